Background: an optimization exercise with open tools, aiming at small area. Do not read the settings as production practice. Function was checked by simulation only, so behaviour that the tests miss may differ from the original. Runs are listed by start time; runs that overlapped did not see each other's results, and the first one shown may already differ from the original design. Some runs may be left out. An edit can pass the tests and still lose a function that they never use. Power is estimated from default activity; no workload was simulated.

**design.v**
```verilog
module wb_grf_hold (
  input  logic q,
  input  logic w,
  input  logic s,
  input  logic sn,
  output logic d
);
  assign d = (q & sn) | (w & s);
endmodule
module wb_grf_aoi222 (
  input  logic a1, a2, b1, b2, c1, c2,
  output logic y
);
  assign y = ~((a1 & a2) | (b1 & b2) | (c1 & c2));
endmodule
module wb_grf_aoi22 (
  input  logic a1, a2, b1, b2,
  output logic y
);
  assign y = ~((a1 & a2) | (b1 & b2));
endmodule
module wb_grf_ao22 (
  input  logic a1, a2, b1, b2,
  output logic y
);
  assign y = (a1 & a2) | (b1 & b2);
endmodule
module wb_grf_rdbit (
  input  logic [31:0] d,
  input  logic [31:0] s,
  output logic        y
);
  logic [10:0] n;
  for (genvar k = 0; k < 10; k++) begin : g_aoi
    wb_grf_aoi222 u_aoi (
      .a1(d[3*k]),   .a2(s[3*k]),
      .b1(d[3*k+1]), .b2(s[3*k+1]),
      .c1(d[3*k+2]), .c2(s[3*k+2]),
      .y (n[k])
    );
  end
  logic p;
  wb_grf_ao22 u_ao_last (
    .a1(d[30]), .a2(s[30]),
    .b1(d[31]), .b2(s[31]),
    .y (p)
  );
  assign n[10] = 1'b1;
  assign y = ~&n[9:0] | p;
endmodule
module wb_grf #(
  parameter int DW          = 32,
  parameter int NREG        = 32,
  parameter int PC_LINK_OFS = 8
) (
  input  logic          clk,
  input  logic          reset,
  input  logic [DW-1:0] wb_dm_data,
  input  logic [DW-1:0] wb_alu_out,
  input  logic [4:0]    wb_waddr,
  input  logic [DW-1:0] wb_pc,
  input  logic [1:0]    wb_mem_to_reg,
  input  logic [4:0]    rs_addr,
  input  logic [4:0]    rt_addr,
  output logic [DW-1:0] rs_data,
  output logic [DW-1:0] rt_data,
  output logic [DW-1:0] wb_wdata,
  output logic          wb_we
);
  logic [DW-1:0]   regs [1:NREG-1];
  logic [DW-1:0]   regs_d [1:NREG-1];
  logic [NREG-1:1] valid;
  always_comb begin
    case (wb_mem_to_reg)
      2'd0:    wb_wdata = wb_alu_out;
      2'd1:    wb_wdata = wb_dm_data;
      2'd2:    wb_wdata = wb_pc + DW'(PC_LINK_OFS);
      default: wb_wdata = '0;
    endcase
    wb_we = (wb_waddr != 5'd0);
  end
  logic [NREG-1:1] wsel, wsel_n;
  always_comb begin
    for (int i = 1; i < NREG; i++) begin
      wsel[i]   = (wb_waddr == 5'(i));
      wsel_n[i] = (wb_waddr != 5'(i));
    end
  end
  logic            rs_byp, rt_byp;
  logic [NREG-1:1] rd_ok;
  logic [NREG-1:0] rs_sel, rt_sel;
  always_comb begin
    rs_byp = wb_we && (rs_addr == wb_waddr);
    rt_byp = wb_we && (rt_addr == wb_waddr);
    rs_sel[0] = rs_byp;
    rt_sel[0] = rt_byp;
    for (int i = 1; i < NREG; i++) begin
      rd_ok[i]  = valid[i] && wsel_n[i];
      rs_sel[i] = (rs_addr == 5'(i)) && rd_ok[i];
      rt_sel[i] = (rt_addr == 5'(i)) && rd_ok[i];
    end
  end
  for (genvar b = 0; b < DW; b++) begin : g_bit
    logic [NREG-1:0] col;
    assign col[0] = wb_wdata[b];
    for (genvar i = 1; i < NREG; i++) begin : g_reg
      assign col[i] = regs[i][b];
      wb_grf_hold u_hold (
        .q (regs[i][b]),
        .w (wb_wdata[b]),
        .s (wsel[i]),
        .sn(wsel_n[i]),
        .d (regs_d[i][b])
      );
    end
    wb_grf_rdbit u_rs (.d(col), .s(rs_sel), .y(rs_data[b]));
    wb_grf_rdbit u_rt (.d(col), .s(rt_sel), .y(rt_data[b]));
  end
  always_ff @(posedge clk or posedge reset) begin
    if (reset) begin
      valid <= '0;
    end else begin
      valid <= valid | wsel;
    end
  end
  always_ff @(posedge clk) begin
    for (int i = 1; i < NREG; i++) begin
      regs[i] <= regs_d[i];
    end
  end
endmodule
```
**run.sh**
```bash
#!/bin/bash
# synth_recipe.tcl (not shown) runs the flow's synth.tcl, then flattens the netlist and writes it again
# the make line also repeats each setting of config.mk as NAME=value (left out here)
make -C /OpenROAD-flow-scripts/flow DESIGN_CONFIG=/design/flow/config.mk WORK_HOME=/design/flow/orfs CLKGATE_MAP_FILE= SYNTH_SCRIPT=/design/flow/synth_recipe.tcl finish
```
**config.mk**
```make
export PLATFORM = sky130hd
export DESIGN_NAME = wb_grf
export DESIGN_NICKNAME = wb_grf
export VERILOG_FILES = /design/flow/design.v
export SDC_FILE = /design/flow/constraint.sdc
export NUM_CORES = 4
export LEC_CHECK = 0
export CAP_MARGIN = 0
export CELL_PAD_IN_SITES_DETAIL_PLACEMENT = 0
export CELL_PAD_IN_SITES_GLOBAL_PLACEMENT = 0
export CORE_MARGIN = 2
export CORE_UTILIZATION = 35
export CTS_BUF_LIST = sky130_fd_sc_hd__clkbuf_8
export CTS_CLUSTER_DIAMETER = 80
export CTS_CLUSTER_SIZE = 16
export PLACE_DENSITY = 0.4
export SLEW_MARGIN = 0
export SYNTH_HIERARCHICAL = 1
export SYNTH_MINIMUM_KEEP_SIZE = 0
```
**constraint.sdc**
```tcl
create_clock -name core_clock -period 7.5 [get_ports {clk}]
set_input_delay 1.5000 -clock core_clock [delete_from_list [all_inputs] [get_ports {clk}]]
set_output_delay 1.5000 -clock core_clock [all_outputs]
set_load 0.01 [all_outputs]
```
==> results of run 1 <==
-- flip-flops by register name, indices dropped and copies added (netlist names) --
signal and cells:
valid 31, regs 992
-- power by group --
group	switching [mW]	internal (mW)
clock network	2.00	1.04
registers	0.923	6.57
logic	1.25	1.31
total	4.17	8.92
-- worst paths after layout --
path,start,end,slack (ps),depth (start not counted)
setup / recovery,rs_addr[1],rs_data[11],130,8
min in group asynchronous,reset,valid[15]$_DFF_PP0_,1080,3
setup reg to reg,valid[23]$_DFF_PP0_,valid[23]$_DFF_PP0_,6700,1
max in group asynchronous,reset,valid[13]$_DFF_PP0_,6020,3
hold / removal,valid[20]$_DFF_PP0_,valid[20]$_DFF_PP0_,470,1
hold reg to reg,valid[20]$_DFF_PP0_,valid[20]$_DFF_PP0_,470,1
-- routing by layer --
metal	vias to the layer above	global-route usage, %	wire, um
li1	16500	-	-
met1	20700	49.5	91700
met2	3169	53.7	96700
met3	496	8.07	25500
met4	10	20.1	14300
met5	-	0	67
-- layout by cell type (no fill, tap or decap), types with 17 or more instances in the layout --
cell                              count
sky130_fd_sc_hd__nand2_1             61
sky130_fd_sc_hd__clkdlybuf4s50_1    209
sky130_fd_sc_hd__o21ai_4             17
sky130_fd_sc_hd__a22o_1            1056
sky130_fd_sc_hd__xnor2_1             25
sky130_fd_sc_hd__a222oi_1           640
sky130_fd_sc_hd__inv_1               43
sky130_fd_sc_hd__nand2_2             31
sky130_fd_sc_hd__clkbuf_8            85
sky130_fd_sc_hd__nand4_1            133
sky130_fd_sc_hd__dfxtp_1            992
sky130_fd_sc_hd__buf_4              213
sky130_fd_sc_hd__nor3_2              57
sky130_fd_sc_hd__nand3b_1            70
sky130_fd_sc_hd__mux2i_1             21
sky130_fd_sc_hd__or3_1               67
sky130_fd_sc_hd__nand2b_1            36
sky130_fd_sc_hd__dfrtp_1             31
-- per-module statistics from Yosys, one instance, submodules excluded --
module	area (um2)	flops+latches
wb_grf	23400	1023
wb_grf_ao22	8.76	0
wb_grf_aoi222	10.0	0
wb_grf_hold	8.76	0
wb_grf_rdbit	26.3	0
-- stage by stage --
| stage | setup WS, ps | std cells | util (%) | hold WS [ps] | power [mW] |
|---|---|---|---|---|---|
| 6_report | 130 | 5458 | 41.7 | 474 | 13.1 |
| 5_1_grt | 187 | 5455 | 41.7 | 495 | 13.6 |
| 4_1_cts | 282 | 5448 | 41.6 | 477 | 13.0 |
| 3_5_place_dp | 282 | 5347 | 40.5 | 455 | 10.1 |
| 3_3_place_gp | 253 | 5347 | 40.5 | 450 | 9.96 |
| 2_1_floorplan | 501 | 3454 | - | 435 | 8.82 |
-- worst max-delay path: cells and delay by family --
| family | cells | cell delay, ps |
|---|---|---|
| and+or+nand+nor | 4 | 2360 |
| AOI/OAI and AO/OA | 1 | 150 |
| buffers and inverters | 3 | 1840 |
-- cells by family after synthesis --
logic type | synth area share, %
multiplexers | 0.516
XOR/XNOR | 0.752
adder cells (fa/ha/maj) | 0.0307
flip-flops | 50.6
AND/OR/NAND/NOR | 7.71
AO/OA/AOI/OAI | 39.1
buffers and inverters | 1.31
-- cell type report --
cell class / instances / area, um2 / share of cell area, %
flip-flops and latches: 1023 / 20600 / 42.7
clock buffers: 85 / 1170 / 2.42
multi-input cells: 2331 / 20400 / 42.3
inverters: 37 / 139 / 0.288
well taps: 1524 / 1910 / 3.95
clock inverters: 16 / 121 / 0.251
repair buffers: 433 / 3870 / 8.02
diodes: 9 / 22.5 / 0.0466
-- cells in the mapped netlist (2+ instances only) --
cell	count	area share, %
sky130_fd_sc_hd__a21o_1	2	0.037
sky130_fd_sc_hd__a222oi_1	640	16
sky130_fd_sc_hd__a22o_1	1056	23
sky130_fd_sc_hd__a22oi_1	6	0.11
sky130_fd_sc_hd__and3_1	4	0.061
sky130_fd_sc_hd__and4_1	2	0.043
sky130_fd_sc_hd__buf_1	3	0.028
sky130_fd_sc_hd__buf_2	2	0.025
sky130_fd_sc_hd__buf_4	32	0.59
sky130_fd_sc_hd__buf_6	4	0.11
sky130_fd_sc_hd__clkbuf_1	20	0.18
sky130_fd_sc_hd__dfrtp_1	31	1.9
sky130_fd_sc_hd__dfxtp_1	992	49
sky130_fd_sc_hd__inv_1	37	0.34
sky130_fd_sc_hd__mux2i_1	21	0.52
sky130_fd_sc_hd__nand2_1	92	0.85
sky130_fd_sc_hd__nand2b_1	37	0.57
sky130_fd_sc_hd__nand3_1	14	0.17
sky130_fd_sc_hd__nand3b_1	70	1.3
sky130_fd_sc_hd__nand4_1	133	2.0
sky130_fd_sc_hd__nand4_2	2	0.061
sky130_fd_sc_hd__nor2_1	15	0.14
sky130_fd_sc_hd__nor2b_1	3	0.046
sky130_fd_sc_hd__nor3_1	59	0.72
sky130_fd_sc_hd__nor3_2	6	0.15
sky130_fd_sc_hd__nor3b_1	3	0.055
sky130_fd_sc_hd__nor4_1	9	0.14
sky130_fd_sc_hd__nor4_2	2	0.061
sky130_fd_sc_hd__o21ai_0	19	0.23
sky130_fd_sc_hd__o21ai_1	3	0.037
sky130_fd_sc_hd__o22ai_1	13	0.20
sky130_fd_sc_hd__or2_2	7	0.11
sky130_fd_sc_hd__or3_1	67	1.0
sky130_fd_sc_hd__xnor2_1	25	0.54
sky130_fd_sc_hd__xor2_1	10	0.21
==> impl_summary.txt, run 1 <==
----------------------------------------------------
[Global routing]
  Aggregate global-route resource usage ... 36.5%
  Global route overflow ... 0
  Initial antenna violation count ... 26
  Via count of the first global-routing pass ... 39.0k
  Pin count of the biggest net entering global routing ... 35
  Wire length of the first global-routing pass ... 316 mm

[Clocking]
  Clock edge transition at the registers on the reported setup and hold paths ... 100 ps
  Total clock buffers created by CTS ... 77
  Root Buffer ... sky130_fd_sc_hd__clkbuf_8
  CTS tree ... built
  Max H-tree Level ... 3
  Sinks on the clock net ... 1023
  Largest buffer count on any clock path ... 3
  Number of buffers inserted by hold repair at cts ... 0
  Post_cts resized ... 0
  Buffer count from post-CTS setup fixing ... 0
  Worst-Skew Late Latency ... 780 ps

[Layout]
  Fill cell instance count of the final layout ... 10.9k
  Fraction of layout cells with a size suffix above 1 ... 11.9%
  Area of all placed cells without fillers ... 0.0483 mm2
  P&R area growth vs syn ... 18.5%
  Fin nets ... 4019

[Setup path]
  Most frequent CP cell ... sky130_fd_sc_hd__clkdlybuf4s50_1
  Critical Path Sink Type ... primary output
  Chain of cells forming the critical path ... clkdlybuf4s50_1 > nand2b_1 > nor3_2 > buf_4 > a222oi_1 > nand4_1 > or3_1 > clkdlybuf4s50_1
  Critical Path Start Type ... input pin
  Largest driver fanout on the critical path ... 14
  Worst Path Class, Setup ... input pin to primary output
  CP max stage cell ... sky130_fd_sc_hd__nor3_2
  Required time of the critical path ... 6000 ps
  Arrival time reported for the critical path endpoint ... 5870 ps
  Delay contributed by the slowest stage of the critical path ... 1230 ps

[Logic synthesis]
  Register bit count reported by yosys ... 1023
  Share of synthesized flip-flops with an asynchronous set or reset ... 3.03%
  Sequential element share of the synthesized area ... 50.6%
  Cell Area, Synth ... 0.0408 mm2
  Number of instances in the synthesized netlist ... 3454
  Number of library cell types mapped by synthesis ... 48
  Number of enable-type register cells in the synthesized netlist ... 0
  Most common flop cell mapped by yosys ... sky130_fd_sc_hd__dfxtp_1
  Mean Syn Cell Area ... 11.8 um2
  Number of warning messages in the yosys log ... 10
  Post-synth net total ... 3570

[Place]
  Count of input and output buffers ... 211
  Placement-stage cell area ... 0.0470 mm2
  Routability congestion estimate ... 0.977
  Hpwl dp ... 147 mm

[Detailed routing]
  DRC errors left ... 0
  Drt first-iter violations ... 8110
  DR vias/cell ... 7.51
  Number of optimization iterations in the first detailed-route pass ... 12
  Drt wl/cell ... 41.8 um
  Post-route ant nets ... 0
  Total detailed-routing wirelength ... 228 mm
  Via total after detailed routing ... 41.0k

[Job]
  Max Cap Violations ... 1

[Die]
  Top-level I/O count ... 212
  Std cell rows ... 125
  Starting density of the core ... 35.2%
  Floorplan die width ... 345 um
  Die area ... 0.119 mm2
  Core region area ... 0.116 mm2
  Die Span Y ... 345 um

[Timing]
  Slew at the pin with the worst max-slew slack ... 1470 ps
  Post-Route Setup TNS ... 0 ps
  Final critical-path share of the clock period ... 98.3%
  Worst-case clock skew ... 0 ps
  Max-slew headroom ... 1.23%
  Number of max-slew violations in the final report ... 0
  Unrepaired setup endpoints after global routing ... no
  Final-report hold violation count ... 0
  Min Tclk post-route ... 7370 ps
  Achievable clock frequency ... 0.136 GHz
  Final number of setup-violating endpoints ... 0

[Run status]
  Failing layout criteria ..... capacitance limit
  Result of the run ... complete, but fails checks

[Pwr]
  Leakage power summed over all cells ... 18.0 nW
  Maximum ir drop on the vdd rail ... 134 uV
  Power per cell area ... 271 mW/mm2

[Hold path]
  Type of the worst min-delay path ... flop to flop

----------------------------------------------------
==> run 2, diff against run 1 <==
==> flow/run.sh (new file) <==
#!/bin/bash
# Own layout flow: the standard flow (standard synthesis unchanged), with
# two changes to how the layout is made:
#  - the port buffers are plain buf_1 cells instead of the resizer's default
#    pick (a clkdlybuf4s50_1 delay cell); every port still gets its buffer;
#  - clock tree synthesis without dummy loads, using clkbuf_8 leaf clusters.
set -euo pipefail
cat >> config.mk <<'EOF'
export BUFFER_PORTS_ARGS = -buffer_cell sky130_fd_sc_hd__buf_1
export CTS_ARGS = -sink_clustering_enable -repair_clock_nets -dont_use_dummy_load -buf_list sky130_fd_sc_hd__clkbuf_8 -sink_clustering_size 16 -sink_clustering_max_diameter 80
EOF
bash standard.sh > standard_flow.log 2>&1
==> standard.sh (new file) <==
#!/bin/bash
# synth_recipe.tcl (not shown) runs the flow's synth.tcl, then flattens the netlist and writes it again
# the make line also repeats each setting of config.mk as NAME=value (left out here)
make -C /OpenROAD-flow-scripts/flow DESIGN_CONFIG=/design/flow/config.mk WORK_HOME=/design/flow/orfs CLKGATE_MAP_FILE= SYNTH_SCRIPT=/design/flow/synth_recipe.tcl "${@:-finish}"
--- a/config.mk
+++ b/config.mk
@@ -19 +19,3 @@
 export SYNTH_MINIMUM_KEEP_SIZE = 0
+export BUFFER_PORTS_ARGS = -buffer_cell sky130_fd_sc_hd__buf_1
+export CTS_ARGS = -sink_clustering_enable -repair_clock_nets -dont_use_dummy_load -buf_list sky130_fd_sc_hd__clkbuf_8 -sink_clustering_size 16 -sink_clustering_max_diameter 80
removed: run.sh
==> run 2 against run 1 <==
Now clean on timing, DRC and antenna. Clock-buffer cell count is 10 lower. Global-route usage is 1.9 points higher. Die area stayed put. Critical endpoint is now rt_data[21]. Largest cell class unchanged. Highest routed layer unchanged.
==> impl_summary.txt, run 2 <==
----------------------------------------------------
[Run status]
  Result of the run ... no timing/DRC/antenna violations

[Logic synthesis]
  Share of synthesized flip-flops with an asynchronous set or reset ... 3.03% (unchanged)
  Biggest area contributors in the synthesized netlist ... sky130_fd_sc_hd__dfxtp_1 49%, sky130_fd_sc_hd__a22o_1 23%, sky130_fd_sc_hd__a222oi_1 16%
  Top-count cell post-synth ... sky130_fd_sc_hd__a22o_1
  Number of enable-type register cells in the synthesized netlist ... 0 (unchanged)
  Mean Syn Cell Area ... 11.8 um2 (unchanged)
  Cell Area, Synth ... 0.0408 mm2 (unchanged)
  Number of library cell types mapped by synthesis ... 48 (unchanged)
  Register bit count reported by yosys ... 1023 (unchanged)
  Most common flop cell mapped by yosys ... sky130_fd_sc_hd__dfxtp_1
  Number of warning messages in the yosys log ... 10 (unchanged)
  Number of instances in the synthesized netlist ... 3454 (unchanged)
  Cell accounting for the most synthesized area ... sky130_fd_sc_hd__dfxtp_1
  Top post-synthesis cells by count ... 1056 x sky130_fd_sc_hd__a22o_1, 992 x sky130_fd_sc_hd__dfxtp_1, 640 x sky130_fd_sc_hd__a222oi_1, 133 x sky130_fd_sc_hd__nand4_1, 92 x sky130_fd_sc_hd__nand2_1
  Post-synth net total ... 3570 (unchanged)
  Share of Yosys cell area claimed by the top area cell type ... 48.7% (unchanged)
  Sequential element share of the synthesized area ... 50.6% (unchanged)

[Die]
  Die area ... 0.119 mm2 (unchanged)
  Floorplan die width ... 345 um (unchanged)
  Starting density of the core ... 35.2% (unchanged)
  Std cell rows ... 125 (unchanged)
  Top-level I/O count ... 212 (unchanged)
  Die Span Y ... 345 um (unchanged)
  Core region area ... 0.116 mm2 (unchanged)

[Global routing]
  Via count of the first global-routing pass ... 40.7k (+4.4%)
  Aggregate global-route resource usage ... 38.4% (+1.9 points)
  Wire length of the first global-routing pass ... 328 mm (+3.9%)
  Pin count of the biggest net entering global routing ... 35 (unchanged)
  Global route overflow ... 0 (unchanged)
  Initial antenna violation count ... 14 (-46%)

[Pwr]
  Internal portion of total power ... 8.61 mW (-3.5%)
  Clock network power share ... 22.3% (-1.0 points)
  Post-layout total power ... 12.6 mW (-3.4%)
  Power per cell area ... 273 mW/mm2 (+0.57%)
  Combinational power share ... 18.6% (-1.0 points)
  Switching Power ... 4.04 mW (-3.3%)
  Leakage power summed over all cells ... 17.1 nW (-5.0%)
  Maximum ir drop on the vdd rail ... 146 uV (+8.8%)
  Switching share of power ... 31.9% (+0.053 points)
  Share of total power in sequential cells ... 59.1% (+1.9 points)

[Timing]
  Min setup slack post-route ... 796 ps (+666 ps)
  Post-Route Setup TNS ... 0 ps (unchanged)
  Worst-case clock skew ... 0 ps (unchanged)
  Slew at the pin with the worst max-slew slack ... 1290 ps (-183 ps)
  Final critical-path share of the clock period ... 89.4% (-8.9 points)
  Min Tclk post-route ... 6700 ps (-666 ps)
  Final number of setup-violating endpoints ... 0 (unchanged)
  Unrepaired setup endpoints after global routing ... no
  Final-report hold violation count ... 0 (unchanged)
  Number of max-slew violations in the final report ... 0 (unchanged)
  Max-slew headroom ... 14.0% (+13 points)
  Fin Hold WS ... 473 ps (-1.24 ps)
  Achievable clock frequency ... 0.149 GHz (+9.9%)

[Layout]
  Number of flip-flops in the largest register ... 992 (unchanged)
  Most used cells in the layout excluding fill and tap cells ... 1056 x sky130_fd_sc_hd__a22o_1, 992 x sky130_fd_sc_hd__dfxtp_1, 640 x sky130_fd_sc_hd__a222oi_1
  Core Util, Final ... 40.0% (-1.7 points)
  Fraction of layout cells with a size suffix above 1 ... 10.6% (-1.3 points)
  Commonest non-fill, non-tap cell in the layout ... sky130_fd_sc_hd__a22o_1
  Register with the highest flop count ... regs
  Area of all placed cells without fillers ... 0.0464 mm2 (-4.0%)
  Largest regs ... regs x992, valid x31
  Fin nets ... 3979 (-1.0%)
  P&R area growth vs syn ... 13.7%
  Post-route insts no fill ... 5400 (-1.1%)

[Setup path]
  Number of buffers and inverters on the critical path ... 4 (+1)
  Delay contributed by the slowest stage of the critical path ... 730 ps (-500 ps)
  Top Family by Delay on Critical Path ... simple AND/OR/NAND/NOR gates
  Startpoint of the worst register-to-register path ... valid[15]$_DFF_PP0_
  Start point of the critical path ... wb_waddr[2]
  CP max stage cell ... sky130_fd_sc_hd__a222oi_1
  Critical Path Sink Type ... primary output
  Worst Path Class, Setup ... input pin to primary output
  Arrival time reported for the critical path endpoint ... 5200 ps (-670 ps)
  Chain of cells forming the critical path ... buf_1 > nor3b_1 > buf_4 > nand2_2 > nand2_1 > nor3_2 > buf_4 > a222oi_1 > nand4_1 > or3_1 > buf_1
  Largest driver fanout on the critical path ... 32 (+18)
  Critical Path Start Type ... input pin
  Required time of the critical path ... 6000 ps (about the same)

[Clocking]
  Worst-Skew Late Latency ... 770 ps (about the same)
  Number of buffers inserted by hold repair at cts ... 0 (unchanged)
  CTS tree ... built
  Clock edge transition at the registers on the reported setup and hold paths ... 70 ps (-30 ps)
  Max H-tree Level ... 3 (unchanged)
  Sinks on the clock net ... 1023 (unchanged)
  Total clock buffers created by CTS ... 75 (-2.6%)
  Post_cts resized ... 0 (unchanged)
  Root Buffer ... sky130_fd_sc_hd__clkbuf_8
  Buffer count from post-CTS setup fixing ... 0 (unchanged)
  Largest buffer count on any clock path ... 3 (unchanged)

[Hold path]
  Type of the worst min-delay path ... flop to flop
  Hold path startpoint ... valid[20]$_DFF_PP0_

[Job]
  Max Cap Violations ... 0 (-1)

[Place]
  Routability congestion estimate ... 0.925 (-5.3%)
  Hpwl dp ... 142 mm (-3.6%)
  Count of input and output buffers ... 211 (unchanged)
  Number of instances in the placed design ... 5310 (-0.69%)
  Place WS ... 953 ps (+671 ps)
  Placement-stage cell area ... 0.0453 mm2 (-3.5%)

[Detailed routing]
  Number of optimization iterations in the first detailed-route pass ... 13 (+1)
  Via total after detailed routing ... 41.8k (+1.9%)
  Drt wl/cell ... 44.5 um (+6.5%)
  Drt first-iter violations ... 8299 (+2.3%)
  DR vias/cell ... 7.73 (+3.0%)
  Post-route ant nets ... 0 (unchanged)
  Total detailed-routing wirelength ... 241 mm (+5.4%)
  DRC errors left ... 0 (unchanged)

----------------------------------------------------
-- run 2: cell families (layout without fill, tap and decap cells) --
group,after synthesis,in the layout,synth area share [%]
DFF,1023,1023,50.6
other,0,15,0
buffers and inverters,100,507,1.31
adders and majority gates,1,1,0.0307
xor gates and xnor gates,35,35,0.752
AOI/OAI and AO/OA,1742,1742,39.1
and+or+nand+nor,532,532,7.71
muxes,21,21,0.516
-- run 2: power by group through the flow --
stage          Combinational (mW)  Sequential (mW)  Clock, mW
4_1_cts                      2.32             7.42       2.85
2_1_floorplan                1.52             7.31          0
6_report                     2.36             7.47       2.82
3_3_place_gp                 2.26             7.47          0
3_5_place_dp                 2.32             7.53          0
5_1_grt                      2.47             7.60       3.05
-- run 2: per-layer routing --
| layer | up-vias | routed length (um) | global-route usage [%] |
|---|---|---|---|
| met1 | 21200 | 92500 | 48.0 |
| met4 | 4 | 16100 | 24.6 |
| met2 | 3413 | 103000 | 57.4 |
| li1 | 16500 | - | - |
| met5 | - | 34 | 0.480 |
| met3 | 642 | 28800 | 11.5 |
-- run 2: worst paths after layout --
path | depth (start not counted) | end | slack, ps
min | 1 | valid[20]$_DFF_PP0_ | 470
min reg2reg | 1 | valid[20]$_DFF_PP0_ | 470
max in group asynchronous | 3 | valid[28]$_DFF_PP0_ | 6320
min in group asynchronous | 3 | valid[31]$_DFF_PP0_ | 810
max | 11 | rt_data[21] | 800
max reg2reg | 1 | valid[15]$_DFF_PP0_ | 6700
-- run 2: final cells by class --
type,instances,area [um2]
flip-flops and latches,1023,20600
diodes,15,37.5
repair buffers,395,2210
multi-input cells,2331,20400
clock buffers,75,1030
inverters,37,139
well taps,1524,1910
fillers,11200,69500
-- run 2: Yosys stat by module, one instance, submodules excluded --
module         flops+latches  times used
wb_grf_rdbit               0          64
wb_grf_aoi222              0         640
wb_grf_ao22                0          64
wb_grf_hold                0         992
wb_grf                  1023           1
==> run 3, diff against run 2 <==
==> run.sh (new file) <==
#!/bin/bash
# synth_recipe.tcl (not shown) runs the flow's synth.tcl, then flattens the netlist and writes it again
# the make line also repeats each setting of config.mk as NAME=value (left out here)
make -C /OpenROAD-flow-scripts/flow DESIGN_CONFIG=/design/flow/config.mk WORK_HOME=/design/flow/orfs CLKGATE_MAP_FILE= SYNTH_SCRIPT=/design/flow/synth_recipe.tcl finish
--- a/config.mk
+++ b/config.mk
@@ -7,3 +7,3 @@
 export LEC_CHECK = 0
-export CAP_MARGIN = 0
+export CAP_MARGIN = 15
 export CELL_PAD_IN_SITES_DETAIL_PLACEMENT = 0
@@ -16,6 +16,4 @@
 export PLACE_DENSITY = 0.4
-export SLEW_MARGIN = 0
+export SLEW_MARGIN = 10
 export SYNTH_HIERARCHICAL = 1
 export SYNTH_MINIMUM_KEEP_SIZE = 0
-export BUFFER_PORTS_ARGS = -buffer_cell sky130_fd_sc_hd__buf_1
-export CTS_ARGS = -sink_clustering_enable -repair_clock_nets -dont_use_dummy_load -buf_list sky130_fd_sc_hd__clkbuf_8 -sink_clustering_size 16 -sink_clustering_max_diameter 80
removed: flow/run.sh
removed: standard.sh
==> run 3 against run 2 <==
Worst setup slack worse by 610 ps. Non-clock buffer count rose by 45. Clock-buffer cell count grew 5. Largest power group unchanged. Largest cell class unchanged. Sequential share of layout area shrank 1.8 points. Final cell count rose by 1.1%. Synthesized cell count is the same. Core utilization up 1.6 points. Die area is the same. Combinational power grew 8.5%.
==> impl_summary.txt, run 3 <==
----------------------------------------------------
[Run status]
  Result of the run ... no timing/DRC/antenna violations

[Layout]
  Commonest non-fill, non-tap cell in the layout ... sky130_fd_sc_hd__a22o_1
  Fin nets ... 4025 (+1.2%)
  Largest regs ... regs x992, valid x31
  Post-route insts no fill ... 5461 (+1.1%)
  Register with the highest flop count ... regs
  Fraction of layout cells with a size suffix above 1 ... 11.8% (+1.3 points)
  Area of all placed cells without fillers ... 0.0483 mm2 (+4.1%)
  Number of flip-flops in the largest register ... 992 (unchanged)
  P&R area growth vs syn ... 18.4%
  Core Util, Final ... 41.7% (+1.6 points)
  Most used cells in the layout excluding fill and tap cells ... 1056 x sky130_fd_sc_hd__a22o_1, 992 x sky130_fd_sc_hd__dfxtp_1, 640 x sky130_fd_sc_hd__a222oi_1

[Clocking]
  Clock edge transition at the registers on the reported setup and hold paths ... 110 ps (+40 ps)
  Total clock buffers created by CTS ... 76 (+1.3%)
  Post_cts resized ... 0 (unchanged)
  CTS tree ... built
  Largest buffer count on any clock path ... 3 (unchanged)
  Worst-Skew Late Latency ... 770 ps (about the same)
  Root Buffer ... sky130_fd_sc_hd__clkbuf_8
  Sinks on the clock net ... 1023 (unchanged)
  Buffer count from post-CTS setup fixing ... 0 (unchanged)
  Number of buffers inserted by hold repair at cts ... 0 (unchanged)
  Max H-tree Level ... 3 (unchanged)

[Logic synthesis]
  Sequential element share of the synthesized area ... 50.6% (unchanged)
  Top-count cell post-synth ... sky130_fd_sc_hd__a22o_1
  Number of library cell types mapped by synthesis ... 48 (unchanged)
  Number of instances in the synthesized netlist ... 3454 (unchanged)
  Cell accounting for the most synthesized area ... sky130_fd_sc_hd__dfxtp_1
  Biggest area contributors in the synthesized netlist ... sky130_fd_sc_hd__dfxtp_1 49%, sky130_fd_sc_hd__a22o_1 23%, sky130_fd_sc_hd__a222oi_1 16%
  Most common flop cell mapped by yosys ... sky130_fd_sc_hd__dfxtp_1
  Post-synth net total ... 3570 (unchanged)
  Arithmetic-cell share of the synthesized area counting full adders, half adders and majority gates ... 0.0307% (unchanged)
  Mean Syn Cell Area ... 11.8 um2 (unchanged)
  Share of synthesized area spent on multiplexers ... 0.516% (unchanged)
  Synthesized-area fraction occupied by xor and xnor cells ... 0.752% (unchanged)
  Number of warning messages in the yosys log ... 10 (unchanged)
  Number of enable-type register cells in the synthesized netlist ... 0 (unchanged)
  Combinational family with the most area after synthesis ... compound AO/OA/AOI/OAI gates
  Share of synthesized flip-flops with an asynchronous set or reset ... 3.03% (unchanged)
  Register bit count reported by yosys ... 1023 (unchanged)
  Simple-Gate Fraction of Synth Area ... 7.71% (unchanged)
  Share of Yosys cell area claimed by the top area cell type ... 48.7% (unchanged)
  Top post-synthesis cells by count ... 1056 x sky130_fd_sc_hd__a22o_1, 992 x sky130_fd_sc_hd__dfxtp_1, 640 x sky130_fd_sc_hd__a222oi_1, 133 x sky130_fd_sc_hd__nand4_1, 92 x sky130_fd_sc_hd__nand2_1
  Cell Area, Synth ... 0.0408 mm2 (unchanged)
  Compound-cell area share of the yosys netlist ... 39.1% (unchanged)

[Timing]
  Number of max-slew violations in the final report ... 0 (unchanged)
  Final-report hold violation count ... 0 (unchanged)
  Post-Route Setup TNS ... 0 ps (unchanged)
  Unrepaired setup endpoints after global routing ... no
  Fin Hold WS ... 478 ps (+4.77 ps)
  Final critical-path share of the clock period ... 97.5% (+8.1 points)
  Min Tclk post-route ... 7310 ps (+609 ps)
  Max-slew headroom ... 15.5% (+1.6 points)
  Final number of setup-violating endpoints ... 0 (unchanged)
  Slew at the pin with the worst max-slew slack ... 1260 ps (-30.6 ps)
  Min setup slack post-route ... 187 ps (-609 ps)
  Worst-case clock skew ... 0 ps (unchanged)
  Achievable clock frequency ... 0.137 GHz (-8.3%)

[Global routing]
  Initial antenna violation count ... 23 (+9)
  Global route overflow ... 0 (unchanged)
  Via count of the first global-routing pass ... 39.2k (-3.7%)
  Aggregate global-route resource usage ... 36.5% (-1.9 points)
  Wire length of the first global-routing pass ... 316 mm (-3.5%)
  Pin count of the biggest net entering global routing ... 35 (unchanged)

[Detailed routing]
  DR vias/cell ... 7.52 (-2.7%)
  Drt first-iter violations ... 8139 (-1.9%)
  DRC errors left ... 0 (unchanged)
  Met2 wirelength from detailed routing ... 97.6 mm (-5.3%)
  Total detailed-routing wirelength ... 228 mm (-5.1%)
  Wire length on met1 ... 91.2 mm (-1.4%)
  Drt wl/cell ... 41.8 um (-6.2%)
  Highest Signal Layer ... met5
  Via total after detailed routing ... 41.1k (-1.6%)
  Post-route ant nets ... 0 (unchanged)
  Detail Route met3 WL ... 25.1 mm (-13%)
  Number of optimization iterations in the first detailed-route pass ... 15 (+2)

[Pwr]
  Leakage power summed over all cells ... 18.0 nW (+5.3%)
  Maximum ir drop on the vdd rail ... 131 uV (-11%)
  Post-layout total power ... 13.0 mW (+2.9%)
  Power per cell area ... 269 mW/mm2 (-1.2%)

[Setup path]
  Startpoint of the worst register-to-register path ... valid[23]$_DFF_PP0_
  Largest driver fanout on the critical path ... 32 (unchanged)
  Required time of the critical path ... 6000 ps (about the same)
  Setup slack of the worst register-to-register path ... 6690 ps (about the same)
  Worst Path Class, Setup ... input pin to primary output
  Critical Path Start Type ... input pin
  Reg2reg end ... valid[23]$_DFF_PP0_
  Worst Reg2Reg Path Length in Cells ... 1 (unchanged)
  Critical Path Sink Type ... primary output
  Arrival time reported for the critical path endpoint ... 5810 ps (+610 ps)

[Place]
  Routability congestion estimate ... 0.977 (+5.6%)
  Hpwl dp ... 147 mm (+4.1%)
  Count of input and output buffers ... 211 (unchanged)
  Number of instances in the placed design ... 5351 (+0.77%)
  Place WS ... 284 ps (-669 ps)
  Placement-stage cell area ... 0.0470 mm2 (+3.8%)

[Die]
  Floorplan die width ... 345 um (unchanged)
  Core region area ... 0.116 mm2 (unchanged)
  Top-level I/O count ... 212 (unchanged)
  Die Span Y ... 345 um (unchanged)
  Die area ... 0.119 mm2 (unchanged)
  Std cell rows ... 125 (unchanged)
  Starting density of the core ... 35.2% (unchanged)

[Hold path]
  Hold endpoint ... valid[10]$_DFF_PP0_
  Type of the worst min-delay path ... flop to flop
  Hold path startpoint ... valid[10]$_DFF_PP0_
  Hold Path Stages ... 1 (unchanged)

[Job]
  Max Cap Violations ... 0 (unchanged)

----------------------------------------------------
run 3: cell counts after synthesis:
Identical to the previous run, type by type.
run 3: area by class of cell:
| type | instances | area, um2 |
|---|---|---|
| diodes | 12 | 30.0 |
| clock buffers | 80 | 1100 |
| clock inverters | 14 | 97.6 |
| fillers | 10900 | 67600 |
| inverters | 37 | 139 |
| multi-input cells | 2331 | 20400 |
| flip-flops and latches | 1023 | 20600 |
| well taps | 1524 | 1910 |
| repair buffers | 440 | 3940 |
run 3: modules after synthesis, one instance, submodules excluded:
module	flops+latches	area (um2)
wb_grf	1023	23400
wb_grf_rdbit	0	26.3
wb_grf_aoi222	0	10.0
wb_grf_ao22	0	8.76
wb_grf_hold	0	8.76
run 3: worst max path at each step:
| stage | startpoint | endpoint | slack [ps] | depth (start not counted) |
|---|---|---|---|---|
| after global placement | rs_addr[0] | rs_data[0] | 250 | 9 |
| after global routing | rs_addr[1] | rs_data[0] | 260 | 9 |
| final | rs_addr[1] | rs_data[0] | 190 | 9 |
| after detailed placement | rs_addr[0] | rs_data[0] | 280 | 9 |
| after CTS | rs_addr[0] | rs_data[0] | 270 | 9 |
| after floorplan | wb_waddr[4] | rs_data[0] | 500 | 8 |
run 3: routing by layer:
metal	global-route usage, %	up-vias
li1	-	16600
met1	48.9	21000
met2	54.5	3050
met3	8.51	478
met4	19.3	8
met5	0	-
run 3: cells by family (layout without fill, tap and decap cells):
| kind of cell | count (synthesis) | count (layout) |
|---|---|---|
| compound gates | 1742 | 1742 |
| flops | 1023 | 1023 |
| simple gates | 532 | 532 |
| buf+inv | 100 | 571 |
| xor+xnor | 35 | 35 |
| mux | 21 | 21 |
| fa+ha+maj | 1 | 1 |
| other cells | 0 | 12 |
run 3: report_power, final:
part	switching [mW]	total, mW	internal [mW]
logic	1.25	2.56	1.31
clock network	1.98	2.96	0.983
registers	0.925	7.49	6.57
total	4.15	13.0	8.86
run 3: worst max-delay path, cell delays in order:
cell	delay [ps]
sky130_fd_sc_hd__clkdlybuf4s50_1	710
sky130_fd_sc_hd__nand2b_1	480
sky130_fd_sc_hd__or2_2	360
sky130_fd_sc_hd__nor3_2	80
sky130_fd_sc_hd__buf_4	300
sky130_fd_sc_hd__a222oi_1	630
sky130_fd_sc_hd__nand4_1	610
sky130_fd_sc_hd__or3_1	580
sky130_fd_sc_hd__clkdlybuf4s50_1	500
==> run 4, diff against run 3 <==
==> flow/run.sh (new file) <==
#!/bin/bash
# Own layout flow: the standard flow (standard synthesis unchanged), with
# two changes to how the layout is made:
#  - the port buffers are plain buf_1 cells instead of the resizer's default
#    pick (a clkdlybuf4s50_1 delay cell); every port still gets its buffer;
#  - clock tree synthesis without dummy loads, using clkbuf_8 leaf clusters.
set -euo pipefail
cat >> config.mk <<'EOF'
export BUFFER_PORTS_ARGS = -buffer_cell sky130_fd_sc_hd__buf_1
export CTS_ARGS = -sink_clustering_enable -repair_clock_nets -dont_use_dummy_load -buf_list sky130_fd_sc_hd__clkbuf_8 -sink_clustering_size 16 -sink_clustering_max_diameter 80
EOF
bash standard.sh > standard_flow.log 2>&1
==> standard.sh (new file) <==
#!/bin/bash
# synth_recipe.tcl (not shown) runs the flow's synth.tcl, then flattens the netlist and writes it again
# the make line also repeats each setting of config.mk as NAME=value (left out here)
make -C /OpenROAD-flow-scripts/flow DESIGN_CONFIG=/design/flow/config.mk WORK_HOME=/design/flow/orfs CLKGATE_MAP_FILE= SYNTH_SCRIPT=/design/flow/synth_recipe.tcl "${@:-finish}"
--- a/config.mk
+++ b/config.mk
@@ -7,3 +7,3 @@
 export LEC_CHECK = 0
-export CAP_MARGIN = 15
+export CAP_MARGIN = 0
 export CELL_PAD_IN_SITES_DETAIL_PLACEMENT = 0
@@ -11,3 +11,3 @@
 export CORE_MARGIN = 2
-export CORE_UTILIZATION = 35
+export CORE_UTILIZATION = 50
 export CTS_BUF_LIST = sky130_fd_sc_hd__clkbuf_8
@@ -15,5 +15,7 @@
 export CTS_CLUSTER_SIZE = 16
-export PLACE_DENSITY = 0.4
-export SLEW_MARGIN = 10
+export PLACE_DENSITY = 0.6
+export SLEW_MARGIN = 0
 export SYNTH_HIERARCHICAL = 1
 export SYNTH_MINIMUM_KEEP_SIZE = 0
+export BUFFER_PORTS_ARGS = -buffer_cell sky130_fd_sc_hd__buf_1
+export CTS_ARGS = -sink_clustering_enable -repair_clock_nets -dont_use_dummy_load -buf_list sky130_fd_sc_hd__clkbuf_8 -sink_clustering_size 16 -sink_clustering_max_diameter 80
removed: run.sh
==> run 4 against run 3 <==
Register-to-register slack is essentially flat. Sequential share of layout area grew 2.4 points. Power shrank 3.3%. Routed wire length shrank 4.5%. Hold slack lost 2.4 ps. Final cell count shrank 9.7%. Area after synthesis is the same. Die area shrank 30%. Clock power shrank 7.8%. Via count grew 5.1%. Core utilization grew 15 points.
==> impl_summary.txt, run 4 <==
----------------------------------------------------
[Layout]
  Largest regs ... regs x992, valid x31
  Number of flip-flops in the largest register ... 992 (unchanged)
  Fraction of layout cells with a size suffix above 1 ... 9.94% (-1.9 points)
  Post-route insts no fill ... 4930 (-9.7%)
  P&R area growth vs syn ... 12.0%
  Area of all placed cells without fillers ... 0.0457 mm2 (-5.4%)
  Register with the highest flop count ... regs
  Most used cells in the layout excluding fill and tap cells ... 1056 x sky130_fd_sc_hd__a22o_1, 992 x sky130_fd_sc_hd__dfxtp_1, 640 x sky130_fd_sc_hd__a222oi_1
  Fin nets ... 3971 (-1.3%)
  Commonest non-fill, non-tap cell in the layout ... sky130_fd_sc_hd__a22o_1

[Logic synthesis]
  Number of library cell types mapped by synthesis ... 48 (unchanged)
  Compound-cell area share of the yosys netlist ... 39.1% (unchanged)
  Top post-synthesis cells by count ... 1056 x sky130_fd_sc_hd__a22o_1, 992 x sky130_fd_sc_hd__dfxtp_1, 640 x sky130_fd_sc_hd__a222oi_1, 133 x sky130_fd_sc_hd__nand4_1, 92 x sky130_fd_sc_hd__nand2_1
  Register bit count reported by yosys ... 1023 (unchanged)
  Share of synthesized flip-flops with an asynchronous set or reset ... 3.03% (unchanged)
  Number of instances in the synthesized netlist ... 3454 (unchanged)
  Number of enable-type register cells in the synthesized netlist ... 0 (unchanged)
  Cell accounting for the most synthesized area ... sky130_fd_sc_hd__dfxtp_1
  Post-synth net total ... 3570 (unchanged)
  Arithmetic-cell share of the synthesized area counting full adders, half adders and majority gates ... 0.0307% (unchanged)
  Sequential element share of the synthesized area ... 50.6% (unchanged)
  Share of Yosys cell area claimed by the top area cell type ... 48.7% (unchanged)
  Biggest area contributors in the synthesized netlist ... sky130_fd_sc_hd__dfxtp_1 49%, sky130_fd_sc_hd__a22o_1 23%, sky130_fd_sc_hd__a222oi_1 16%
  Top-count cell post-synth ... sky130_fd_sc_hd__a22o_1
  Share of synthesized area spent on multiplexers ... 0.516% (unchanged)
  Simple-Gate Fraction of Synth Area ... 7.71% (unchanged)
  Mean Syn Cell Area ... 11.8 um2 (unchanged)
  Combinational family with the most area after synthesis ... compound AO/OA/AOI/OAI gates
  Most common flop cell mapped by yosys ... sky130_fd_sc_hd__dfxtp_1
  Synthesized-area fraction occupied by xor and xnor cells ... 0.752% (unchanged)
  Number of warning messages in the yosys log ... 10 (unchanged)
  Cell Area, Synth ... 0.0408 mm2 (unchanged)

[Timing]
  Final-report hold violation count ... 0 (unchanged)
  Max-slew headroom ... 17.8% (+2.2 points)
  Final number of setup-violating endpoints ... 0 (unchanged)
  Post-Route Setup TNS ... 0 ps (unchanged)
  Achievable clock frequency ... 0.151 GHz (+10%)
  Min Tclk post-route ... 6630 ps (-687 ps)
  Worst-case clock skew ... 0 ps (unchanged)
  Unrepaired setup endpoints after global routing ... no
  Slew at the pin with the worst max-slew slack ... 1230 ps (-27.9 ps)
  Final critical-path share of the clock period ... 88.3% (-9.2 points)
  Min setup slack post-route ... 874 ps (+687 ps)
  Number of max-slew violations in the final report ... 0 (unchanged)

[Pwr]
  Post-layout total power ... 12.6 mW (-3.3%)
  Power per cell area ... 276 mW/mm2 (+2.3%)
  Switching Power ... 3.98 mW (-4.1%)
  Switching share of power ... 31.6% (-0.28 points)
  Share of total power in sequential cells ... 59.6% (+2.0 points)
  Clock network power share ... 21.7% (-1.1 points)
  Combinational power share ... 18.7% (-1.0 points)
  Maximum ir drop on the vdd rail ... 162 uV (+24%)
  Internal portion of total power ... 8.61 mW (-2.9%)
  Leakage power summed over all cells ... 17.0 nW (-5.5%)

[Place]
  Placement-stage cell area ... 0.0446 mm2 (-5.1%)
  Count of input and output buffers ... 211 (unchanged)
  Routability congestion estimate ... 1.01 (+3.2%)
  Place WS ... 1100 ps (+812 ps)
  Hpwl dp ... 124 mm (-16%)
  Number of instances in the placed design ... 4838 (-9.6%)

[Die]
  Starting density of the core ... 50.5% (+15 points)
  Top-level I/O count ... 212 (unchanged)
  Die Span Y ... 290 um (-16%)
  Floorplan die width ... 290 um (-16%)
  Std cell rows ... 104 (-17%)
  Core region area ... 0.0807 mm2 (-30%)
  Die area ... 0.0838 mm2 (-30%)

[Detailed routing]
  DR vias/cell ... 8.76 (+16%)
  Total detailed-routing wirelength ... 218 mm (-4.5%)
  Post-route ant nets ... 0 (unchanged)
  Number of optimization iterations in the first detailed-route pass ... 15 (unchanged)
  Drt wl/cell ... 44.2 um (+5.8%)
  Drt first-iter violations ... 9333 (+15%)
  Via total after detailed routing ... 43.2k (+5.1%)
  DRC errors left ... 0 (unchanged)

[Global routing]
  Global route overflow ... 0 (unchanged)
  Pin count of the biggest net entering global routing ... 35 (unchanged)
  Aggregate global-route resource usage ... 49.8% (+13 points)
  Via count of the first global-routing pass ... 41.5k (+5.9%)
  Initial antenna violation count ... 31 (+35%)
  Wire length of the first global-routing pass ... 301 mm (-4.8%)

[Clocking]
  Total clock buffers created by CTS ... 75 (-1.3%)
  CTS tree ... built
  Sinks on the clock net ... 1023 (unchanged)
  Number of buffers inserted by hold repair at cts ... 0 (unchanged)
  Worst-Skew Late Latency ... 730 ps (-40 ps)
  Clock edge transition at the registers on the reported setup and hold paths ... 40 ps (-70 ps)
  Buffer count from post-CTS setup fixing ... 0 (unchanged)
  Largest buffer count on any clock path ... 3 (unchanged)
  Max H-tree Level ... 3 (unchanged)
  Root Buffer ... sky130_fd_sc_hd__clkbuf_8
  Post_cts resized ... 0 (unchanged)

[Setup path]
  Worst Path Class, Setup ... input pin to primary output
  Largest driver fanout on the critical path ... 32 (unchanged)
  Required time of the critical path ... 6000 ps (about the same)
  Critical Path Start Type ... input pin
  Arrival time reported for the critical path endpoint ... 5130 ps (-680 ps)
  Critical Path Sink Type ... primary output

[Job]
  Max Cap Violations ... 0 (unchanged)

[Hold path]
  Type of the worst min-delay path ... flop to flop

[Run status]
  Result of the run ... no timing/DRC/antenna violations

----------------------------------------------------
[run 4: cell count changes in the layout (fill, tap and decap cells not counted), moves of 11 or more]
| cell | previous run | this run |
|---|---|---|
| sky130_fd_sc_hd__buf_1 | 0 | 209 |
| sky130_fd_sc_hd__buf_4 | 216 | 173 |
| sky130_fd_sc_hd__clkdlybuf4s50_1 | 209 | 0 |
| sky130_fd_sc_hd__inv_1 | 44 | 33 |
| sky130_fd_sc_hd__nand2_1 | 61 | 80 |
| sky130_fd_sc_hd__nand2_2 | 31 | 12 |
[run 4: final timing paths]
check	from	to	slack (ps)	cells past startpoint
setup / recovery	wb_waddr[1]	rs_data[29]	870	10
hold / removal	valid[31]$_DFF_PP0_	valid[31]$_DFF_PP0_	480	1
setup reg to reg	valid[15]$_DFF_PP0_	valid[15]$_DFF_PP0_	6680	1
hold reg to reg	valid[31]$_DFF_PP0_	valid[31]$_DFF_PP0_	480	1
max in group asynchronous	reset	valid[31]$_DFF_PP0_	6150	3
min in group asynchronous	reset	valid[24]$_DFF_PP0_	920	3
[run 4: power by group through the flow]
stage          sequential [mW]  combinational (mW)  clock, mW
3_3_place_gp              7.48                2.19          0
6_report                  7.50                2.36       2.73
2_1_floorplan             7.31                1.52          0
5_1_grt                   7.61                2.44       2.89
4_1_cts                   7.45                2.26       2.70
3_5_place_dp              7.56                2.26          0
[run 4: logic make-up (layout without fill, tap and decap cells)]
kind of cell,Yosys count,count (layout)
xor gates and xnor gates,35,35
other,0,17
adders and majority gates,1,1
and+or+nand+nor,532,532
muxes,21,21
AOI/OAI and AO/OA,1742,1742
DFF,1023,1023
buffers and inverters,100,499
[run 4: modules after synthesis, one instance, submodules excluded]
module / flops+latches / cells inside
wb_grf_ao22: 0 / 1
wb_grf: 1023 / 1502
wb_grf_aoi222: 0 / 1
wb_grf_rdbit: 0 / 4
wb_grf_hold: 0 / 1
[run 4: layout make-up]
class	instances	area [um2]
multi-input cells	2331	20300
well taps	1060	1330
diodes	17	42.5
fillers	6922	35000
clock buffers	75	1030
flip-flops and latches	1023	20600
repair buffers	387	2150
inverters	37	139
[run 4: worst max-delay path, cell delays in order]
cell and delay (ps):
sky130_fd_sc_hd__buf_1 340, sky130_fd_sc_hd__nor2b_1 730, sky130_fd_sc_hd__nand2_1 250, sky130_fd_sc_hd__nand2_1 200
sky130_fd_sc_hd__nor3_2 60, sky130_fd_sc_hd__buf_4 310, sky130_fd_sc_hd__a222oi_1 840, sky130_fd_sc_hd__nand3b_1 180
sky130_fd_sc_hd__or3_1 480, sky130_fd_sc_hd__buf_1 180
[run 4: metal layers]
metal | global-route usage (%) | part of all wire, % | vias to the layer above
met2 | 70.2 | 40 | 4507
li1 | - | - | 16500
met5 | 1.48 | 0.087 | -
met4 | 36.2 | 8.9 | 30
met1 | 59.5 | 34 | 20900
met3 | 22.5 | 17 | 1328
[run 4: metrics by stage]
stage	hold slack, ps	utilization [%]
after floorplan	435	-
after global placement	453	55.3
after detailed placement	452	55.3
after CTS	467	56.6
after global routing	482	56.6
final	475	56.6
==> run 5, diff against run 4 <==
--- a/design.v
+++ b/design.v
@@ -27,2 +27,16 @@
 endmodule
+module wb_grf_nand4 (
+  input  logic a, b, c, d,
+  output logic y
+);
+  assign y = ~(a & b & c & d);
+endmodule
+module wb_grf_tail (
+  input  logic n8, n9, a1, a2, b1, b2,
+  output logic z
+);
+  logic m;
+  assign m = ~((a1 & a2) | (b1 & b2));
+  assign z = ~(n8 & n9 & m);
+endmodule
 module wb_grf_rdbit (
@@ -32,3 +46,4 @@
 );
-  logic [10:0] n;
+  logic [9:0] n;
+  logic       z;
   for (genvar k = 0; k < 10; k++) begin : g_aoi
@@ -41,10 +56,12 @@
   end
-  logic p;
-  wb_grf_ao22 u_ao_last (
+  wb_grf_tail u_tail (
+    .n8(n[8]), .n9(n[9]),
     .a1(d[30]), .a2(s[30]),
     .b1(d[31]), .b2(s[31]),
-    .y (p)
+    .z (z)
   );
-  assign n[10] = 1'b1;
-  assign y = ~&n[9:0] | p;
+  logic [1:0] g;
+  wb_grf_nand4 u_g0 (.a(n[0]), .b(n[1]), .c(n[2]), .d(n[3]), .y(g[0]));
+  wb_grf_nand4 u_g1 (.a(n[4]), .b(n[5]), .c(n[6]), .d(n[7]), .y(g[1]));
+  assign y = g[0] | g[1] | z;
 endmodule
--- a/flow/run.sh
+++ b/flow/run.sh
@@ -9,3 +9,3 @@
 export BUFFER_PORTS_ARGS = -buffer_cell sky130_fd_sc_hd__buf_1
-export CTS_ARGS = -sink_clustering_enable -repair_clock_nets -dont_use_dummy_load -buf_list sky130_fd_sc_hd__clkbuf_8 -sink_clustering_size 16 -sink_clustering_max_diameter 80
+export CTS_ARGS = -sink_clustering_enable -repair_clock_nets -dont_use_dummy_load -buf_list sky130_fd_sc_hd__clkbuf_8 -sink_clustering_size 14 -sink_clustering_max_diameter 70
 EOF
--- a/config.mk
+++ b/config.mk
@@ -13,4 +13,4 @@
 export CTS_BUF_LIST = sky130_fd_sc_hd__clkbuf_8
-export CTS_CLUSTER_DIAMETER = 80
-export CTS_CLUSTER_SIZE = 16
+export CTS_CLUSTER_DIAMETER = 70
+export CTS_CLUSTER_SIZE = 14
 export PLACE_DENSITY = 0.6
@@ -20,2 +20,2 @@
 export BUFFER_PORTS_ARGS = -buffer_cell sky130_fd_sc_hd__buf_1
-export CTS_ARGS = -sink_clustering_enable -repair_clock_nets -dont_use_dummy_load -buf_list sky130_fd_sc_hd__clkbuf_8 -sink_clustering_size 16 -sink_clustering_max_diameter 80
+export CTS_ARGS = -sink_clustering_enable -repair_clock_nets -dont_use_dummy_load -buf_list sky130_fd_sc_hd__clkbuf_8 -sink_clustering_size 14 -sink_clustering_max_diameter 70
==> run 5 against run 4 <==
Clock skew is the same. First-iteration DRC count grew 12%. Via count shrank 0.42%. Critical endpoint is now rs_data[16]. Highest routed layer unchanged.
==> impl_summary.txt, run 5 <==
----------------------------------------------------
[Run status]
  Result of the run ... no timing/DRC/antenna violations

[Die]
  Die area ... 0.0834 mm2 (-0.58%)
  Std cell rows ... 104 (unchanged)
  Floorplan die width ... 289 um (-0.29%)
  Top-level I/O count ... 212 (unchanged)
  Core region area ... 0.0804 mm2 (-0.32%)
  Die Span Y ... 289 um (-0.29%)
  Starting density of the core ... 50.4% (-0.13 points)

[Clocking]
  Number of buffers inserted by hold repair at cts ... 0 (unchanged)
  Total clock buffers created by CTS ... 83 (+11%)
  Worst-Skew Late Latency ... 710 ps (-20 ps)
  Clock edge transition at the registers on the reported setup and hold paths ... 80 ps (+40 ps)
  Sinks on the clock net ... 1023 (unchanged)
  Buffer count from post-CTS setup fixing ... 0 (unchanged)
  Max H-tree Level ... 3 (unchanged)
  Post_cts resized ... 0 (unchanged)
  Largest buffer count on any clock path ... 3 (unchanged)
  Root Buffer ... sky130_fd_sc_hd__clkbuf_8
  CTS tree ... built

[Timing]
  Max-slew headroom ... 11.1% (-6.6 points)
  Final-report hold violation count ... 0 (unchanged)
  Number of max-slew violations in the final report ... 0 (unchanged)
  Achievable clock frequency ... 0.149 GHz (-1.2%)
  Post-Route Setup TNS ... 0 ps (unchanged)
  Final critical-path share of the clock period ... 89.4% (+1.1 points)
  Slew at the pin with the worst max-slew slack ... 1330 ps (+95.8 ps)
  Worst-case clock skew ... 0 ps (unchanged)
  Min Tclk post-route ... 6710 ps (+81.1 ps)
  Final number of setup-violating endpoints ... 0 (unchanged)
  Unrepaired setup endpoints after global routing ... no

[Detailed routing]
  Drt wl/cell ... 42.2 um (-4.6%)
  Number of optimization iterations in the first detailed-route pass ... 14 (-1)
  Total detailed-routing wirelength ... 208 mm (-4.4%)
  DR vias/cell ... 8.71 (-0.58%)
  Drt first-iter violations ... 10.5k (+12%)
  Via total after detailed routing ... 43.0k (-0.42%)
  DRC errors left ... 0 (unchanged)
  Post-route ant nets ... 0 (unchanged)

[Setup path]
  Top Family by Delay on Critical Path ... simple AND/OR/NAND/NOR gates
  Required time of the critical path ... 6000 ps (about the same)
  Number of buffers and inverters on the critical path ... 3 (unchanged)
  Chain of cells forming the critical path ... buf_1 > nand3b_1 > nor3_2 > buf_4 > a222oi_1 > nand4_1 > or3_1 > buf_1
  Most frequent CP cell ... sky130_fd_sc_hd__buf_1
  Critical Path Sink Type ... primary output
  Largest driver fanout on the critical path ... 21 (-34%)
  Arrival time reported for the critical path endpoint ... 5210 ps (+80 ps)
  CP max stage cell ... sky130_fd_sc_hd__nor3_2
  Critical Path Start Type ... input pin
  Delay contributed by the slowest stage of the critical path ... 1110 ps (+270 ps)
  Worst Path Class, Setup ... input pin to primary output

[Global routing]
  Initial antenna violation count ... 13 (-58%)
  Aggregate global-route resource usage ... 47.7% (-2.1 points)
  Global route overflow ... 0 (unchanged)
  Pin count of the biggest net entering global routing ... 36 (+2.9%)
  Via count of the first global-routing pass ... 40.4k (-2.7%)
  Wire length of the first global-routing pass ... 290 mm (-3.5%)

[Hold path]
  Type of the worst min-delay path ... flop to flop

[Layout]
  Register with the highest flop count ... regs
  P&R area growth vs syn ... 12.4%
  Fin nets ... 3983 (+0.30%)
  Most used cells in the layout excluding fill and tap cells ... 992 x sky130_fd_sc_hd__a22o_1, 992 x sky130_fd_sc_hd__dfxtp_1, 640 x sky130_fd_sc_hd__a222oi_1
  Fraction of layout cells with a size suffix above 1 ... 10.5% (+0.56 points)
  Fill cell instance count of the final layout ... 6854 (-0.98%)
  Core Util, Final ... 56.7% (+0.063 points)
  Number of flip-flops in the largest register ... 992 (unchanged)
  Largest regs ... regs x992, valid x31

[Logic synthesis]
  Number of warning messages in the yosys log ... 10 (unchanged)
  Share of Yosys cell area claimed by the top area cell type ... 49.0% (+0.29 points)
  Number of enable-type register cells in the synthesized netlist ... 0 (unchanged)
  Mean Syn Cell Area ... 11.7 um2 (-0.56%)
  Share of synthesized flip-flops with an asynchronous set or reset ... 3.03% (unchanged)
  Number of instances in the synthesized netlist ... 3453 (-0.029%)
  Sequential element share of the synthesized area ... 50.9% (+0.30 points)
  Cell Area, Synth ... 0.0405 mm2 (-0.59%)
  Top post-synthesis cells by count ... 992 x sky130_fd_sc_hd__a22o_1, 992 x sky130_fd_sc_hd__dfxtp_1, 640 x sky130_fd_sc_hd__a222oi_1, 133 x sky130_fd_sc_hd__nand4_1, 91 x sky130_fd_sc_hd__nand2_1
  Cell accounting for the most synthesized area ... sky130_fd_sc_hd__dfxtp_1
  Most common flop cell mapped by yosys ... sky130_fd_sc_hd__dfxtp_1
  Number of library cell types mapped by synthesis ... 48 (unchanged)
  Biggest area contributors in the synthesized netlist ... sky130_fd_sc_hd__dfxtp_1 49%, sky130_fd_sc_hd__a22o_1 21%, sky130_fd_sc_hd__a222oi_1 16%
  Post-synth net total ... 3569 (-0.028%)
  Register bit count reported by yosys ... 1023 (unchanged)

[Place]
  Hpwl dp ... 122 mm (-1.6%)
  Count of input and output buffers ... 211 (unchanged)
  Routability congestion estimate ... 0.980 (-2.8%)

[Pwr]
  Share of total power in sequential cells ... 59.5% (about the same)
  Power per cell area ... 277 mW/mm2 (+0.38%)
  Maximum ir drop on the vdd rail ... 174 uV (+7.6%)
  Post-layout total power ... 12.6 mW (+0.17%)
  Combinational power share ... 18.0% (-0.7 points)
  Clock network power share ... 22.5% (+0.8 points)
  Switching share of power ... 31.1% (-0.57 points)
  Internal portion of total power ... 8.69 mW (+1.0%)
  Switching Power ... 3.92 mW (-1.6%)
  Leakage power summed over all cells ... 17.0 nW (about the same)

[Job]
  Max Cap Violations ... 0 (unchanged)

----------------------------------------------------
## run 5: changes by cell type after synthesis, moves of 64 or more
cell	before	now
sky130_fd_sc_hd__a22o_1	1056	992
sky130_fd_sc_hd__a22oi_1	6	70
sky130_fd_sc_hd__nand3_1	14	78
sky130_fd_sc_hd__nand3b_1	70	6
## run 5: cell families after synthesis
group,share of synthesized area [%]
buffers and inverters,1.32
muxes,0.519
DFF,50.9
adders and majority gates,0.0309
AOI/OAI and AO/OA,39.1
xor gates and xnor gates,0.756
and+or+nand+nor,7.36
## run 5: metal layers
layer | share of wire, % | routed length (um) | vias to the layer above | GRT usage [%]
met5 | 0.028 | 58 | - | 1.53
met4 | 6.8 | 14200 | 10 | 27.1
met3 | 18 | 36600 | 1005 | 19.7
met2 | 40 | 83500 | 4546 | 67.2
met1 | 35 | 73900 | 21000 | 61.1
li1 | - | - | 16500 | -
## run 5: power groups by stage
stage | Sequential (mW) | Clock [mW] | Combinational, mW
after detailed placement | 7.55 | 0 | 2.19
after global routing | 7.61 | 3.00 | 2.36
after global placement | 7.48 | 0 | 2.12
final | 7.50 | 2.84 | 2.27
after floorplan | 7.31 | 0 | 1.51
after CTS | 7.44 | 2.81 | 2.19
## run 5: final timing paths
path	from	endpoint	slack, ps	cells after the start
setup / recovery	rs_addr[1]	rs_data[16]	790	8
hold / removal	valid[30]$_DFF_PP0_	valid[30]$_DFF_PP0_	470	1
setup reg to reg	valid[15]$_DFF_PP0_	valid[15]$_DFF_PP0_	6700	1
hold reg to reg	valid[30]$_DFF_PP0_	valid[30]$_DFF_PP0_	470	1
max in group asynchronous	reset	valid[12]$_DFF_PP0_	6250	3
min in group asynchronous	reset	valid[21]$_DFF_PP0_	830	3
## run 5: area by class of cell
cell class	count	area, um2	area share (%)
Antenna cell	13	32.5	0.0714
Clock buffer	83	1140	2.51
Inverter	37	139	0.305
Multi-Input combinational cell	2330	20100	44.2
Sequential cell	1023	20600	45.3
Tap cell	1060	1330	2.91
Timing Repair Buffer	392	2170	4.75
## run 5: through the flow
step	instance area, um2	hold WS, ps	worst slack [ps]	std cells
after global placement	44400	449	1120	4842
final	45600	472	793	4938
after CTS	45500	475	1100	4925
after floorplan	40500	435	504	3453
after global routing	45600	483	801	4930
after detailed placement	44400	452	1130	4842
## run 5: modules after synthesis, one instance, submodules excluded
module         times used  flops+latches  cells inside
wb_grf_nand4          128              0             1
wb_grf_hold           992              0             1
wb_grf                  1           1023          1501
wb_grf_aoi222         640              0             1
wb_grf_tail            64              0             2
wb_grf_rdbit           64              0             1
==> run 6, diff against run 5 <==
--- a/config.mk
+++ b/config.mk
@@ -11,3 +11,3 @@
 export CORE_MARGIN = 2
-export CORE_UTILIZATION = 50
+export CORE_UTILIZATION = 35
 export CTS_BUF_LIST = sky130_fd_sc_hd__clkbuf_8
@@ -15,3 +15,3 @@
 export CTS_CLUSTER_SIZE = 14
-export PLACE_DENSITY = 0.6
+export PLACE_DENSITY = 0.4
 export SLEW_MARGIN = 0
==> run 6 against run 5 <==
The layout now fails its checks (capacitance limit, slew limit). Clock-buffer cell count grew 9. Maximum frequency shrank 6.6%. Hold slack lost 5.6 ps. Area after synthesis is the same. First-iteration DRC count shrank 14%. Register-to-register slack is essentially flat. Synthesized cell count is the same. Largest power group unchanged.
==> impl_summary.txt, run 6 <==
----------------------------------------------------
[Place]
  Routability congestion estimate ... 0.924 (-5.8%)
  Number of instances in the placed design ... 5314 (+9.7%)
  Count of input and output buffers ... 211 (unchanged)
  Placement-stage cell area ... 0.0451 mm2 (+1.7%)
  Hpwl dp ... 147 mm (+21%)
  Place WS ... 660 ps (-472 ps)

[Timing]
  Post-Route Setup TNS ... 0 ps (unchanged)
  Final-report hold violation count ... 0 (unchanged)
  Worst-case clock skew ... 0 ps (unchanged)
  Fin Hold WS ... 466 ps (-5.57 ps)
  Number of max-slew violations in the final report ... 9 (+9)
  Min setup slack post-route ... 316 ps (-477 ps)
  Final number of setup-violating endpoints ... 0 (unchanged)
  Slew at the pin with the worst max-slew slack ... 1630 ps (+299 ps)
  Unrepaired setup endpoints after global routing ... no
  Min Tclk post-route ... 7180 ps (+477 ps)
  Achievable clock frequency ... 0.139 GHz (-6.6%)
  Max-slew headroom ... -9.06% (-20 points)
  Final critical-path share of the clock period ... 95.8% (+6.4 points)

[Logic synthesis]
  Top post-synthesis cells by count ... 992 x sky130_fd_sc_hd__a22o_1, 992 x sky130_fd_sc_hd__dfxtp_1, 640 x sky130_fd_sc_hd__a222oi_1, 133 x sky130_fd_sc_hd__nand4_1, 91 x sky130_fd_sc_hd__nand2_1
  Cell accounting for the most synthesized area ... sky130_fd_sc_hd__dfxtp_1
  Share of synthesized flip-flops with an asynchronous set or reset ... 3.03% (unchanged)
  Number of enable-type register cells in the synthesized netlist ... 0 (unchanged)
  Post-synth net total ... 3569 (unchanged)
  Number of warning messages in the yosys log ... 10 (unchanged)
  Share of Yosys cell area claimed by the top area cell type ... 49.0% (unchanged)
  Number of library cell types mapped by synthesis ... 48 (unchanged)
  Most common flop cell mapped by yosys ... sky130_fd_sc_hd__dfxtp_1
  Sequential element share of the synthesized area ... 50.9% (unchanged)
  Cell Area, Synth ... 0.0405 mm2 (unchanged)
  Biggest area contributors in the synthesized netlist ... sky130_fd_sc_hd__dfxtp_1 49%, sky130_fd_sc_hd__a22o_1 21%, sky130_fd_sc_hd__a222oi_1 16%
  Register bit count reported by yosys ... 1023 (unchanged)
  Mean Syn Cell Area ... 11.7 um2 (unchanged)
  Number of instances in the synthesized netlist ... 3453 (unchanged)

[Clocking]
  Root Buffer ... sky130_fd_sc_hd__clkbuf_8
  Sinks on the clock net ... 1023 (unchanged)
  Max H-tree Level ... 3 (unchanged)
  Post_cts resized ... 0 (unchanged)
  Largest buffer count on any clock path ... 3 (unchanged)
  Buffer count from post-CTS setup fixing ... 0 (unchanged)
  Number of buffers inserted by hold repair at cts ... 0 (unchanged)
  Total clock buffers created by CTS ... 92 (+11%)
  CTS tree ... built
  Clock edge transition at the registers on the reported setup and hold paths ... 50 ps (-30 ps)
  Worst-Skew Late Latency ... 820 ps (+110 ps)

[Pwr]
  Clock network power share ... 23.9% (+1.4 points)
  Internal portion of total power ... 8.80 mW (+1.2%)
  Maximum ir drop on the vdd rail ... 125 uV (-28%)
  Switching Power ... 4.13 mW (+5.5%)
  Post-layout total power ... 12.9 mW (+2.6%)
  Leakage power summed over all cells ... 17.2 nW (+1.2%)
  Share of total power in sequential cells ... 57.9% (-1.6 points)
  Switching share of power ... 32.0% (+0.91 points)
  Power per cell area ... 278 mW/mm2 (+0.64%)
  Combinational power share ... 18.3% (+0.3 points)

[Setup path]
  Largest driver fanout on the critical path ... 25 (+19%)
  Delay contributed by the slowest stage of the critical path ... 1280 ps (+170 ps)
  Number of buffers and inverters on the critical path ... 3 (unchanged)
  Critical Path Sink Type ... primary output
  Arrival time reported for the critical path endpoint ... 5680 ps (+470 ps)
  Top Family by Delay on Critical Path ... simple AND/OR/NAND/NOR gates
  Required time of the critical path ... 6000 ps (about the same)
  Startpoint of the worst register-to-register path ... valid[23]$_DFF_PP0_
  CP max stage cell ... sky130_fd_sc_hd__nor3_2
  Worst Path Class, Setup ... input pin to primary output
  Chain of cells forming the critical path ... buf_1 > nand2b_1 > or2_2 > nor3_2 > buf_4 > a222oi_1 > nand4_1 > or3_1 > buf_1
  Setup slack of the worst register-to-register path ... 6710 ps (about the same)
  Start point of the critical path ... rt_addr[1]
  Critical Path Start Type ... input pin
  Most frequent CP cell ... sky130_fd_sc_hd__buf_1

[Global routing]
  Wire length of the first global-routing pass ... 328 mm (+13%)
  Initial antenna violation count ... 17 (+4)
  Aggregate global-route resource usage ... 39.4% (-8.3 points)
  Via count of the first global-routing pass ... 40.0k (-0.82%)
  Pin count of the biggest net entering global routing ... 35 (-2.8%)
  Global route overflow ... 0 (unchanged)

[Hold path]
  Hold path startpoint ... valid[24]$_DFF_PP0_
  Type of the worst min-delay path ... flop to flop

[Detailed routing]
  DR vias/cell ... 7.75 (-11%)
  Drt wl/cell ... 45.1 um (+6.9%)
  Wire length on met1 ... 93.4 mm (+26%)
  Number of optimization iterations in the first detailed-route pass ... 14 (unchanged)
  Post-route ant nets ... 0 (unchanged)
  Drt first-iter violations ... 8999 (-14%)
  Met2 wirelength from detailed routing ... 101 mm (+21%)
  Highest Signal Layer ... met5
  DRC errors left ... 0 (unchanged)
  Total detailed-routing wirelength ... 244 mm (+17%)
  Via total after detailed routing ... 41.9k (-2.5%)
  Detail Route met3 WL ... 32.7 mm (-11%)

[Layout]
  Post-route insts no fill ... 5413 (+9.6%)
  Fin nets ... 4013 (+0.75%)
  Core Util, Final ... 40.5% (-16 points)
  Most used cells in the layout excluding fill and tap cells ... 992 x sky130_fd_sc_hd__a22o_1, 992 x sky130_fd_sc_hd__dfxtp_1, 640 x sky130_fd_sc_hd__a222oi_1
  Register with the highest flop count ... regs
  Number of flip-flops in the largest register ... 992 (unchanged)
  Area of all placed cells without fillers ... 0.0464 mm2 (+1.9%)
  P&R area growth vs syn ... 14.6%
  Largest regs ... regs x992, valid x31
  Fraction of layout cells with a size suffix above 1 ... 11.4% (+0.92 points)
  Fill cell instance count of the final layout ... 10.9k (+59%)

[Die]
  Top-level I/O count ... 212 (unchanged)
  Std cell rows ... 124 (+19%)
  Floorplan die width ... 344 um (+19%)
  Starting density of the core ... 35.4% (-15 points)
  Die Span Y ... 344 um (+19%)
  Core region area ... 0.115 mm2 (+43%)
  Die area ... 0.119 mm2 (+42%)

[Job]
  Max Cap Violations ... 2 (+2)

[Run status]
  Failing layout criteria ..... capacitance limit, slew limit
  Result of the run ... complete, but fails checks

----------------------------------------------------
[run 6: cell counts after synthesis]
Identical to the previous run, type by type.
[run 6: worst paths after layout]
kind,endpoint,cells after the start
max reg2reg,valid[23]$_DFF_PP0_,1
min in group asynchronous,valid[31]$_DFF_PP0_,3
min,valid[24]$_DFF_PP0_,1
max,rt_data[9],9
max in group asynchronous,valid[3]$_DFF_PP0_,3
min reg2reg,valid[24]$_DFF_PP0_,1
[run 6: modules after synthesis (local to each module, per instance)]
module / cell area, um2 / flops+latches / cells
wb_grf: 23400 / 1023 / 1501
wb_grf_aoi222: 10.0 / 0 / 1
wb_grf_hold: 8.76 / 0 / 1
wb_grf_nand4: 6.26 / 0 / 1
wb_grf_rdbit: 6.26 / 0 / 1
wb_grf_tail: 12.5 / 0 / 2
[run 6: area by class of cell]
type | count | area [um2] | share of cell area, %
sequential | 1023 | 20600 | 44.4
tap | 1512 | 1890 | 4.07
antenna | 6 | 15.0 | 0.0323
multi-input combinational | 2330 | 20200 | 43.4
inverter | 37 | 139 | 0.299
timing repair buffer | 413 | 2320 | 5.00
clock buffer | 92 | 1270 | 2.73
[run 6: logic make-up (layout without fill, tap and decap cells)]
logic type               after synthesis  after routing  share of synthesized area [%]
multiplexers                          21             21                          0.519
buffers and inverters                100            542                           1.32
AND/OR/NAND/NOR                      531            531                           7.36
flip-flops                          1023           1023                           50.9
other                                  0              6                              0
XOR/XNOR                              35             35                          0.756
AO/OA/AOI/OAI                       1742           1742                           39.1
adder cells (fa/ha/maj)                1              1                         0.0309
[run 6: power by group through the flow]
stage               registers [mW]  logic [mW]  clock network [mW]
global route                  7.60        2.48                3.28
floorplan                     7.31        1.51                   0
finish                        7.48        2.37                3.09
CTS                           7.43        2.32                3.10
detailed placement            7.54        2.32                   0
global placement              7.48        2.26                   0
[run 6: metal layers]
layer,global-route usage (%),up-vias
met5,0,-
met4,23.9,12
met3,13.1,755
met2,57.0,3564
met1,50.6,21100
li1,-,16500
==> run 7, diff against run 6 <==
--- a/config.mk
+++ b/config.mk
@@ -7,3 +7,3 @@
 export LEC_CHECK = 0
-export CAP_MARGIN = 0
+export CAP_MARGIN = 20
 export CELL_PAD_IN_SITES_DETAIL_PLACEMENT = 0
@@ -11,3 +11,3 @@
 export CORE_MARGIN = 2
-export CORE_UTILIZATION = 35
+export CORE_UTILIZATION = 50
 export CTS_BUF_LIST = sky130_fd_sc_hd__clkbuf_8
@@ -15,4 +15,4 @@
 export CTS_CLUSTER_SIZE = 14
-export PLACE_DENSITY = 0.4
-export SLEW_MARGIN = 0
+export PLACE_DENSITY = 0.6
+export SLEW_MARGIN = 20
 export SYNTH_HIERARCHICAL = 1
==> run 7 against run 6 <==
Now clean on timing, DRC and antenna. Critical endpoint is now rt_data[21]. Worst setup slack improved by 550 ps. Critical path type unchanged. Maximum frequency increased by 8.2%. Final cell count decreased by 8.9%.
==> impl_summary.txt, run 7 <==
----------------------------------------------------
[Clocking]
  Post_cts resized ... 0 (unchanged)
  Root Buffer ... sky130_fd_sc_hd__clkbuf_8
  Total clock buffers created by CTS ... 83 (-9.8%)
  CTS tree ... built
  Worst-Skew Late Latency ... 710 ps (-110 ps)
  Largest buffer count on any clock path ... 3 (unchanged)
  Buffer count from post-CTS setup fixing ... 0 (unchanged)
  Sinks on the clock net ... 1023 (unchanged)
  Number of buffers inserted by hold repair at cts ... 0 (unchanged)
  Max H-tree Level ... 3 (unchanged)
  Clock edge transition at the registers on the reported setup and hold paths ... 100 ps (+50 ps)

[Logic synthesis]
  Number of instances in the synthesized netlist ... 3453 (unchanged)
  Cell accounting for the most synthesized area ... sky130_fd_sc_hd__dfxtp_1
  Simple-Gate Fraction of Synth Area ... 7.36% (unchanged)
  Combinational family with the most area after synthesis ... compound AO/OA/AOI/OAI gates
  Arithmetic-cell share of the synthesized area counting full adders, half adders and majority gates ... 0.0309% (unchanged)
  Share of synthesized area spent on multiplexers ... 0.519% (unchanged)
  Number of library cell types mapped by synthesis ... 48 (unchanged)
  Share of synthesized flip-flops with an asynchronous set or reset ... 3.03% (unchanged)
  Compound-cell area share of the yosys netlist ... 39.1% (unchanged)
  Most common flop cell mapped by yosys ... sky130_fd_sc_hd__dfxtp_1
  Synthesized-area fraction occupied by xor and xnor cells ... 0.756% (unchanged)
  Number of enable-type register cells in the synthesized netlist ... 0 (unchanged)
  Share of Yosys cell area claimed by the top area cell type ... 49.0% (unchanged)
  Number of warning messages in the yosys log ... 10 (unchanged)
  Cell Area, Synth ... 0.0405 mm2 (unchanged)
  Biggest area contributors in the synthesized netlist ... sky130_fd_sc_hd__dfxtp_1 49%, sky130_fd_sc_hd__a22o_1 21%, sky130_fd_sc_hd__a222oi_1 16%
  Mean Syn Cell Area ... 11.7 um2 (unchanged)
  Post-synth net total ... 3569 (unchanged)
  Top post-synthesis cells by count ... 992 x sky130_fd_sc_hd__a22o_1, 992 x sky130_fd_sc_hd__dfxtp_1, 640 x sky130_fd_sc_hd__a222oi_1, 133 x sky130_fd_sc_hd__nand4_1, 91 x sky130_fd_sc_hd__nand2_1
  Register bit count reported by yosys ... 1023 (unchanged)
  Sequential element share of the synthesized area ... 50.9% (unchanged)

[Place]
  Hpwl dp ... 122 mm (-17%)
  Place WS ... 1200 ps (+543 ps)
  Number of instances in the placed design ... 4843 (-8.9%)
  Routability congestion estimate ... 0.980 (+6.1%)
  Placement-stage cell area ... 0.0444 mm2 (-1.6%)
  Count of input and output buffers ... 211 (unchanged)

[Timing]
  Min setup slack post-route ... 862 ps (+546 ps)
  Post-Route Setup TNS ... 0 ps (unchanged)
  Number of max-slew violations in the final report ... 0 (-9)
  Final number of setup-violating endpoints ... 0 (unchanged)
  Slew at the pin with the worst max-slew slack ... 1260 ps (-366 ps)
  Min Tclk post-route ... 6640 ps (-546 ps)
  Fin Hold WS ... 477 ps (+10.7 ps)
  Max-slew headroom ... 15.4% (+25 points)
  Unrepaired setup endpoints after global routing ... no
  Final-report hold violation count ... 0 (unchanged)
  Achievable clock frequency ... 0.151 GHz (+8.2%)
  Worst-case clock skew ... 0 ps (unchanged)
  Final critical-path share of the clock period ... 88.5% (-7.3 points)

[Setup path]
  Delay contributed by the slowest stage of the critical path ... 650 ps (-630 ps)
  Critical Path Sink Type ... primary output
  Largest driver fanout on the critical path ... 32 (+28%)
  Number of buffers and inverters on the critical path ... 4 (+1)
  Top Family by Delay on Critical Path ... simple AND/OR/NAND/NOR gates
  Required time of the critical path ... 6000 ps (about the same)
  Chain of cells forming the critical path ... buf_1 > buf_4 > nand2b_1 > or2_2 > nor3_2 > buf_4 > a222oi_1 > nand4_1 > or3_1 > buf_1
  Worst Path Class, Setup ... input pin to primary output
  Arrival time reported for the critical path endpoint ... 5140 ps (-540 ps)
  CP max stage cell ... sky130_fd_sc_hd__nand4_1
  Critical Path Start Type ... input pin

[Global routing]
  Global route overflow ... 0 (unchanged)
  Wire length of the first global-routing pass ... 291 mm (-11%)
  Fraction of met2 tracks used by global routing ... 66.1% (+9.1 points)
  Met3 GRT Util ... 21.3% (+8.2 points)
  Aggregate global-route resource usage ... 47.7% (+8.3 points)
  Pin count of the biggest net entering global routing ... 36 (+2.9%)
  Initial antenna violation count ... 17 (unchanged)
  Busiest metal layer after global routing ... met2
  Via count of the first global-routing pass ... 40.3k (+0.70%)
  Met1 Resource Use GR ... 60.3% (+9.7 points)

[Pwr]
  Power per cell area ... 277 mW/mm2 (-0.50%)
  Maximum ir drop on the vdd rail ... 151 uV (+21%)
  Leakage power summed over all cells ... 17.0 nW (-1.0%)

[Detailed routing]
  Drt first-iter violations ... 10.2k (+13%)
  Drt wl/cell ... 42.3 um (-6.0%)
  Total detailed-routing wirelength ... 209 mm (-14%)
  DRC errors left ... 0 (unchanged)
  Via total after detailed routing ... 42.8k (+2.2%)
  Number of optimization iterations in the first detailed-route pass ... 14 (unchanged)
  DR vias/cell ... 8.69 (+12%)
  Post-route ant nets ... 0 (unchanged)

[Hold path]
  Type of the worst min-delay path ... flop to flop

[Layout]
  Number of flip-flops in the largest register ... 992 (unchanged)
  Register with the highest flop count ... regs
  Area of all placed cells without fillers ... 0.0456 mm2 (-1.8%)
  P&R area growth vs syn ... 12.5%
  Most used cells in the layout excluding fill and tap cells ... 992 x sky130_fd_sc_hd__a22o_1, 992 x sky130_fd_sc_hd__dfxtp_1, 640 x sky130_fd_sc_hd__a222oi_1
  Post-route insts no fill ... 4930 (-8.9%)
  Fraction of layout cells with a size suffix above 1 ... 10.5% (-0.90 points)
  Largest regs ... regs x992, valid x31
  Fin nets ... 3984 (-0.72%)

[Job]
  Max Cap Violations ... 0 (-2)

[Die]
  Die area ... 0.0834 mm2 (-30%)
  Starting density of the core ... 50.4% (+15 points)
  Floorplan die width ... 289 um (-16%)
  Core region area ... 0.0804 mm2 (-30%)
  Die Span Y ... 289 um (-16%)
  Top-level I/O count ... 212 (unchanged)
  Std cell rows ... 104 (-16%)

[Run status]
  Result of the run ... no timing/DRC/antenna violations

----------------------------------------------------
==> run 7: cell counts after synthesis <==
No cell type changed its count.
==> run 7: cell families (layout without fill, tap and decap cells) <==
kind of cell,count (synthesis),count (layout)
compound gates,1742,1742
flops,1023,1023
simple gates,531,531
buf+inv,100,513
xor+xnor,35,35
mux,21,21
fa+ha+maj,1,1
other cells,0,4
==> run 7: stage by stage <==
stage          utilization [%]  power, mW
2_1_floorplan                -       8.82
3_3_place_gp              55.2       9.60
3_5_place_dp              55.3       9.74
4_1_cts                   56.7       12.5
5_1_grt                   56.7       13.0
6_report                  56.7       12.6
==> run 7: worst paths after layout <==
path,endpoint,slack [ps],cells past startpoint,start
max reg2reg,valid[15]$_DFF_PP0_,6700,1,valid[15]$_DFF_PP0_
max in group asynchronous,valid[31]$_DFF_PP0_,6290,3,reset
min reg2reg,valid[17]$_DFF_PP0_,480,1,valid[17]$_DFF_PP0_
min in group asynchronous,valid[16]$_DFF_PP0_,840,3,reset
max,rt_data[21],860,10,rt_addr[0]
min,valid[17]$_DFF_PP0_,480,1,valid[17]$_DFF_PP0_
==> run 7: Yosys stat by module, one instance, submodules excluded <==
module         cell area [um2]  copies in the design
wb_grf_aoi222             10.0                   640
wb_grf                   23400                     1
wb_grf_rdbit              6.26                    64
wb_grf_tail               12.5                    64
wb_grf_hold               8.76                   992
wb_grf_nand4              6.26                   128
==> run 7: per-layer routing <==
metal  part of all wire, %  vias to the layer above
li1                      -                    16500
met1                    35                    20900
met2                    40                     4400
met3                    18                     1082
met4                   7.3                       16
met5                 0.064                        -
==> run 7: layout make-up <==
cell class	count	area [um2]
Antenna cell	4	10.0
Clock buffer	83	1140
Fill cell	6882	34800
Inverter	37	139
Multi-Input combinational cell	2330	20200
Sequential cell	1023	20600
Tap cell	1060	1330
Timing Repair Buffer	393	2190
==> run 7: power by group <==
part | switching (mW) | total [mW] | internal, mW
clock network | 1.87 | 2.86 | 0.992
registers | 0.928 | 7.50 | 6.57
logic | 1.14 | 2.28 | 1.14
==> run 8, diff against run 7 <==
--- a/design.v
+++ b/design.v
@@ -40,2 +40,12 @@
   assign z = ~(n8 & n9 & m);
+endmodule
+module wb_grf_rdsel (
+  input  logic [7:0]  hi,
+  input  logic [3:0]  lo,
+  input  logic [31:1] ok,
+  output logic [31:1] sel
+);
+  for (genvar i = 1; i < 32; i++) begin : g_sel
+    assign sel[i] = hi[i / 4] && lo[i % 4] && ok[i];
+  end
 endmodule
@@ -107,3 +117,13 @@
   logic [NREG-1:1] rd_ok;
-  logic [NREG-1:0] rs_sel, rt_sel;
+  logic [7:0]      rs_hi, rt_hi;
+  logic [3:0]      rs_lo, rt_lo;
+  for (genvar k = 0; k < 8; k++) begin : g_hi
+    assign rs_hi[k] = (rs_addr[4:2] == 3'(k));
+    assign rt_hi[k] = (rt_addr[4:2] == 3'(k));
+  end
+  for (genvar j = 0; j < 4; j++) begin : g_lo
+    assign rs_lo[j] = (rs_addr[1:0] == 2'(j));
+    assign rt_lo[j] = (rt_addr[1:0] == 2'(j));
+  end
+  logic [NREG-1:0] rs_sel_lo, rt_sel_lo, rs_sel_hi, rt_sel_hi;
   always_comb begin
@@ -111,10 +131,14 @@
     rt_byp = wb_we && (rt_addr == wb_waddr);
-    rs_sel[0] = rs_byp;
-    rt_sel[0] = rt_byp;
     for (int i = 1; i < NREG; i++) begin
-      rd_ok[i]  = valid[i] && wsel_n[i];
-      rs_sel[i] = (rs_addr == 5'(i)) && rd_ok[i];
-      rt_sel[i] = (rt_addr == 5'(i)) && rd_ok[i];
+      rd_ok[i] = valid[i] && wsel_n[i];
     end
   end
+  assign rs_sel_lo[0] = rs_byp;
+  assign rs_sel_hi[0] = rs_byp;
+  assign rt_sel_lo[0] = rt_byp;
+  assign rt_sel_hi[0] = rt_byp;
+  wb_grf_rdsel u_rs_lo (.hi(rs_hi), .lo(rs_lo), .ok(rd_ok), .sel(rs_sel_lo[NREG-1:1]));
+  wb_grf_rdsel u_rs_hi (.hi(rs_hi), .lo(rs_lo), .ok(rd_ok), .sel(rs_sel_hi[NREG-1:1]));
+  wb_grf_rdsel u_rt_lo (.hi(rt_hi), .lo(rt_lo), .ok(rd_ok), .sel(rt_sel_lo[NREG-1:1]));
+  wb_grf_rdsel u_rt_hi (.hi(rt_hi), .lo(rt_lo), .ok(rd_ok), .sel(rt_sel_hi[NREG-1:1]));
   for (genvar b = 0; b < DW; b++) begin : g_bit
@@ -132,4 +156,12 @@
     end
-    wb_grf_rdbit u_rs (.d(col), .s(rs_sel), .y(rs_data[b]));
-    wb_grf_rdbit u_rt (.d(col), .s(rt_sel), .y(rt_data[b]));
+    logic [NREG-1:0] rs_s, rt_s;
+    if (b < DW/2) begin : g_lo
+      assign rs_s = rs_sel_lo;
+      assign rt_s = rt_sel_lo;
+    end else begin : g_hi
+      assign rs_s = rs_sel_hi;
+      assign rt_s = rt_sel_hi;
+    end
+    wb_grf_rdbit u_rs (.d(col), .s(rs_s), .y(rs_data[b]));
+    wb_grf_rdbit u_rt (.d(col), .s(rt_s), .y(rt_data[b]));
   end
==> run 8 against run 7 <==
Power is 0.30% lower. Final cell count is 0.75% higher. Via count is 2.0% lower. Routed wire length is 9.4% lower. Critical path depth is 1 lower. Non-clock buffer count is 76 lower. Critical path type unchanged. Largest cell class unchanged.
==> impl_summary.txt, run 8 <==
----------------------------------------------------
[Global routing]
  Aggregate global-route resource usage ... 42.2% (-5.4 points)
  Global route overflow ... 0 (unchanged)
  Initial antenna violation count ... 13 (-4)
  Wire length of the first global-routing pass ... 271 mm (-6.6%)
  Pin count of the biggest net entering global routing ... 37 (+2.8%)
  Via count of the first global-routing pass ... 39.3k (-2.6%)

[Logic synthesis]
  Number of instances in the synthesized netlist ... 3548 (+2.8%)
  Number of enable-type register cells in the synthesized netlist ... 0 (unchanged)
  Most common flop cell mapped by yosys ... sky130_fd_sc_hd__dfxtp_1
  Cell Area, Synth ... 0.0413 mm2 (+1.8%)
  Share of synthesized flip-flops with an asynchronous set or reset ... 3.03% (unchanged)
  Top post-synthesis cells by count ... 992 x sky130_fd_sc_hd__a22o_1, 992 x sky130_fd_sc_hd__dfxtp_1, 640 x sky130_fd_sc_hd__a222oi_1, 140 x sky130_fd_sc_hd__nand4_1, 135 x sky130_fd_sc_hd__and3_1
  Cell accounting for the most synthesized area ... sky130_fd_sc_hd__dfxtp_1
  Number of warning messages in the yosys log ... 10 (unchanged)
  Biggest area contributors in the synthesized netlist ... sky130_fd_sc_hd__dfxtp_1 48%, sky130_fd_sc_hd__a22o_1 21%, sky130_fd_sc_hd__a222oi_1 16%
  Mean Syn Cell Area ... 11.6 um2 (-0.92%)
  Post-synth net total ... 3664 (+2.7%)
  Register bit count reported by yosys ... 1023 (unchanged)
  Number of library cell types mapped by synthesis ... 54 (+13%)
  Share of Yosys cell area claimed by the top area cell type ... 48.1% (-0.87 points)
  Sequential element share of the synthesized area ... 50.0% (-0.90 points)

[Clocking]
  Root Buffer ... sky130_fd_sc_hd__clkbuf_8
  Clock edge transition at the registers on the reported setup and hold paths ... 100 ps (about the same)
  Largest buffer count on any clock path ... 3 (unchanged)
  Buffer count from post-CTS setup fixing ... 0 (unchanged)
  Worst-Skew Late Latency ... 740 ps (+30 ps)
  Number of buffers inserted by hold repair at cts ... 0 (unchanged)
  Total clock buffers created by CTS ... 84 (+1.2%)
  Max H-tree Level ... 3 (unchanged)
  CTS tree ... built
  Post_cts resized ... 0 (unchanged)
  Sinks on the clock net ... 1023 (unchanged)

[Die]
  Floorplan die width ... 291 um (+0.88%)
  Top-level I/O count ... 212 (unchanged)
  Starting density of the core ... 50.4% (about the same)
  Std cell rows ... 105 (+0.96%)
  Die area ... 0.0848 mm2 (+1.8%)
  Die Span Y ... 291 um (+0.88%)
  Core region area ... 0.0818 mm2 (+1.8%)

[Run status]
  Result of the run ... no timing/DRC/antenna violations

[Timing]
  Min Tclk post-route ... 6730 ps (+92.0 ps)
  Min setup slack post-route ... 770 ps (-92.0 ps)
  Worst-case clock skew ... 0 ps (unchanged)
  Final number of setup-violating endpoints ... 0 (unchanged)
  Final-report hold violation count ... 0 (unchanged)
  Post-Route Setup TNS ... 0 ps (unchanged)
  Final critical-path share of the clock period ... 89.7% (+1.2 points)
  Unrepaired setup endpoints after global routing ... no
  Fin Hold WS ... 467 ps (-9.64 ps)
  Max-slew headroom ... 18.3% (+2.8 points)
  Slew at the pin with the worst max-slew slack ... 1230 ps (-35.8 ps)
  Achievable clock frequency ... 0.149 GHz (-1.4%)
  Number of max-slew violations in the final report ... 0 (unchanged)

[Place]
  Hpwl dp ... 118 mm (-3.8%)
  Placement-stage cell area ... 0.0442 mm2 (-0.46%)
  Number of instances in the placed design ... 4875 (+0.66%)
  Routability congestion estimate ... 1.03 (+5.1%)
  Count of input and output buffers ... 211 (unchanged)
  Place WS ... 1010 ps (-198 ps)

[Hold path]
  Type of the worst min-delay path ... flop to flop

[Layout]
  Fraction of layout cells with a size suffix above 1 ... 6.71% (-3.8 points)
  Post-route insts no fill ... 4967 (+0.75%)
  Number of flip-flops in the largest register ... 992 (unchanged)
  Area of all placed cells without fillers ... 0.0454 mm2 (-0.37%)
  Register with the highest flop count ... regs
  Most used cells in the layout excluding fill and tap cells ... 992 x sky130_fd_sc_hd__a22o_1, 992 x sky130_fd_sc_hd__dfxtp_1, 640 x sky130_fd_sc_hd__a222oi_1
  P&R area growth vs syn ... 10.1%
  Fin nets ... 4008 (+0.60%)
  Largest regs ... regs x992, valid x31

[Setup path]
  Arrival time reported for the critical path endpoint ... 5230 ps (+90 ps)
  Chain of cells forming the critical path ... buf_1 > nor3b_1 > nand2_1 > and2_1 > and3_1 > a222oi_1 > nand4_1 > or3_1 > buf_1
  Critical Path Start Type ... input pin
  Critical Path Sink Type ... primary output
  Largest driver fanout on the critical path ... 16 (-50%)
  Delay contributed by the slowest stage of the critical path ... 590 ps (-60 ps)
  Worst Path Class, Setup ... input pin to primary output
  Most frequent CP cell ... sky130_fd_sc_hd__buf_1
  CP max stage cell ... sky130_fd_sc_hd__and3_1
  Required time of the critical path ... 6000 ps (about the same)

[Job]
  Max Cap Violations ... 0 (unchanged)

[Detailed routing]
  DR vias/cell ... 8.45 (-2.7%)
  Post-route ant nets ... 0 (unchanged)
  Drt first-iter violations ... 9526 (-6.2%)
  Via total after detailed routing ... 42.0k (-2.0%)
  Total detailed-routing wirelength ... 189 mm (-9.4%)
  Drt wl/cell ... 38.1 um (-10%)
  Number of optimization iterations in the first detailed-route pass ... 21 (+7)
  DRC errors left ... 0 (unchanged)

[Pwr]
  Maximum ir drop on the vdd rail ... 155 uV (+2.4%)
  Power per cell area ... 277 mW/mm2 (about the same)
  Leakage power summed over all cells ... 17.1 nW (+0.55%)

----------------------------------------------------
## run 8: cell types whose count changed after synthesis, sizes merged, moves of 12 or more
cell / before / now
nor2: 14 / 39
and3: 4 / 135
nand2b: 37 / 25
nor3: 65 / 8
nand2: 91 / 52
nor2b: 3 / 20
and2: 1 / 24
xnor2: 25 / 13
## run 8: where the power goes
part	switching, mW	internal [mW]
clock network	1.82	1.00
logic	1.10	1.15
registers	0.951	6.57
## run 8: per-stage QoR
step | utilization [%] | power [mW]
6_report | 55.5 | 12.6
5_1_grt | 55.5 | 13.0
4_1_cts | 55.4 | 12.5
3_5_place_dp | 54.0 | 9.75
3_3_place_gp | 54.0 | 9.60
2_1_floorplan | - | 8.85
## run 8: kinds of logic after synthesis
| logic type | synth area share, % |
|---|---|
| mux | 0.631 |
| flops | 50.0 |
| simple gates | 9.20 |
| xor+xnor | 0.361 |
| buf+inv | 1.17 |
| fa+ha+maj | 0.0303 |
| compound gates | 38.6 |
## run 8: per-module statistics from Yosys (local to each module, per instance), excerpt
| module | cells inside | flip-flops and latches |
|---|---|---|
| wb_grf | 1472 | 1023 |
| wb_grf_nand4 | 1 | 0 |
| wb_grf_tail | 2 | 0 |
| wb_grf_aoi222 | 1 | 0 |
| wb_grf_rdbit | 1 | 0 |
| wb_grf_rdsel | 31 | 0 |
## run 8: area by class of cell
cell class	count	area, um2
Fill cell	7089	36400
Sequential cell	1023	20600
Multi-Input combinational cell	2431	20500
Timing Repair Buffer	317	1610
Tap cell	1070	1340
Clock buffer	84	1160
Inverter	35	131
Antenna cell	7	17.5
## run 8: path summary, 6_finish.rpt
kind                       cells past startpoint           startpoint                   to  slack, ps
setup reg to reg                               1  valid[25]$_DFF_PP0_  valid[25]$_DFF_PP0_       6700
setup / recovery                               9          wb_waddr[3]          rs_data[18]        770
min in group asynchronous                      3                reset  valid[11]$_DFF_PP0_        960
max in group asynchronous                      3                reset   valid[5]$_DFF_PP0_       6180
hold / removal                                 1  valid[27]$_DFF_PP0_  valid[27]$_DFF_PP0_        470
hold reg to reg                                1  valid[27]$_DFF_PP0_  valid[27]$_DFF_PP0_        470
## run 8: per-layer routing
layer	wire length [um]	vias up	track usage (%)	part of all wire [%]
met5	84	-	0.340	0.044
met4	14600	12	27.4	7.7
met3	25300	761	10.6	13
met2	79200	3728	61.5	42
met1	70000	20700	55.6	37
li1	-	16800	-	-
## run 8: critical path, delay by kind of cell
family,cells,cell delay [ps]
buffers and inverters,2,700
AO/OA/AOI/OAI,1,580
AND/OR/NAND/NOR,6,2420
==> run 9, diff against run 8 <==
--- a/config.mk
+++ b/config.mk
@@ -7,3 +7,3 @@
 export LEC_CHECK = 0
-export CAP_MARGIN = 20
+export CAP_MARGIN = 0
 export CELL_PAD_IN_SITES_DETAIL_PLACEMENT = 0
@@ -16,3 +16,3 @@
 export PLACE_DENSITY = 0.6
-export SLEW_MARGIN = 20
+export SLEW_MARGIN = 0
 export SYNTH_HIERARCHICAL = 1
==> run 9 against run 8 <==
Register-to-register slack barely moved. First-iteration DRC count fell by 1.1%. Clock skew did not move. Maximum frequency fell by 0.39%. Global-route usage did not move. Critical path depth did not move. Critical endpoint is now rs_data[14]. Highest routed layer unchanged.
==> impl_summary.txt, run 9 <==
----------------------------------------------------
[Setup path]
  Critical Path Start Type ... input pin
  Setup slack of the worst register-to-register path ... 6690 ps (about the same)
  CP max stage cell ... sky130_fd_sc_hd__and3_1
  Most frequent CP cell ... sky130_fd_sc_hd__buf_1
  Startpoint of the worst register-to-register path ... valid[25]$_DFF_PP0_
  Required time of the critical path ... 6000 ps (about the same)
  Arrival time reported for the critical path endpoint ... 5260 ps (+30 ps)
  Worst Reg2Reg Path Length in Cells ... 1 (unchanged)
  Reg2reg end ... valid[25]$_DFF_PP0_
  Largest driver fanout on the critical path ... 16 (unchanged)
  Delay contributed by the slowest stage of the critical path ... 620 ps (+30 ps)
  Chain of cells forming the critical path ... buf_1 > nor3b_1 > nand2_1 > and2_1 > and3_1 > a222oi_1 > nand4_1 > or3_1 > buf_1
  Worst Path Class, Setup ... input pin to primary output
  Critical Path Sink Type ... primary output

[Clocking]
  Root Buffer ... sky130_fd_sc_hd__clkbuf_8
  Worst-Skew Late Latency ... 740 ps (about the same)
  Clock edge transition at the registers on the reported setup and hold paths ... 100 ps (about the same)
  Max H-tree Level ... 3 (unchanged)
  Buffer count from post-CTS setup fixing ... 0 (unchanged)
  Total clock buffers created by CTS ... 84 (unchanged)
  Number of buffers inserted by hold repair at cts ... 0 (unchanged)
  Sinks on the clock net ... 1023 (unchanged)
  CTS tree ... built
  Post_cts resized ... 0 (unchanged)
  Largest buffer count on any clock path ... 3 (unchanged)

[Job]
  Max Cap Violations ... 0 (unchanged)

[Logic synthesis]
  Share of synthesized flip-flops with an asynchronous set or reset ... 3.03% (unchanged)
  Number of warning messages in the yosys log ... 10 (unchanged)
  Mean Syn Cell Area ... 11.6 um2 (unchanged)
  Cell accounting for the most synthesized area ... sky130_fd_sc_hd__dfxtp_1
  Share of Yosys cell area claimed by the top area cell type ... 48.1% (unchanged)
  Number of instances in the synthesized netlist ... 3548 (unchanged)
  Cell Area, Synth ... 0.0413 mm2 (unchanged)
  Top post-synthesis cells by count ... 992 x sky130_fd_sc_hd__a22o_1, 992 x sky130_fd_sc_hd__dfxtp_1, 640 x sky130_fd_sc_hd__a222oi_1, 140 x sky130_fd_sc_hd__nand4_1, 135 x sky130_fd_sc_hd__and3_1
  Most common flop cell mapped by yosys ... sky130_fd_sc_hd__dfxtp_1
  Register bit count reported by yosys ... 1023 (unchanged)
  Biggest area contributors in the synthesized netlist ... sky130_fd_sc_hd__dfxtp_1 48%, sky130_fd_sc_hd__a22o_1 21%, sky130_fd_sc_hd__a222oi_1 16%
  Post-synth net total ... 3664 (unchanged)
  Number of enable-type register cells in the synthesized netlist ... 0 (unchanged)
  Number of library cell types mapped by synthesis ... 54 (unchanged)
  Sequential element share of the synthesized area ... 50.0% (unchanged)

[Detailed routing]
  DRC errors left ... 0 (unchanged)
  Number of optimization iterations in the first detailed-route pass ... 17 (-19%)
  Drt first-iter violations ... 9424 (-1.1%)
  Total detailed-routing wirelength ... 189 mm (about the same)
  Post-route ant nets ... 0 (unchanged)
  DR vias/cell ... 8.45 (about the same)
  Via total after detailed routing ... 42.0k (-0.071%)
  Drt wl/cell ... 38.1 um (about the same)

[Timing]
  Final critical-path share of the clock period ... 90.1% (+0.35 points)
  Slew at the pin with the worst max-slew slack ... 1250 ps (+25.5 ps)
  Fin Hold WS ... 468 ps (+0.833 ps)
  Final-report hold violation count ... 0 (unchanged)
  Post-Route Setup TNS ... 0 ps (unchanged)
  Max-slew headroom ... 16.6% (-1.7 points)
  Unrepaired setup endpoints after global routing ... no
  Final number of setup-violating endpoints ... 0 (unchanged)
  Number of max-slew violations in the final report ... 0 (unchanged)
  Worst-case clock skew ... 0 ps (unchanged)
  Min Tclk post-route ... 6760 ps (+26.1 ps)
  Achievable clock frequency ... 0.148 GHz (-0.39%)

[Layout]
  Fraction of layout cells with a size suffix above 1 ... 6.69% (-0.024 points)
  Register with the highest flop count ... regs
  Post-route insts no fill ... 4967 (unchanged)
  Fin nets ... 4007 (-0.025%)
  P&R area growth vs syn ... 10.0% (about the same)
  Most used cells in the layout excluding fill and tap cells ... 992 x sky130_fd_sc_hd__a22o_1, 992 x sky130_fd_sc_hd__dfxtp_1, 640 x sky130_fd_sc_hd__a222oi_1
  Number of flip-flops in the largest register ... 992 (unchanged)
  Core Util, Final ... 55.5% (about the same)
  Largest regs ... regs x992, valid x31
  Area of all placed cells without fillers ... 0.0454 mm2 (about the same)

[Pwr]
  Power per cell area ... 277 mW/mm2 (about the same)
  Internal portion of total power ... 8.72 mW (about the same)
  Combinational power share ... 17.8% (about the same)
  Leakage power summed over all cells ... 17.1 nW (about the same)
  Switching Power ... 3.88 mW (+0.13%)
  Switching share of power ... 30.8% (+0.035 points)
  Maximum ir drop on the vdd rail ... 154 uV (-0.54%)
  Share of total power in sequential cells ... 59.7% (about the same)
  Clock network power share ... 22.5% (about the same)

[Global routing]
  Initial antenna violation count ... 13 (unchanged)
  Wire length of the first global-routing pass ... 271 mm (unchanged)
  Global route overflow ... 0 (unchanged)
  Aggregate global-route resource usage ... 42.2% (unchanged)
  Via count of the first global-routing pass ... 39.3k (unchanged)
  Pin count of the biggest net entering global routing ... 37 (unchanged)

[Die]
  Core region area ... 0.0818 mm2 (unchanged)
  Floorplan die width ... 291 um (unchanged)
  Std cell rows ... 105 (unchanged)
  Starting density of the core ... 50.4% (unchanged)
  Top-level I/O count ... 212 (unchanged)
  Die Span Y ... 291 um (unchanged)
  Die area ... 0.0848 mm2 (unchanged)

[Run status]
  Result of the run ... no timing/DRC/antenna violations

[Hold path]
  Hold Path Stages ... 1 (unchanged)
  Type of the worst min-delay path ... flop to flop
  Hold path startpoint ... valid[27]$_DFF_PP0_
  Hold endpoint ... valid[27]$_DFF_PP0_

[Place]
  Number of instances in the placed design ... 4875 (unchanged)
  Hpwl dp ... 118 mm (unchanged)
  Routability congestion estimate ... 1.03 (unchanged)
  Placement-stage cell area ... 0.0442 mm2 (unchanged)
  Count of input and output buffers ... 211 (unchanged)

----------------------------------------------------
[run 9: cell count changes in the layout (fill, tap and decap cells not counted), sizes merged]
cell	delta
buf	-1
diode	+1
[run 9: cell type report]
cell class	count	area, um2
Tap cell	1070	1340
Multi-Input combinational cell	2431	20500
Inverter	35	131
Timing Repair Buffer	316	1580
Fill cell	7090	36400
Antenna cell	8	20.0
Clock buffer	84	1160
Sequential cell	1023	20600
[run 9: per-module statistics from Yosys, one instance, submodules excluded]
module	area [um2]	cells inside	flip-flops and latches
wb_grf	23400	1472	1023
wb_grf_rdsel	194	31	0
wb_grf_tail	12.5	2	0
wb_grf_aoi222	10.0	1	0
wb_grf_hold	8.76	1	0
wb_grf_nand4	6.26	1	0
wb_grf_rdbit	6.26	1	0
[run 9: through the flow]
stage               setup slack (ps)  power [mW]
floorplan                        989        8.85
global placement                1140        9.60
detailed placement              1010        9.75
CTS                              995        12.5
global route                     657        13.0
finish                           744        12.6
[run 9: critical path: cells and delay by family]
family,cells,cell delay [ps]
AO/OA/AOI/OAI,1,510
buffers and inverters,2,700
AND/OR/NAND/NOR,6,2520
[run 9: per-layer routing]
layer	global-route usage, %	routed length, um
met1	55.6	70100
met3	10.6	25500
met2	61.5	79300
met4	27.4	14200
met5	0.340	83
[run 9: cell families after synthesis]
kind of cell             after synthesis  share of synthesized area [%]
multiplexers                          26                          0.631
adder cells (fa/ha/maj)                1                         0.0303
flip-flops                          1023                           50.0
AO/OA/AOI/OAI                       1746                           38.6
AND/OR/NAND/NOR                      641                           9.20
buffers and inverters                 94                           1.17
XOR/XNOR                              17                          0.361
[run 9: power by group through the flow]
stage / registers [mW] / logic (mW) / clock network (mW)
finish: 7.52 / 2.25 / 2.83
global route: 7.64 / 2.35 / 3.03
CTS: 7.47 / 2.17 / 2.83
detailed placement: 7.58 / 2.17 / 0
global placement: 7.50 / 2.10 / 0
floorplan: 7.31 / 1.54 / 0
[run 9: worst max path at each step]
stage | from | endpoint | slack [ps] | depth (start not counted)
6_report | wb_waddr[3] | rs_data[14] | 740 | 9
5_1_grt | wb_waddr[2] | rs_data[14] | 660 | 9
4_1_cts | wb_waddr[3] | rs_data[18] | 1000 | 9
3_5_place_dp | wb_waddr[3] | rs_data[26] | 1010 | 9
3_3_place_gp | wb_waddr[3] | rt_data[26] | 1140 | 9
2_1_floorplan | wb_pc[3] | rs_data[11] | 990 | 8

==> re-timing with driven ports <==
Ports are ideal in the flow. The routed layouts listed here were re-timed in OpenROAD. Step 1, drivers: a clkbuf_16 drives clk and a buf_2 each remaining input, both assumed. Step 2 times the ports against the registers' clock, not the clock port: input delays grow and output delays shrink by t, the midpoint of the rising clock arrivals with the driver on. Slacks: ideal ports / drivers / drivers and shift; pairs: ideal ports / drivers.
| run | t, ns | setup slack, ns | worst register clock-pin slew, ns | worst data-port slew with drivers (ns) |
|---|---|---|---|---|
| run 1 | 0.849 | 0.130 / 0.097 / 0.097 | 0.12 / 0.12 | 0.05 |
| run 2 | 0.839 | 0.796 / 0.768 / 0.768 | 0.11 / 0.11 | 0.05 |
| run 3 | 0.841 | 0.187 / 0.166 / 0.166 | 0.12 / 0.12 | 0.05 |
| run 4 | 0.776 | 0.874 / 0.834 / 0.834 | 0.12 / 0.12 | 0.05 |
| run 5 | 0.799 | 0.793 / 0.766 / 0.766 | 0.10 / 0.10 | 0.10 |
| run 6 | 0.849 | 0.316 / 0.286 / 0.286 | 0.11 / 0.11 | 0.06 |
| run 7 | 0.811 | 0.862 / 0.829 / 0.829 | 0.11 / 0.11 | 0.06 |
| run 8 | 0.772 | 0.770 / 0.740 / 0.740 | 0.10 / 0.10 | 0.17 |
| run 9 | 0.771 | 0.744 / 0.714 / 0.714 | 0.10 / 0.10 | 0.15 |
For run 4, which loses most, drivers alone change the setup slack by -0.040 ns; drivers and shift together by -0.040 ns.
